Background: an optimization exercise with open tools, aiming at a short achievable clock period and few clock cycles per item. Do not read the settings as production practice.
In this exercise RTL edits were held to simulation tests only and were not proved equivalent to the original.
The runs stand in the order in which they began. Some may have run side by side, so a run need not build on the results above it, and the first need not be the original design.
Not every run is shown, and edits may drop behaviour that the tests do not exercise.
Power is estimated from default activity; no workload was simulated.

$ cat flow/config.mk
export PLATFORM = sky130hd
export DESIGN_NAME = led_matrix_blink_framebuffer
export DESIGN_NICKNAME = led_matrix_blink_framebuffer
export VERILOG_FILES = /design/flow/design.v
export SDC_FILE = /design/flow/constraint.sdc
export NUM_CORES = 4
export LEC_CHECK = 0
export CAP_MARGIN = 20
export CORE_MARGIN = 2
export CORE_UTILIZATION = 40
export SLEW_MARGIN = 20
$ cat flow/constraint.sdc
create_clock -name core_clock -period 5.0 [get_ports {clk}]
set_input_delay 1.0000 -clock core_clock [delete_from_list [all_inputs] [get_ports {clk}]]
set_output_delay 1.0000 -clock core_clock [all_outputs]
set_load 0.01 [all_outputs]
$ cat flow/design.v
`timescale 1ns / 1ps
`default_nettype none
package led_fb_pkg;
  localparam int MATRICES_DEFAULT = 4;
  localparam int ROWS             = 8;
  localparam logic [7:0] BLANK_ROW = 8'h00;
  typedef enum logic [2:0] {
    OP_SET_ROW     = 3'd0,
    OP_PIXEL_ON    = 3'd1,
    OP_PIXEL_OFF   = 3'd2,
    OP_BLINK_ROW   = 3'd3,
    OP_BLINK_PIXEL = 3'd4,
    OP_CLEAR       = 3'd5,
    OP_REFRESH     = 3'd6
  } op_t;
  typedef struct packed {
    logic load_item;      
    logic write_back;     
    logic clear_matrix;   
    logic cnt_clear;      
    logic fetch;          
    logic load_out;       
    logic cnt_step;       
  } cmd_t;
  typedef struct packed {
    logic is_refresh;
    logic is_update;
    logic is_clear;
    logic cnt_last;
    logic out_free;
  } status_t;
endpackage
`default_nettype wire
`timescale 1ns / 1ps
`default_nettype none
import led_fb_pkg::*;
module led_fb_datapath
#(
  parameter int MATRICES = MATRICES_DEFAULT
) (
  input  wire logic       clk,
  input  wire logic       rst,
  input  led_fb_pkg::cmd_t cmd,
  output led_fb_pkg::status_t status,
  input  wire logic [2:0] operation,
  input  wire logic [1:0] matrix,
  input  wire logic [3:0] row,
  input  wire logic [3:0] column,
  input  wire logic [7:0] pattern,
  output logic            out_valid,
  input  wire logic       out_stall,
  output logic [1:0]      matrix_select,
  output logic [3:0]      digit_address,
  output logic [7:0]      row_data,
  output logic            phase,
  output logic            last
);
  localparam int MAT_W = (MATRICES > 1) ? $clog2(MATRICES) : 1;
  localparam int AW    = MAT_W + 3;
  localparam int DEPTH = ROWS * MATRICES;
  logic [7:0]       a_mem [DEPTH];
  logic [7:0]       b_mem [DEPTH];
  logic [DEPTH-1:0] row_valid;
  logic [7:0]       rd_a;
  logic [7:0]       rd_b;
  logic             rd_v;
  logic [7:0]       cur_a;
  logic [7:0]       cur_b;
  logic [2:0]       op_q;
  logic [AW-1:0]    idx_q;
  logic [7:0]       pat_q;
  logic [7:0]       mask_q;
  logic [2:0]       row_cnt;
  logic [MAT_W-1:0] mat_cnt;
  logic             ph_cnt;
  logic [4:0]       mat_ext;
  logic [4:0]       cnt_ext;
  logic             matrix_ok;
  logic             row_ok;
  logic             col_ok;
  logic [2:0]       row_idx;
  logic [2:0]       col_idx;
  logic [AW-1:0]    item_idx;
  logic [AW-1:0]    rd_addr;
  logic             rd_en;
  logic [7:0]       new_a;
  logic [7:0]       new_b;
  logic             row_end;
  logic             mat_end;
  assign mat_ext   = 5'(matrix);
  assign matrix_ok = (mat_ext < 5'(MATRICES));
  assign row_ok    = (row >= 4'd1) && (row <= 4'(ROWS));
  assign col_ok    = (column >= 4'd1) && (column <= 4'(ROWS));
  assign row_idx   = 3'(row - 4'd1);
  assign col_idx   = 3'(column - 4'd1);
  assign item_idx  = {mat_ext[MAT_W-1:0], row_idx};
  assign row_end = (row_cnt == 3'(ROWS - 1));
  assign mat_end = (mat_cnt == MAT_W'(MATRICES - 1));
  always_comb begin
    status.is_refresh = (operation == OP_REFRESH);
    status.is_clear   = (operation == OP_CLEAR) && matrix_ok;
    status.cnt_last   = ph_cnt && mat_end && row_end;
    status.out_free   = !out_valid || !out_stall;
    status.is_update  = 1'b0;
    unique case (operation)
      OP_SET_ROW, OP_BLINK_ROW: status.is_update = matrix_ok && row_ok;
      OP_PIXEL_ON, OP_PIXEL_OFF, OP_BLINK_PIXEL:
        status.is_update = matrix_ok && row_ok && col_ok;
      default: status.is_update = 1'b0;
    endcase
  end
  assign rd_en   = cmd.load_item || cmd.fetch;
  assign rd_addr = cmd.load_item ? item_idx : {mat_cnt, row_cnt};
  always_ff @(posedge clk) begin
    if (rd_en) begin
      rd_a <= a_mem[rd_addr];
      rd_b <= b_mem[rd_addr];
      rd_v <= row_valid[rd_addr];
    end
    if (cmd.write_back) begin
      a_mem[idx_q] <= new_a;
      b_mem[idx_q] <= new_b;
    end
  end
  assign cur_a = rd_v ? rd_a : BLANK_ROW;
  assign cur_b = rd_v ? rd_b : BLANK_ROW;
  always_comb begin
    new_a = cur_a;
    new_b = cur_b;
    unique case (op_q)
      OP_SET_ROW: begin
        new_a = pat_q;
        new_b = pat_q;
      end
      OP_BLINK_ROW: begin
        new_a = pat_q;
        new_b = BLANK_ROW;
      end
      OP_PIXEL_ON: begin
        new_a = cur_a | mask_q;
        new_b = cur_b | mask_q;
      end
      OP_PIXEL_OFF: begin
        new_a = cur_a & ~mask_q;
        new_b = cur_b & ~mask_q;
      end
      OP_BLINK_PIXEL: begin
        new_a = cur_a | mask_q;
        new_b = cur_b & ~mask_q;
      end
      default: begin
        new_a = cur_a;
        new_b = cur_b;
      end
    endcase
  end
  always_ff @(posedge clk) begin
    if (cmd.load_item) begin
      op_q   <= operation;
      idx_q  <= item_idx;
      pat_q  <= pattern;
      mask_q <= 8'b1 << col_idx;
    end
  end
  always_ff @(posedge clk) begin
    if (rst) begin
      row_valid <= '0;
    end else begin
      if (cmd.write_back) begin
        row_valid[idx_q] <= 1'b1;
      end
      if (cmd.clear_matrix) begin
        for (int i = 0; i < DEPTH; i++) begin
          if (i[AW-1:3] == mat_ext[MAT_W-1:0]) begin
            row_valid[i] <= 1'b0;
          end
        end
      end
    end
  end
  always_ff @(posedge clk) begin
    if (rst || cmd.cnt_clear) begin
      row_cnt <= '0;
      mat_cnt <= '0;
      ph_cnt  <= 1'b0;
    end else if (cmd.cnt_step) begin
      row_cnt <= row_cnt + 3'd1;
      if (row_end) begin
        if (mat_end) begin
          mat_cnt <= '0;
          ph_cnt  <= !ph_cnt;
        end else begin
          mat_cnt <= mat_cnt + MAT_W'(1);
        end
      end
    end
  end
  assign cnt_ext = 5'(mat_cnt);
  always_ff @(posedge clk) begin
    if (rst) begin
      out_valid <= 1'b0;
    end else if (cmd.load_out) begin
      out_valid <= 1'b1;
    end else if (!out_stall) begin
      out_valid <= 1'b0;
    end
  end
  always_ff @(posedge clk) begin
    if (cmd.load_out) begin
      matrix_select <= cnt_ext[1:0];
      digit_address <= {1'b0, row_cnt} + 4'd1;
      row_data      <= ph_cnt ? cur_b : cur_a;
      phase         <= ph_cnt;
      last          <= status.cnt_last;
    end
  end
endmodule
`default_nettype wire
`timescale 1ns / 1ps
`default_nettype none
import led_fb_pkg::*;
module led_fb_ctrl
(
  input  wire logic    clk,
  input  wire logic    rst,
  input  wire logic    in_valid,
  output logic         in_stall,
  input  led_fb_pkg::status_t status,
  output led_fb_pkg::cmd_t cmd
);
  typedef enum logic [1:0] {
    ST_IDLE,
    ST_MODIFY,
    ST_FETCH,
    ST_EMIT
  } state_t;
  state_t state;
  state_t state_next;
  logic   accept;
  assign in_stall = (state != ST_IDLE);
  assign accept   = in_valid && !in_stall;
  always_comb begin
    cmd        = '0;
    state_next = state;
    unique case (state)
      ST_IDLE: begin
        if (accept) begin
          if (status.is_refresh) begin
            cmd.cnt_clear = 1'b1;
            state_next    = ST_FETCH;
          end else if (status.is_update) begin
            cmd.load_item = 1'b1;
            state_next    = ST_MODIFY;
          end else if (status.is_clear) begin
            cmd.clear_matrix = 1'b1;
          end
        end
      end
      ST_MODIFY: begin
        cmd.write_back = 1'b1;
        state_next     = ST_IDLE;
      end
      ST_FETCH: begin
        cmd.fetch  = 1'b1;
        state_next = ST_EMIT;
      end
      ST_EMIT: begin
        if (status.out_free) begin
          cmd.load_out = 1'b1;
          cmd.cnt_step = 1'b1;
          state_next   = status.cnt_last ? ST_IDLE : ST_FETCH;
        end
      end
      default: state_next = ST_IDLE;
    endcase
  end
  always_ff @(posedge clk) begin
    if (rst) begin
      state <= ST_IDLE;
    end else begin
      state <= state_next;
    end
  end
endmodule
`default_nettype wire
`timescale 1ns / 1ps
`default_nettype none
import led_fb_pkg::*;
module led_matrix_blink_framebuffer
#(
  parameter int MATRICES = MATRICES_DEFAULT
) (
  input  wire logic       clk,
  input  wire logic       rst,
  input  wire logic       in_valid,
  output logic            in_stall,
  input  wire logic [2:0] operation,
  input  wire logic [1:0] matrix,
  input  wire logic [3:0] row,
  input  wire logic [3:0] column,
  input  wire logic [7:0] pattern,
  output logic            out_valid,
  input  wire logic       out_stall,
  output logic [1:0]      matrix_select,
  output logic [3:0]      digit_address,
  output logic [7:0]      row_data,
  output logic            phase,
  output logic            last
);
  led_fb_pkg::cmd_t    cmd;
  led_fb_pkg::status_t status;
  led_fb_ctrl u_ctrl (
    .clk      (clk),
    .rst      (rst),
    .in_valid (in_valid),
    .in_stall (in_stall),
    .status   (status),
    .cmd      (cmd)
  );
  led_fb_datapath #(
    .MATRICES (MATRICES)
  ) u_datapath (
    .clk           (clk),
    .rst           (rst),
    .cmd           (cmd),
    .status        (status),
    .operation     (operation),
    .matrix        (matrix),
    .row           (row),
    .column        (column),
    .pattern       (pattern),
    .out_valid     (out_valid),
    .out_stall     (out_stall),
    .matrix_select (matrix_select),
    .digit_address (digit_address),
    .row_data      (row_data),
    .phase         (phase),
    .last          (last)
  );
endmodule
`default_nettype wire
$ cat flow/run.sh
#!/bin/bash
# synth_recipe.tcl (not shown) runs the flow's synth.tcl, then flattens the netlist and writes it again
# the make line also repeats each setting of config.mk as NAME=value (left out here)
make -C /OpenROAD-flow-scripts/flow DESIGN_CONFIG=/design/flow/config.mk WORK_HOME=/design/flow/orfs CLKGATE_MAP_FILE= SYNTH_SCRIPT=/design/flow/synth_recipe.tcl finish
==> run_results.csv, run 1 <==
group,metric,value,unit
worst_setup_path,worstPathCellList,"clkdlybuf4s50_1 -> inv_1 -> ha_1 -> nor2b_1 -> mux2i_1 -> nand2_1 -> o21ai_4 -> and2_4 -> buf_12 -> buf_12 -> mux2i_1 -> a2111oi_0 -> buf_4 -> and4_1",
worst_setup_path,worstSetupEndpointType,"flip-flop",
drt,wirelength,76200,µm
sta,rsz0062_at_grt,"false",
worst_setup_path,reg2reg_depth,10,
synthesis,ys_seq_elements,610,
synthesis,ys_warn_count,2,
worst_setup_path,r2r_slack,1.35,ns
worst_setup_path,required,5.48,ns
run_status,status,"no timing/DRC/antenna violations",
worst_setup_path,regToRegStartpoint,"u_ctrl.state[1]$_SDFFE_PP0P_",
sta,tightest_slew,1.10,ns
floorplan,core-area,0.0655,mm²
worst_setup_path,crit_slowest_cell,"a2111oi_0",
worst_setup_path,r2r-end,"u_datapath.rd_a[5]$_DFFE_PP_",
placement,gp_congestion,0.877,
floorplan,ios,43,
sta,worst_hold_slack,0.467,ns
power,power_leakage,0.00968,µW
worst_setup_path,path_class,"in2reg",
synthesis,synth_nets,1958,
clock_tree,cts_resized,0,
final_layout,drive_gt1_frac,0.133,
hold_path,hold_path.class,"reg2reg",
sta,max_slew_margin,0.267,
synthesis,synthArstFlopShare,0,
worst_setup_path,arrival,4.98,ns
hold_path,hp-start,"u_datapath.row_valid[24]$_SDFF_PP0_",
clock_tree,clock_latency,0.62,ns
floorplan,die_h,261,µm
worst_setup_path,path_delay_family,"buffers and inverters",
drt,vias,17360,
clock_tree,ctsHoldBuffers,0,
worst_setup_path,worstPathMaxFanout,35,
drt,route.detailed.drc,0,
clock_tree,cts_setup_buffers,0,
final_layout,layout_commonest_cell,"edfxtp_1",
synthesis,synthCells,1923,
hold_path,min_to,"u_datapath.row_valid[24]$_SDFF_PP0_",
synthesis,avgSynthCellArea,13.7,µm²
drt,drtIter0Drc,1825,
final_layout,regArea,0.0179,mm²
sta,slew_violations,0,
clock_tree,cts-buffers-inserted,67,
power,ir_drop,0.229,mV
synthesis,synth.yosys.seq_area_share,0.679,
hold_path,hold_depth,2,
placement,hpwl,45700,µm
grt,antenna_found_initial,1,
worst_setup_path,slowest_delay,0.72,ns
floorplan,die-area,0.0680,mm²
clock_tree,clock-root-buffer,"clkbuf_16",
final_layout,final-instance-count-excl-fill,2943,
final_layout,syn_to_final_growth,15.8,%
clock_tree,cts_tree,"built",
floorplan,row_count,94,
power,p_per_area,364,mW/mm²
clock_tree,clock_sinks,610,
final_layout,fill_cells,5576,
drt,avgViaCountPerCell,5.90,
worst_setup_path,cp-start-kind,"input port",
drt,drt.antenna.violating_nets,0,
sta,fin_worst_skew,0.0262,ns
placement,place_inst,2827,
floorplan,initial_core_util,0.403,
clock_tree,cts_max_level,3,
final_layout,multi_input_area,0.00781,mm²
placement,numPortBuffers,42,
sta,setup_tns,0,ns
grt,grt_start_max_net_pins,126,
grt,first_global_vias,16685,
sta,hold_viol,0,
grt,grt_usage,0.223,
floorplan,die_width,261,µm
synthesis,synthesis.area,0.0264,mm²
grt,grt_pass1_wl,111000,µm
synthesis,synth_edf_count,569,
final_layout,final_cell_mix,"edfxtp_1 (569), a211oi_1 (190), nand2_1 (183)",
synthesis,synthFlopType,"edfxtp_1",
synthesis,yosys.cell_types.count,70,
sta,max_freq,0.222,GHz
clock_tree,clk_pin_slew,0.06,ns
clock_tree,cts_buffer_depth,3,
flow_run,maxCapViolCount,0,
sta,setup_viol,0,
sta,fin_crit,4.50,ns
drt,wl_per_cell,25.9,µm
grt,overflow,0,
final_layout,nNetsFinal,2068,
sta,fin_crit_sh,0.900,
worst_setup_path,path_buf_inv,5,
drt,firstDrtPassIters,7,
Yosys cell counts, types with 3 or more instances:
master	count	share of area
mux2i_1	88	0.033
buf_1	6	0.00085
a211oi_1	191	0.054
a211oi_2	3	0.0014
buf_4	10	0.0028
buf_6	6	0.0026
o21ai_0	24	0.0046
and4_1	18	0.0060
o22ai_2	5	0.0024
and2_1	3	0.00071
nor2b_1	18	0.0043
a21oi_1	55	0.010
a21boi_0	154	0.044
nand3b_1	3	0.00085
buf_2	36	0.0068
o21a_1	7	0.0020
nor3b_1	4	0.0011
clkbuf_1	84	0.012
nor2_1	145	0.021
nor3_1	8	0.0015
buf_12	4	0.0030
inv_1	7	0.0010
and3_1	5	0.0012
a22o_1	18	0.0060
a22oi_1	34	0.0097
a21o_1	3	0.00085
xnor2_1	3	0.0010
a222oi_1	7	0.0027
xor2_1	5	0.0017
o22ai_1	8	0.0019
ha_1	10	0.0047
o21bai_1	8	0.0023
nand2b_1	10	0.0024
nand3_1	29	0.0055
a2111oi_0	51	0.017
o211ai_1	3	0.00085
edfxtp_1	569	0.65
dfxtp_1	41	0.031
a221oi_1	17	0.0056
nand2_1	183	0.026
flip-flops by register name, indices dropped and copies added, names as in the netlist, 8 cells and up:
signal,flops
u_datapath.row_valid,32
u_datapath.rd_a,8
u_datapath.pat_q,8
u_datapath.mask_q,8
u_datapath.b_mem,256
u_datapath.rd_b,8
u_datapath.row_data,8
u_datapath.a_mem,256
metal layers:
metal / wire length (µm) / GRT usage
met1: 31900 / 0.305
met2: 35700 / 0.353
met3: 5430 / 0.0379
met4: 3220 / 0.0932
met5: 0 / 0
final cells by class:
cell class                      count  share of cell area
Tap cell                          864              0.0354
Clock buffer                       86              0.0586
Inverter                            9             0.00111
Antenna cell                        1           0.0000819
Clock inverter                     28             0.00897
Timing Repair Buffer              187              0.0545
Sequential cell                   610               0.586
Multi-Input combinational cell   1158               0.255
worst register-to-register path, stage by stage (launching register included):
cell	delay, ns
dfxtp_1	0.43
nor3b_2	0.38
nand2_1	0.27
o21ai_4	0.27
and2_4	0.39
buf_12	0.27
buf_12	0.26
mux2i_1	0.11
a2111oi_0	0.72
buf_4	0.24
and4_1	0.17
worst max path at each step:
stage | from | end | depth (start not counted)
floorplan | column[0] | u_datapath.rd_a[0]$_DFFE_PP_ | 11
global placement | row[0] | u_datapath.rd_a[2]$_DFFE_PP_ | 13
detailed placement | row[0] | u_datapath.rd_a[4]$_DFFE_PP_ | 14
CTS | row[0] | u_datapath.rd_a[4]$_DFFE_PP_ | 14
global route | row[0] | u_datapath.rd_a[2]$_DFFE_PP_ | 13
finish | row[0] | u_datapath.rd_a[5]$_DFFE_PP_ | 14
cells by family (layout without fill, tap and decap cells):
kind of cell / count (synthesis) / count (layout) / share of synthesized area
AND/OR/NAND/NOR: 445 / 445 / 0.0766
other: 0 / 1 / 0
flip-flops: 610 / 610 / 0.679
adder cells (fa/ha/maj): 10 / 10 / 0.00474
multiplexers: 88 / 88 / 0.0334
XOR/XNOR: 8 / 8 / 0.00266
buffers and inverters: 155 / 310 / 0.0294
AO/OA/AOI/OAI: 607 / 607 / 0.175
power breakdown:
part           switching [µW]  internal (µW)  total [µW]
logic                     501            212         712
clock network            1980           2740        4720
registers                32.3           5650        5680
metrics by stage:
step	worst slack, ns	utilization	power, µW	cell area, µm²
after floorplan	0.516	-	6160	26400
after global placement	-0.0285	0.434	6470	28500
after detailed placement	-0.0265	0.435	6480	28500
after CTS	0.616	0.466	11200	30500
after global routing	0.325	0.467	11400	30600
final	0.499	0.467	11100	30600
Testbench counts, summed over its fixed seeds: cycles 21,160, items 2,560.
==> run 2, diff against run 1 <==
==> flow/design.v (replaced) <==
`timescale 1ns / 1ps
`default_nettype none
package led_fb_pkg;
  localparam int MATRICES_DEFAULT = 4;
  localparam int ROWS             = 8;
  localparam int SLOTS_DEFAULT    = 3;
  localparam logic [2:0] OP_SET_ROW     = 3'd0;
  localparam logic [2:0] OP_PIXEL_ON    = 3'd1;
  localparam logic [2:0] OP_PIXEL_OFF   = 3'd2;
  localparam logic [2:0] OP_BLINK_ROW   = 3'd3;
  localparam logic [2:0] OP_BLINK_PIXEL = 3'd4;
  localparam logic [2:0] OP_CLEAR       = 3'd5;
  localparam logic [2:0] OP_REFRESH     = 3'd6;
endpackage
`default_nettype wire
`timescale 1ns / 1ps
`default_nettype none
import led_fb_pkg::*;
module led_fb_datapath
#(
  parameter int BEATS = 2 * MATRICES_DEFAULT * ROWS
) (
  input  wire logic               clk,
  input  wire logic               load,
  input  wire logic [BEATS*8-1:0] picture,
  input  wire logic               shift,
  output logic [7:0]              head
);
  logic [7:0] data [BEATS];
  always_ff @(posedge clk) begin
    for (int j = 0; j < BEATS; j++) begin
      if (load) begin
        data[j] <= picture[j*8 +: 8];
      end else if (shift && (j < BEATS - 1)) begin
        data[j] <= data[(j < BEATS - 1) ? j + 1 : j];
      end
    end
  end
  assign head = data[0];
endmodule
`default_nettype wire
`timescale 1ns / 1ps
`default_nettype none
import led_fb_pkg::*;
module led_fb_ctrl
#(
  parameter int MATRICES = MATRICES_DEFAULT
) (
  input  wire logic                  accept,
  input  wire logic [2:0]            operation,
  input  wire logic [1:0]            matrix,
  input  wire logic [3:0]            row,
  input  wire logic [3:0]            column,
  input  wire logic [7:0]            pattern,
  output logic [MATRICES*ROWS-1:0]   row_we,
  output logic [MATRICES-1:0]        mat_clr,
  output logic                       refresh,
  output logic [7:0]                 keep_a,
  output logic [7:0]                 set_a,
  output logic [7:0]                 keep_b,
  output logic [7:0]                 set_b
);
  logic       matrix_ok;
  logic       row_ok;
  logic       col_ok;
  logic       upd;
  logic [7:0] mask;
  assign matrix_ok = ({3'b000, matrix} < 5'(MATRICES));
  assign row_ok    = (row >= 4'd1) && (row <= 4'(ROWS));
  assign col_ok    = (column >= 4'd1) && (column <= 4'(ROWS));
  assign mask      = 8'b1 << 3'(column - 4'd1);
  always_comb begin
    upd    = 1'b0;
    keep_a = 8'hFF;
    set_a  = 8'h00;
    keep_b = 8'hFF;
    set_b  = 8'h00;
    case (operation)
      OP_SET_ROW: begin
        upd = row_ok;
        keep_a = 8'h00; set_a = pattern;
        keep_b = 8'h00; set_b = pattern;
      end
      OP_PIXEL_ON: begin
        upd = row_ok && col_ok;
        set_a = mask;
        set_b = mask;
      end
      OP_PIXEL_OFF: begin
        upd = row_ok && col_ok;
        keep_a = ~mask;
        keep_b = ~mask;
      end
      OP_BLINK_ROW: begin
        upd = row_ok;
        keep_a = 8'h00; set_a = pattern;
        keep_b = 8'h00;
      end
      OP_BLINK_PIXEL: begin
        upd = row_ok && col_ok;
        set_a = mask;
        keep_b = ~mask;
      end
      default: upd = 1'b0;
    endcase
  end
  always_comb begin
    for (int m = 0; m < MATRICES; m++) begin
      for (int r = 0; r < ROWS; r++) begin
        row_we[m*ROWS + r] = accept && upd && matrix_ok &&
                             (matrix == 2'(m)) && (row == 4'(r + 1));
      end
      mat_clr[m] = accept && (operation == OP_CLEAR) && (matrix == 2'(m));
    end
  end
  assign refresh = accept && (operation == OP_REFRESH);
endmodule
`default_nettype wire
`timescale 1ns / 1ps
`default_nettype none
import led_fb_pkg::*;
module led_matrix_blink_framebuffer
#(
  parameter int MATRICES = MATRICES_DEFAULT
) (
  input  wire logic       clk,
  input  wire logic       rst,
  input  wire logic       in_valid,
  output logic            in_stall,
  input  wire logic [2:0] operation,
  input  wire logic [1:0] matrix,
  input  wire logic [3:0] row,
  input  wire logic [3:0] column,
  input  wire logic [7:0] pattern,
  output logic            out_valid,
  input  wire logic       out_stall,
  output logic [1:0]      matrix_select,
  output logic [3:0]      digit_address,
  output logic [7:0]      row_data,
  output logic            phase,
  output logic            last
);
  localparam int MAT_W = (MATRICES > 1) ? $clog2(MATRICES) : 1;
  localparam int NROW  = MATRICES * ROWS;
  localparam int BEATS = 2 * NROW;
  localparam int K     = SLOTS_DEFAULT;
  localparam int KW    = $clog2(K + 1);
  localparam int PW    = (K > 1) ? $clog2(K) : 1;
  localparam int BW    = 2 + 4 + 8 + 1 + 1;    
  logic                in_stall_q;
  logic                accept;
  logic [NROW-1:0]     d_we;
  logic [MATRICES-1:0] d_clr;
  logic                d_ref;
  logic [7:0]          d_keep_a, d_set_a, d_keep_b, d_set_b;
  assign in_stall = in_stall_q;
  assign accept   = in_valid && !in_stall_q && !rst;
  led_fb_ctrl #(
    .MATRICES (MATRICES)
  ) u_decode (
    .accept    (accept),
    .operation (operation),
    .matrix    (matrix),
    .row       (row),
    .column    (column),
    .pattern   (pattern),
    .row_we    (d_we),
    .mat_clr   (d_clr),
    .refresh   (d_ref),
    .keep_a    (d_keep_a),
    .set_a     (d_set_a),
    .keep_b    (d_keep_b),
    .set_b     (d_set_b)
  );
  logic [NROW-1:0]     we_q;
  logic [MATRICES-1:0] clr_q;
  logic                ref_q;
  logic                rst_q;
  logic [7:0]          keep_a_q, set_a_q, keep_b_q, set_b_q;
  always_ff @(posedge clk) begin
    we_q     <= d_we;
    clr_q    <= d_clr;
    ref_q    <= d_ref;
    rst_q    <= rst;
    keep_a_q <= d_keep_a;
    set_a_q  <= d_set_a;
    keep_b_q <= d_keep_b;
    set_b_q  <= d_set_b;
  end
  logic [7:0]         live_a [NROW];
  logic [7:0]         live_b [NROW];
  logic [BEATS*8-1:0] picture;
  always_ff @(posedge clk) begin
    for (int i = 0; i < NROW; i++) begin
      if (rst_q || clr_q[i / ROWS]) begin
        live_a[i] <= 8'h00;
        live_b[i] <= 8'h00;
      end else if (we_q[i]) begin
        live_a[i] <= (live_a[i] & keep_a_q) | set_a_q;
        live_b[i] <= (live_b[i] & keep_b_q) | set_b_q;
      end
    end
  end
  always_comb begin
    for (int i = 0; i < NROW; i++) begin
      picture[i*8 +: 8]          = live_a[i];
      picture[(NROW + i)*8 +: 8] = live_b[i];
    end
  end
  logic          snap;
  logic          pop;
  logic          rel;
  logic [KW-1:0] res_q;
  logic [KW-1:0] res_next;
  logic [KW-1:0] filled_q;
  logic [PW-1:0] wr_ptr;
  logic [PW-1:0] rd_ptr;
  logic [7:0]    heads [K];
  assign snap = ref_q && !rst;
  for (genvar s = 0; s < K; s++) begin : g_slot
    led_fb_datapath #(
      .BEATS (BEATS)
    ) u_slot (
      .clk     (clk),
      .load    (snap && (wr_ptr == PW'(s))),
      .picture (picture),
      .shift   (pop && (rd_ptr == PW'(s))),
      .head    (heads[s])
    );
  end
  assign res_next = res_q + KW'(d_ref) - KW'(rel);
  always_ff @(posedge clk) begin
    if (rst) begin
      res_q      <= '0;
      in_stall_q <= 1'b0;
      filled_q   <= '0;
      wr_ptr     <= '0;
      rd_ptr     <= '0;
    end else begin
      res_q      <= res_next;
      in_stall_q <= (res_next == KW'(K));
      filled_q   <= filled_q + KW'(snap) - KW'(rel);
      if (snap) begin
        wr_ptr <= (wr_ptr == PW'(K - 1)) ? '0 : wr_ptr + PW'(1);
      end
      if (rel) begin
        rd_ptr <= (rd_ptr == PW'(K - 1)) ? '0 : rd_ptr + PW'(1);
      end
    end
  end
  logic [2:0]       row_c;
  logic [MAT_W-1:0] mat_c;
  logic             ph_c;
  logic             cnt_last;
  logic             sv_q;
  logic [BW-1:0]    beat;
  logic [BW-1:0]    s_beat;
  logic [BW-1:0]    o_beat;
  logic             ov_q;
  logic             out_free;
  assign cnt_last = ph_c && (mat_c == MAT_W'(MATRICES - 1)) && (row_c == 3'(ROWS - 1));
  assign pop      = (filled_q != '0) && !sv_q;
  assign rel      = pop && cnt_last;
  assign beat     = {2'(mat_c), {1'b0, row_c} + 4'd1, heads[rd_ptr], ph_c, cnt_last};
  always_ff @(posedge clk) begin
    if (rst) begin
      row_c <= '0;
      mat_c <= '0;
      ph_c  <= 1'b0;
    end else if (pop) begin
      row_c <= row_c + 3'd1;
      if (row_c == 3'(ROWS - 1)) begin
        if (mat_c == MAT_W'(MATRICES - 1)) begin
          mat_c <= '0;
          ph_c  <= !ph_c;
        end else begin
          mat_c <= mat_c + MAT_W'(1);
        end
      end
    end
  end
  assign out_free = !ov_q || !out_stall;
  always_ff @(posedge clk) begin
    if (rst) begin
      ov_q <= 1'b0;
      sv_q <= 1'b0;
    end else if (out_free) begin
      ov_q <= sv_q || pop;
      sv_q <= 1'b0;
    end else if (pop) begin
      sv_q <= 1'b1;
    end
  end
  always_ff @(posedge clk) begin
    if (out_free) begin
      o_beat <= sv_q ? s_beat : beat;
    end
    if (!out_free && pop) begin
      s_beat <= beat;
    end
  end
  assign out_valid = ov_q;
  assign {matrix_select, digit_address, row_data, phase, last} = o_beat;
endmodule
`default_nettype wire
--- a/flow/config.mk
+++ b/flow/config.mk
@@ -5,7 +5,9 @@
 export SDC_FILE = /design/flow/constraint.sdc
 export NUM_CORES = 4
 export LEC_CHECK = 0
+export ABC_CLOCK_PERIOD_IN_PS = 1500
 export CAP_MARGIN = 20
 export CORE_MARGIN = 2
 export CORE_UTILIZATION = 40
+export SETUP_SLACK_MARGIN = 3.0
 export SLEW_MARGIN = 20
==> run 2 against run 1 <==
Net effect:
- still clean on timing, DRC and antenna
- utilization grew 1.6 points
- non-clock buffer count grew 305
- flip-flop and latch count rose by 1557
- register-to-register slack better by 1.5 ns
- fmax rose by 91%
- via count grew to 3.1 times the previous value
- setup slack gained 2.1 ns
- cell area grew to 3.4 times the previous value
- largest power group unchanged
==> run_results.csv, run 2 <==
group,metric,value,unit
worst_setup_path,regToRegStartpoint,"ref_q$_DFF_P_",
synthesis,netlist.area_leader.share,0.539,
worst_setup_path,worstSetupEndpointType,"output pin",
floorplan,core-area,0.217,mm²
synthesis,synth_nets,6028,
sta,setup_viol,0,
drt,avgViaCountPerCell,5.76,
run_status,status,"no timing/DRC/antenna violations",
final_layout,largest-register,"g_slot.u_slot.data",
power,ir_drop,0.323,mV
floorplan,die_h,471,µm
clock_tree,clock-root-buffer,"clkbuf_16",
synthesis,yosys.cell_types.count,47,
final_layout,utilization,0.483,
synthesis,yosys-top-cells-area,"edfxtp_1 (54%), mux2_2 (19%), dfxtp_1 (14%), o21ai_0 (3.1%), a21oi_1 (3.1%)",
synthesis,synthFlopType,"edfxtp_1",
flow_run,maxCapViolCount,0,
worst_setup_path,required,4.00,ns
sta,fin_crit_sh,0.471,
final_layout,largest_reg_flops,1536,
clock_tree,cts_max_level,4,
synthesis,ys_warn_count,9,
grt,grt_usage,0.220,
sta,slew_violations,0,
synthesis,synth.most_common_cell,"edfxtp_1",
worst_setup_path,arrival,1.36,ns
sta,tightest_slew,1.18,ns
hold_path,hp-start,"row_c[1]$_SDFFE_PP0P_",
grt,grt_start_max_net_pins,77,
synthesis,yosys.area.top_type,"edfxtp_1",
drt,firstDrtPassIters,6,
clock_tree,cts_buffer_depth,3,
placement,gp_congestion,0.824,
hold_path,hold_depth,2,
sta,rsz0062_at_grt,"true",
sta,max_freq,0.424,GHz
floorplan,row_count,171,
floorplan,die-area,0.222,mm²
clock_tree,clk_pin_slew,0.06,ns
worst_setup_path,reg2reg_depth,7,
synthesis,synth_edf_count,1568,
final_layout,nNetsFinal,6295,
placement,hpwl,135000,µm
final_layout,syn_to_final_growth,20.0,%
clock_tree,clock_sinks,2167,
power,p_per_area,341,mW/mm²
grt,grt_pass1_wl,364000,µm
final_layout,layout_commonest_cell,"edfxtp_1",
power,p_total,35700,µW
power,power_leakage,0.0337,µW
drt,wirelength,272000,µm
synthesis,avgSynthCellArea,14.6,µm²
final_layout,top_regs,"g_slot.u_slot.data x1536, live_a x256, live_b x256",
floorplan,die_width,471,µm
sta,fin_crit,2.36,ns
worst_setup_path,worstPathMaxFanout,1,
hold_path,hold_path.class,"reg2reg",
synthesis,synthCells,5989,
floorplan,ios,43,
worst_setup_path,path_class,"reg2out",
sta,max_slew_margin,0.215,
sta,fin_worst_skew,0.0271,ns
clock_tree,cts_tree,"built",
grt,antenna_found_initial,11,
sta,setup_tns,0,ns
floorplan,initial_core_util,0.402,
synthesis,ys_seq_elements,2167,
placement,numPortBuffers,42,
hold_path,min_to,"row_c[1]$_SDFFE_PP0P_",
clock_tree,clock_latency,0.84,ns
synthesis,synthTopCellsByCount,"edfxtp_1 (1568), mux2_2 (1468), dfxtp_1 (599), nand2_1 (539), o21ai_0 (537)",
clock_tree,cts-buffers-inserted,210,
worst_setup_path,worstPathCellList,"buf_2",
drt,drtIter0Drc,6181,
synthesis,synth.yosys.seq_area_share,0.676,
sta,hold_viol,0,
synthesis,synthesis.area,0.0873,mm²
worst_setup_path,crit_slowest_cell,"edfxtp_1",
worst_setup_path,r2r-end,"g_slot[2].u_slot.data[57][7]$_DFFE_PP_",
worst_setup_path,slowest_delay,0.37,ns
grt,overflow,0,
worst_setup_path,r2r_slack,2.89,ns
drt,drt.antenna.violating_nets,0,
final_layout,drive_gt1_frac,0.361,
drt,wl_per_cell,29.2,µm
worst_setup_path,path_delay_family,"flip-flops",
final_layout,final_cell_mix,"edfxtp_1 (1568), mux2_2 (1315), dfxtp_1 (580)",
drt,route.detailed.drc,0,
worst_setup_path,path_depth,1,
drt,vias,53519,
worst_setup_path,cp-start-kind,"flip-flop",
grt,first_global_vias,52557,
worst_setup_path,path_buf_inv,1,
clock_tree,ctsHoldBuffers,0,
synthesis,synthArstFlopShare,0,
run 2: cell count changes after synthesis, sizes merged, moves of 187 or more:
| cell | previous run | this run |
|---|---|---|
| mux2 | 0 | 1527 |
| edfxtp | 569 | 1568 |
| dfxtp | 41 | 599 |
| o21ai | 26 | 537 |
| a21oi | 56 | 535 |
| nand2 | 183 | 539 |
| a211oi | 194 | 0 |
| clkbuf | 84 | 271 |
run 2: power breakdown:
part           total, µW  internal, µW  leakage [µW]  switching [µW]
Sequential         19200         19100        0.0189            52.9
Clock              15700          8750       0.00327            6950
Combinational        837           225        0.0115             612
run 2: how the worst max path moves through the flow:
| stage | startpoint | end | slack, ns |
|---|---|---|---|
| finish | o_beat[10]$_DFFE_PP_ | digit_address[0] | 2.64 |
| global route | o_beat[9]$_DFFE_PP_ | row_data[7] | 2.56 |
| global placement | rst | g_slot[1].u_slot.data[61][6]$_DFFE_PP_ | 1.38 |
| floorplan | rst | g_slot[1].u_slot.data[0][0]$_DFFE_PP_ | -0.48 |
| detailed placement | rst | g_slot[1].u_slot.data[62][2]$_DFFE_PP_ | 1.32 |
| CTS | o_beat[10]$_DFFE_PP_ | digit_address[0] | 2.57 |
run 2: final cells by class:
type	count	area, µm²
flip-flops and latches	2167	59100
clock inverters	77	642
multi-input cells	3341	26900
clock buffers	322	6080
well taps	2854	3570
fillers	18089	112000
diodes	2	5.00
repair buffers	492	8320
inverters	44	169
run 2: logic make-up (layout without fill, tap and decap cells):
kind of cell / after synthesis / after routing / share of synthesized area
compound gates: 1102 / 1105 / 0.0641
xor+xnor: 7 / 7 / 0.000702
fa+ha+maj: 14 / 14 / 0.00201
buf+inv: 492 / 935 / 0.0268
flops: 2167 / 2167 / 0.676
mux: 1538 / 1538 / 0.198
other cells: 0 / 2 / 0
simple gates: 669 / 677 / 0.0317
run 2: stage by stage:
stage | worst slack [ns] | std cells | hold WS (ns) | area [µm²]
floorplan | -0.483 | 5989 | 0.437 | 87400
global placement | 1.38 | 8616 | 0.459 | 91300
detailed placement | 1.32 | 8616 | 0.466 | 91300
CTS | 2.57 | 9141 | 0.479 | 101000
global route | 2.56 | 9298 | 0.522 | 105000
finish | 2.64 | 9299 | 0.490 | 105000
run 2: repair_timing:
action                                  4_1_cts  5_1_grt
gates cloned                                 57      110
pin swaps                                    13       13
resized for setup                           244      301
setup buffers                                69       46
endpoints found under the setup margin     3232     2393
endpoints found under the hold margin         0        0
run 2: layer usage:
| metal | up-vias | global-route usage | share of wire |
|---|---|---|---|
| met5 | - | 0 | 0.000048 |
| met4 | 2 | 0.0601 | 0.025 |
| met3 | 435 | 0.0328 | 0.073 |
| met2 | 2397 | 0.370 | 0.49 |
| met1 | 27842 | 0.296 | 0.41 |
| li1 | 22843 | - | - |
Testbench counts for the RTL of run 2, summed over its fixed seeds: cycles 8,399, items 2,560.
==> run 3, diff against run 2 <==
--- a/flow/design.v
+++ b/flow/design.v
@@ -3,7 +3,6 @@
 package led_fb_pkg;
   localparam int MATRICES_DEFAULT = 4;
   localparam int ROWS             = 8;
-  localparam int SLOTS_DEFAULT    = 3;
   localparam logic [2:0] OP_SET_ROW     = 3'd0;
   localparam logic [2:0] OP_PIXEL_ON    = 3'd1;
   localparam logic [2:0] OP_PIXEL_OFF   = 3'd2;
@@ -143,9 +142,6 @@
   localparam int MAT_W = (MATRICES > 1) ? $clog2(MATRICES) : 1;
   localparam int NROW  = MATRICES * ROWS;
   localparam int BEATS = 2 * NROW;
-  localparam int K     = SLOTS_DEFAULT;
-  localparam int KW    = $clog2(K + 1);
-  localparam int PW    = (K > 1) ? $clog2(K) : 1;
   localparam int BW    = 2 + 4 + 8 + 1 + 1;    
   logic                in_stall_q;
   logic                accept;
@@ -172,32 +168,17 @@
     .keep_b    (d_keep_b),
     .set_b     (d_set_b)
   );
-  logic [NROW-1:0]     we_q;
-  logic [MATRICES-1:0] clr_q;
-  logic                ref_q;
-  logic                rst_q;
-  logic [7:0]          keep_a_q, set_a_q, keep_b_q, set_b_q;
-  always_ff @(posedge clk) begin
-    we_q     <= d_we;
-    clr_q    <= d_clr;
-    ref_q    <= d_ref;
-    rst_q    <= rst;
-    keep_a_q <= d_keep_a;
-    set_a_q  <= d_set_a;
-    keep_b_q <= d_keep_b;
-    set_b_q  <= d_set_b;
-  end
   logic [7:0]         live_a [NROW];
   logic [7:0]         live_b [NROW];
   logic [BEATS*8-1:0] picture;
   always_ff @(posedge clk) begin
     for (int i = 0; i < NROW; i++) begin
-      if (rst_q || clr_q[i / ROWS]) begin
+      if (rst || d_clr[i / ROWS]) begin
         live_a[i] <= 8'h00;
         live_b[i] <= 8'h00;
-      end else if (we_q[i]) begin
-        live_a[i] <= (live_a[i] & keep_a_q) | set_a_q;
-        live_b[i] <= (live_b[i] & keep_b_q) | set_b_q;
+      end else if (d_we[i]) begin
+        live_a[i] <= (live_a[i] & d_keep_a) | d_set_a;
+        live_b[i] <= (live_b[i] & d_keep_b) | d_set_b;
       end
     end
   end
@@ -207,68 +188,61 @@
       picture[(NROW + i)*8 +: 8] = live_b[i];
     end
   end
-  logic          snap;
-  logic          pop;
-  logic          rel;
-  logic [KW-1:0] res_q;
-  logic [KW-1:0] res_next;
-  logic [KW-1:0] filled_q;
-  logic [PW-1:0] wr_ptr;
-  logic [PW-1:0] rd_ptr;
-  logic [7:0]    heads [K];
-  assign snap = ref_q && !rst;
-  for (genvar s = 0; s < K; s++) begin : g_slot
-    led_fb_datapath #(
-      .BEATS (BEATS)
-    ) u_slot (
-      .clk     (clk),
-      .load    (snap && (wr_ptr == PW'(s))),
-      .picture (picture),
-      .shift   (pop && (rd_ptr == PW'(s))),
-      .head    (heads[s])
-    );
-  end
-  assign res_next = res_q + KW'(d_ref) - KW'(rel);
+  logic       want;
+  logic       snap;
+  logic       pop;
+  logic       rel;
+  logic       busy_q;
+  logic       pend_q;
+  logic       busy_next;
+  logic [7:0] head;
+  assign want      = d_ref || pend_q;
+  assign snap      = want && (!busy_q || rel);
+  assign busy_next = (busy_q && !rel) || snap;
+  led_fb_datapath #(
+    .BEATS (BEATS)
+  ) u_slot (
+    .clk     (clk),
+    .load    (snap),
+    .picture (picture),
+    .shift   (pop),
+    .head    (head)
+  );
   always_ff @(posedge clk) begin
     if (rst) begin
-      res_q      <= '0;
+      busy_q     <= 1'b0;
+      pend_q     <= 1'b0;
       in_stall_q <= 1'b0;
-      filled_q   <= '0;
-      wr_ptr     <= '0;
-      rd_ptr     <= '0;
     end else begin
-      res_q      <= res_next;
-      in_stall_q <= (res_next == KW'(K));
-      filled_q   <= filled_q + KW'(snap) - KW'(rel);
-      if (snap) begin
-        wr_ptr <= (wr_ptr == PW'(K - 1)) ? '0 : wr_ptr + PW'(1);
-      end
-      if (rel) begin
-        rd_ptr <= (rd_ptr == PW'(K - 1)) ? '0 : rd_ptr + PW'(1);
-      end
+      busy_q     <= busy_next;
+      pend_q     <= want && !snap;
+      in_stall_q <= want && !snap;
     end
   end
   logic [2:0]       row_c;
   logic [MAT_W-1:0] mat_c;
   logic             ph_c;
   logic             cnt_last;
+  logic             pre_last;
   logic             sv_q;
   logic [BW-1:0]    beat;
   logic [BW-1:0]    s_beat;
   logic [BW-1:0]    o_beat;
   logic             ov_q;
   logic             out_free;
-  assign cnt_last = ph_c && (mat_c == MAT_W'(MATRICES - 1)) && (row_c == 3'(ROWS - 1));
-  assign pop      = (filled_q != '0) && !sv_q;
+  assign pre_last = ph_c && (mat_c == MAT_W'(MATRICES - 1)) && (row_c == 3'(ROWS - 2));
+  assign pop      = busy_q && !sv_q;
   assign rel      = pop && cnt_last;
-  assign beat     = {2'(mat_c), {1'b0, row_c} + 4'd1, heads[rd_ptr], ph_c, cnt_last};
+  assign beat     = {2'(mat_c), {1'b0, row_c} + 4'd1, head, ph_c, cnt_last};
   always_ff @(posedge clk) begin
     if (rst) begin
-      row_c <= '0;
-      mat_c <= '0;
-      ph_c  <= 1'b0;
+      row_c    <= '0;
+      mat_c    <= '0;
+      ph_c     <= 1'b0;
+      cnt_last <= 1'b0;
     end else if (pop) begin
-      row_c <= row_c + 3'd1;
+      cnt_last <= pre_last;
+      row_c    <= row_c + 3'd1;
       if (row_c == 3'(ROWS - 1)) begin
         if (mat_c == MAT_W'(MATRICES - 1)) begin
           mat_c <= '0;
--- a/flow/config.mk
+++ b/flow/config.mk
@@ -8,6 +8,8 @@
 export ABC_CLOCK_PERIOD_IN_PS = 1500
 export CAP_MARGIN = 20
 export CORE_MARGIN = 2
-export CORE_UTILIZATION = 40
+export CORE_UTILIZATION = 60
+export CTS_CLUSTER_DIAMETER = 60
+export CTS_CLUSTER_SIZE = 20
 export SETUP_SLACK_MARGIN = 3.0
 export SLEW_MARGIN = 20
==> run 3 against run 2 <==
Net effect:
- the run now fails in 5_1_grt
- area after synthesis down 50%
- synthesized cell count down 41%
==> run_results.csv, run 3 <==
group,metric,value,unit
synthesis,avgSynthCellArea,12.5,µm²
run_status,haltStage,"5_1_grt",
synthesis,synth.most_common_cell,"edfxtp_1",
floorplan,die_h,274,µm
synthesis,yosys.area.top_type,"edfxtp_1",
floorplan,ios,43,
clock_tree,cts_buffer_depth,3,
placement,gp_congestion,0.865,
synthesis,synth_edf_count,544,
grt,grt_start_max_net_pins,57,
floorplan,initial_core_util,0.603,
clock_tree,clock_sinks,1067,
floorplan,die_width,274,µm
synthesis,ys_seq_elements,1067,
floorplan,row_count,99,
placement,numPortBuffers,42,
synthesis,synthFlopType,"edfxtp_1",
placement,place_inst,4294,
synthesis,yosys-top-cells-area,"edfxtp_1 (37%), dfxtp_1 (24%), mux2_2 (13%), o31ai_1 (3.3%), o21ai_0 (3.1%)",
synthesis,netlist.area_leader.share,0.373,
grt,overflow,2132,
synthesis,synthesis.area,0.0438,mm²
run_status,tool.error,"[ERROR GRT-0232] Routing congestion too high. Check the congestion heatmap in the GUI.",
placement,hpwl,72100,µm
clock_tree,cts_max_level,3,
grt,grt_usage,0.925,
sta,grt-worst-endpoint,"u_slot.data[41][6]$_DFFE_PP_/D",
synthesis,synthTopCellsByCount,"edfxtp_1 (544), dfxtp_1 (523), mux2_2 (520), o21ai_0 (274), nand2_1 (253)",
synthesis,synthCells,3512,
run_status,status,"aborted with a tool error",
sta,endpoint_type,"register input",
synthesis,synth.yosys.seq_area_share,0.613,
clock_tree,clock-root-buffer,"clkbuf_16",
synthesis,synth_nets,3543,
clock_tree,cts-buffers-inserted,69,
synthesis,yosys.cell_types.count,69,
synthesis,synthArstFlopShare,0,
synthesis,ys_warn_count,6,
-- run 3: cell count changes after synthesis, sizes merged, moves of 50 or more --
cell,before,now
a21oi,535,207
dfxtp,599,523
edfxtp,1568,544
mux2,1527,520
nand2,539,253
nand3,6,56
o21ai,537,288
o22ai,8,145
o311ai,0,135
o31ai,0,193
-- run 3: cell families after synthesis --
family / Yosys count / share of synthesized area
XOR/XNOR: 3 / 0.000601
AND/OR/NAND/NOR: 465 / 0.0547
AO/OA/AOI/OAI: 1079 / 0.160
flip-flops: 1067 / 0.613
buffers and inverters: 371 / 0.0366
multiplexers: 521 / 0.134
adder cells (fa/ha/maj): 6 / 0.00172
-- run 3: metal layers --
| layer | GRT overflow | GRT usage |
|---|---|---|
| met3 | 60 | 0.810 |
| met2 | 1298 | 1.06 |
| met4 | 715 | 0.990 |
| met5 | 14 | 0.535 |
| met1 | 45 | 0.891 |
-- run 3: timing repair --
action | 4_1_cts
setup endpoints to repair | 1563
setup buffers | 335
cloned | 211
pin swaps | 223
resized for setup | 1609
hold buffers | 0
-- run 3: worst max path at each step --
stage | slack (ns) | end | start
after CTS | 2.41 | u_slot.data[41][6]$_DFFE_PP_ | operation[0]
after detailed placement | 0.81 | live_b[2][3]$_SDFFE_PP0P_ | row[1]
after floorplan | -6.18 | u_slot.data[0][0]$_DFFE_PP_ | operation[0]
after global placement | 0.93 | live_b[2][3]$_SDFFE_PP0P_ | row[1]
-- run 3: power groups by stage --
stage | combinational, µW | clock, µW | sequential [µW]
2_1_floorplan | 548 | 0 | 9530
3_3_place_gp | 831 | 0 | 9490
3_5_place_dp | 846 | 0 | 9500
4_1_cts | 1900 | 6040 | 9290
-- run 3: stage by stage --
stage	instance area [µm²]	TNS (ns)	total power (µW)	setup WS (ns)	hold WS (ns)
after detailed placement	45500	0	10300	0.808	0.412
after global placement	45500	0	10300	0.928	0.412
after floorplan	44200	-3116.45	10100	-6.18	0.402
after CTS	62500	0	17200	2.41	0.431
Testbench counts for the RTL of run 3, summed over its fixed seeds: cycles 8,468, items 2,560.
==> run 4, diff against run 3 <==
--- a/flow/config.mk
+++ b/flow/config.mk
@@ -8,8 +8,9 @@
 export ABC_CLOCK_PERIOD_IN_PS = 1500
 export CAP_MARGIN = 20
 export CORE_MARGIN = 2
-export CORE_UTILIZATION = 60
+export CORE_UTILIZATION = 75
 export CTS_CLUSTER_DIAMETER = 60
 export CTS_CLUSTER_SIZE = 20
+export PLACE_DENSITY = 0.8
 export SETUP_SLACK_MARGIN = 3.0
 export SLEW_MARGIN = 20
==> run 4 against run 3 <==
Net effect:
- the run fails in 4_1_cts
- area after synthesis unchanged
- synthesized cell count is the same
==> run_results.csv, run 4 <==
group,metric,value,unit
synthesis,yosys.cell_types.count,69,
clock_tree,ctsHoldBuffers,0,
clock_tree,clock-root-buffer,"clkbuf_16",
synthesis,synthCells,3512,
floorplan,die_width,246,µm
clock_tree,clock_sinks,1067,
floorplan,row_count,88,
run_status,tool.error,"[ERROR DPL-0038] Utilization greater than 100%, impossible to legalize",
floorplan,die_h,246,µm
synthesis,synth_edf_count,544,
synthesis,synthArstFlopShare,0,
clock_tree,cts_max_level,2,
floorplan,initial_core_util,0.758,
synthesis,synthTopCellsByCount,"edfxtp_1 (544), dfxtp_1 (523), mux2_2 (520), o21ai_0 (274), nand2_1 (253)",
synthesis,ys_warn_count,6,
synthesis,yosys-top-cells-area,"edfxtp_1 (37%), dfxtp_1 (24%), mux2_2 (13%), o31ai_1 (3.3%), o21ai_0 (3.1%)",
synthesis,avgSynthCellArea,12.5,µm²
synthesis,yosys.area.top_type,"edfxtp_1",
run_status,haltStage,"4_1_cts",
clock_tree,cts_resized,1423,
synthesis,ys_seq_elements,1067,
run_status,status,"aborted with a tool error",
clock_tree,cts_setup_buffers,258,
synthesis,synthFlopType,"edfxtp_1",
synthesis,synth_nets,3543,
clock_tree,cts_buffer_depth,3,
synthesis,synth.most_common_cell,"edfxtp_1",
clock_tree,cts-buffers-inserted,61,
synthesis,synth.yosys.seq_area_share,0.613,
placement,gp_congestion,0.881,
synthesis,synthesis.area,0.0438,mm²
floorplan,ios,43,
placement,hpwl,69400,µm
placement,placed_area,0.0451,mm²
placement,numPortBuffers,42,
synthesis,netlist.area_leader.share,0.373,
-- run 4: worst min-delay path by stage --
stage | from | to | cells past startpoint | slack (ns)
after global placement | live_b[31][7]$_SDFFE_PP0P_ | u_slot.data[63][7]$_DFFE_PP_ | 0 | 0.41
after detailed placement | live_b[31][0]$_SDFFE_PP0P_ | u_slot.data[63][0]$_DFFE_PP_ | 0 | 0.42
after floorplan | live_b[31][7]$_SDFFE_PP0P_ | u_slot.data[63][7]$_DFFE_PP_ | 0 | 0.40
-- run 4: power by group through the flow --
stage	registers (µW)	clock network, µW	logic, µW
detailed placement	9500	0	811
global placement	9490	0	793
floorplan	9530	0	548
-- run 4: through the flow --
stage | instances | TNS (ns) | worst slack (ns)
detailed placement | 4086 | 0 | 0.705
global placement | 4085 | 0 | 0.573
floorplan | 3512 | -3116.45 | -6.18
-- run 4: cells by family after synthesis --
kind of cell / after synthesis / share of synthesized area
XOR/XNOR: 3 / 0.000601
flip-flops: 1067 / 0.613
AND/OR/NAND/NOR: 465 / 0.0547
buffers and inverters: 371 / 0.0366
AO/OA/AOI/OAI: 1079 / 0.160
adder cells (fa/ha/maj): 6 / 0.00172
multiplexers: 521 / 0.134
==> run 5, diff against run 4 <==
--- a/flow/config.mk
+++ b/flow/config.mk
@@ -8,9 +8,9 @@
 export ABC_CLOCK_PERIOD_IN_PS = 1500
 export CAP_MARGIN = 20
 export CORE_MARGIN = 2
-export CORE_UTILIZATION = 75
+export CORE_UTILIZATION = 68
 export CTS_CLUSTER_DIAMETER = 60
 export CTS_CLUSTER_SIZE = 20
-export PLACE_DENSITY = 0.8
-export SETUP_SLACK_MARGIN = 3.0
+export PLACE_DENSITY = 0.75
+export SETUP_SLACK_MARGIN = 2.9
 export SLEW_MARGIN = 20
==> run 5 against run 4 <==
Net effect:
- the flow stops in 5_1_grt
- synthesized cell count stayed put
- area after synthesis unchanged
==> run_results.csv, run 5 <==
group,metric,value,unit
run_status,status,"aborted with a tool error",
run_status,haltStage,"5_1_grt",
run_status,tool.error,"[ERROR DPL-0038] Utilization greater than 100%, impossible to legalize",
synthesis,netlist.area_leader.share,0.373,
placement,place_inst,4180,
synthesis,yosys.cell_types.count,69,
placement,gp_congestion,0.893,
placement,hpwl,71200,µm
clock_tree,clock-root-buffer,"clkbuf_16",
clock_tree,cts_buffer_depth,3,
clock_tree,cts-buffers-inserted,66,
synthesis,synth_nets,3543,
placement,numPortBuffers,42,
synthesis,synth.most_common_cell,"edfxtp_1",
synthesis,synthFlopType,"edfxtp_1",
clock_tree,cts_max_level,3,
synthesis,synthArstFlopShare,0,
synthesis,ys_seq_elements,1067,
floorplan,row_count,92,
grt,grt_start_max_net_pins,49,
synthesis,avgSynthCellArea,12.5,µm²
synthesis,yosys-top-cells-area,"edfxtp_1 (37%), dfxtp_1 (24%), mux2_2 (13%), o31ai_1 (3.3%), o21ai_0 (3.1%)",
synthesis,synth.yosys.seq_area_share,0.613,
synthesis,synthesis.area,0.0438,mm²
floorplan,die_width,258,µm
synthesis,ys_warn_count,6,
floorplan,initial_core_util,0.691,
synthesis,synth_edf_count,544,
clock_tree,clock_sinks,1067,
synthesis,synthTopCellsByCount,"edfxtp_1 (544), dfxtp_1 (523), mux2_2 (520), o21ai_0 (274), nand2_1 (253)",
floorplan,ios,43,
floorplan,die_h,258,µm
synthesis,synthCells,3512,
synthesis,yosys.area.top_type,"edfxtp_1",
run 5: cell counts after synthesis:
No cell type changed its count.
run 5: timing repair:
item                       4_1_cts
setup buffers                  289
pin swaps                      107
gates resized for setup       1215
gates cloned                   161
hold buffers                     0
setup endpoints to repair     1562
run 5: cells by family after synthesis:
| logic type | synth area share |
|---|---|
| AO/OA/AOI/OAI | 0.160 |
| XOR/XNOR | 0.000601 |
| multiplexers | 0.134 |
| AND/OR/NAND/NOR | 0.0547 |
| buffers and inverters | 0.0366 |
| flip-flops | 0.613 |
| adder cells (fa/ha/maj) | 0.00172 |
run 5: through the flow:
step	setup slack [ns]	TNS [ns]	cell area [µm²]	util
2_1_floorplan	-6.18	-3116.45	44200	-
3_3_place_gp	0.925	0	45400	0.717
3_5_place_dp	0.743	0	45400	0.717
4_1_cts	2.51	0	58900	0.930
run 5: power by group through the flow:
stage	registers (µW)	clock network [µW]	logic [µW]
detailed placement	9500	0	830
CTS	9300	5710	1660
global placement	9500	0	809
floorplan	9530	0	548
run 5: worst max path at each step:
| stage | startpoint | to | slack, ns | depth (start not counted) |
|---|---|---|---|---|
| 2_1_floorplan | operation[0] | u_slot.data[0][0]$_DFFE_PP_ | -6.18 | 3 |
| 3_3_place_gp | column[1] | live_b[0][4]$_SDFFE_PP0P_ | 0.93 | 7 |
| 3_5_place_dp | column[1] | live_b[22][4]$_SDFFE_PP0P_ | 0.74 | 7 |
| 4_1_cts | operation[1] | u_slot.data[20][5]$_DFFE_PP_ | 2.51 | 11 |
==> run 6, diff against run 5 <==
--- a/flow/design.v
+++ b/flow/design.v
@@ -168,17 +168,32 @@
     .keep_b    (d_keep_b),
     .set_b     (d_set_b)
   );
+  logic [NROW-1:0]     we_q;
+  logic [MATRICES-1:0] clr_q;
+  logic                ref_q;
+  logic                rst_q;
+  logic [7:0]          keep_a_q, set_a_q, keep_b_q, set_b_q;
+  always_ff @(posedge clk) begin
+    we_q     <= d_we;
+    clr_q    <= d_clr;
+    ref_q    <= !rst && ref_next;
+    rst_q    <= rst;
+    keep_a_q <= d_keep_a;
+    set_a_q  <= d_set_a;
+    keep_b_q <= d_keep_b;
+    set_b_q  <= d_set_b;
+  end
   logic [7:0]         live_a [NROW];
   logic [7:0]         live_b [NROW];
   logic [BEATS*8-1:0] picture;
   always_ff @(posedge clk) begin
     for (int i = 0; i < NROW; i++) begin
-      if (rst || d_clr[i / ROWS]) begin
+      if (rst_q || clr_q[i / ROWS]) begin
         live_a[i] <= 8'h00;
         live_b[i] <= 8'h00;
-      end else if (d_we[i]) begin
-        live_a[i] <= (live_a[i] & d_keep_a) | d_set_a;
-        live_b[i] <= (live_b[i] & d_keep_b) | d_set_b;
+      end else if (we_q[i]) begin
+        live_a[i] <= (live_a[i] & keep_a_q) | set_a_q;
+        live_b[i] <= (live_b[i] & keep_b_q) | set_b_q;
       end
     end
   end
@@ -188,16 +203,15 @@
       picture[(NROW + i)*8 +: 8] = live_b[i];
     end
   end
-  logic       want;
-  logic       snap;
-  logic       pop;
-  logic       rel;
-  logic       busy_q;
-  logic       pend_q;
-  logic       busy_next;
+  logic snap;
+  logic pop;
+  logic rel;
+  logic busy_q;
+  logic ref_next;
+  logic busy_next;
   logic [7:0] head;
-  assign want      = d_ref || pend_q;
-  assign snap      = want && (!busy_q || rel);
+  assign snap      = ref_q && (!busy_q || rel);
+  assign ref_next  = d_ref || (ref_q && !snap);
   assign busy_next = (busy_q && !rel) || snap;
   led_fb_datapath #(
     .BEATS (BEATS)
@@ -211,12 +225,10 @@
   always_ff @(posedge clk) begin
     if (rst) begin
       busy_q     <= 1'b0;
-      pend_q     <= 1'b0;
       in_stall_q <= 1'b0;
     end else begin
       busy_q     <= busy_next;
-      pend_q     <= want && !snap;
-      in_stall_q <= want && !snap;
+      in_stall_q <= ref_next && busy_next;
     end
   end
   logic [2:0]       row_c;
--- a/flow/config.mk
+++ b/flow/config.mk
@@ -8,9 +8,8 @@
 export ABC_CLOCK_PERIOD_IN_PS = 1500
 export CAP_MARGIN = 20
 export CORE_MARGIN = 2
-export CORE_UTILIZATION = 68
+export CORE_UTILIZATION = 60
 export CTS_CLUSTER_DIAMETER = 60
 export CTS_CLUSTER_SIZE = 20
-export PLACE_DENSITY = 0.75
-export SETUP_SLACK_MARGIN = 2.9
+export SETUP_SLACK_MARGIN = 3.0
 export SLEW_MARGIN = 20
==> run 6 against run 5 <==
Net effect:
- now clean on timing, DRC and antenna
- synthesized cell count up 7.8%
- area after synthesis up 0.43%
==> run_results.csv, run 6 <==
group,metric,value,unit
synthesis,synth_edf_count,544,
placement,hpwl,60900,µm
synthesis,synthCells,3786,
worst_setup_path,worstSetupEndpointType,"output pin",
grt,antenna_found_initial,7,
synthesis,synthFlopType,"dfxtp_1",
power,power_leakage,0.0156,µW
final_layout,top_regs,"u_slot.data x512, live_a x256, live_b x256",
floorplan,die_width,275,µm
synthesis,netlist.area_leader.share,0.372,
clock_tree,ctsHoldBuffers,0,
worst_setup_path,worstPathCellList,"buf_2",
synthesis,yosys.cell_types.count,42,
worst_setup_path,worstPathMaxFanout,1,
grt,grt_pass1_wl,171000,µm
power,ir_drop,0.407,mV
clock_tree,cts_tree,"built",
synthesis,synth-simple-area-share,0.0608,
worst_setup_path,regToRegStartpoint,"sv_q$_SDFFE_PP0P_",
clock_tree,cts-buffers-inserted,77,
drt,wirelength,114000,µm
final_layout,largest-register,"u_slot.data",
worst_setup_path,arrival,1.15,ns
hold_path,hp-start,"live_b[31][3]$_SDFFE_PP0P_",
worst_setup_path,path_delay_family,"flip-flops",
floorplan,die_h,275,µm
worst_setup_path,r2r_slack,3.02,ns
sta,tightest_slew,1.10,ns
clock_tree,cts_max_level,3,
synthesis,synth_mux_area_frac,0.134,
synthesis,synthArstFlopShare,0,
floorplan,row_count,99,
final_layout,syn_to_final_growth,9.57,%
placement,numPortBuffers,42,
worst_setup_path,crit_slowest_cell,"edfxtp_1",
final_layout,antenna_cells,0,
sta,max_freq,0.466,GHz
synthesis,synth.yosys.seq_area_share,0.642,
synthesis,synthAdderAreaFrac,0.00194,
floorplan,core-area,0.0727,mm²
drt,drtIter0Drc,2967,
worst_setup_path,cp-start-kind,"flip-flop",
final_layout,largest_reg_flops,512,
synthesis,ys_warn_count,6,
sta,hold_viol,0,
run_status,status,"no timing/DRC/antenna violations",
clock_tree,clock_sinks,1137,
hold_path,hold_depth,0,
sta,fin_crit_sh,0.429,
power,p_total,17000,µW
floorplan,ios,43,
sta,fin_crit,2.15,ns
sta,fin_worst_skew,0.0220,ns
grt,first_global_vias,29427,
final_layout,final_area,0.0482,mm²
grt,grt_start_max_net_pins,93,
synthesis,avgSynthCellArea,11.6,µm²
worst_setup_path,path_class,"reg2out",
worst_setup_path,path_buf_inv,1,
grt,overflow,0,
placement,gp_congestion,0.808,
drt,firstDrtPassIters,6,
worst_setup_path,reg2reg_depth,6,
sta,setup_viol,0,
sta,max_slew_margin,0.264,
synthesis,synthTopCellsByCount,"dfxtp_1 (593), nand2_1 (550), edfxtp_1 (544), o21ai_0 (540), a21oi_1 (528)",
worst_setup_path,slowest_delay,0.37,ns
clock_tree,clock_latency,0.64,ns
synthesis,synth_nets,3817,
grt,grt_usage,0.295,
clock_tree,clock-root-buffer,"clkbuf_16",
synthesis,synthesis.area,0.0439,mm²
hold_path,hold_path.class,"reg2reg",
placement,placed_area,0.0450,mm²
worst_setup_path,r2r-end,"u_slot.data[55][4]$_DFFE_PP_",
flow_run,maxCapViolCount,0,
sta,setup_tns,0,ns
synthesis,synth.most_common_cell,"dfxtp_1",
synthesis,synth_xor_area_frac,0.000598,
sta,rsz0062_at_grt,"true",
floorplan,die-area,0.0754,mm²
drt,avgViaCountPerCell,6.23,
synthesis,yosys.area.top_type,"edfxtp_1",
worst_setup_path,required,4.00,ns
drt,route.detailed.drc,0,
synthesis,synth_comb_area_leader,"multiplexers",
final_layout,drive_gt1_frac,0.222,
power,p_per_area,352,mW/mm²
drt,wl_per_cell,24.2,µm
synthesis,ys_seq_elements,1137,
synthesis,yosys-top-cells-area,"edfxtp_1 (37%), dfxtp_1 (27%), mux2_2 (13%), o21ai_0 (6.1%), a21oi_1 (6.0%)",
clock_tree,cts_buffer_depth,3,
final_layout,nNetsFinal,3722,
drt,drt.antenna.violating_nets,0,
final_layout,layout_commonest_cell,"dfxtp_1",
clock_tree,clk_pin_slew,0.08,ns
hold_path,min_to,"u_slot.data[63][3]$_DFFE_PP_",
drt,vias,29315,
sta,slew_violations,0,
final_layout,final_cell_mix,"dfxtp_1 (584), nand2_1 (545), edfxtp_1 (544)",
floorplan,initial_core_util,0.604,
synthesis,synth_compound_area_frac,0.125,
run 6: cell count changes after synthesis, sizes merged, moves of 34 or more:
| cell | before | now |
|---|---|---|
| buf | 129 | 60 |
| a21oi | 207 | 528 |
| o21ai | 288 | 540 |
| clkbuf | 233 | 267 |
| o311ai | 135 | 0 |
| o211ai | 48 | 0 |
| dfxtp | 523 | 593 |
| o22ai | 145 | 8 |
| o31ai | 193 | 1 |
| nand2 | 253 | 551 |
| nand3 | 56 | 5 |
run 6: what timing repair did:
item,CTS,global route
gates cloned,12,7
resized for setup,163,15
setup endpoints to repair,1318,278
setup buffers,19,0
pin swaps,8,5
run 6: kinds of logic (layout without fill, tap and decap cells):
| kind of cell | Yosys count | after routing |
|---|---|---|
| XOR/XNOR | 3 | 3 |
| multiplexers | 525 | 525 |
| buffers and inverters | 367 | 322 |
| AND/OR/NAND/NOR | 661 | 669 |
| AO/OA/AOI/OAI | 1086 | 1087 |
| adder cells (fa/ha/maj) | 7 | 7 |
| flip-flops | 1137 | 1137 |
run 6: layer usage:
| metal | vias up | GRT usage | part of all wire |
|---|---|---|---|
| li1 | 13253 | - | - |
| met1 | 14674 | 0.406 | 0.42 |
| met2 | 1160 | 0.489 | 0.48 |
| met3 | 226 | 0.0333 | 0.065 |
| met4 | 2 | 0.0997 | 0.031 |
| met5 | - | 0 | 0.000079 |
run 6: power breakdown:
group,leakage [µW],switching (µW),internal (µW),total [µW]
registers,0.00974,38.0,9770,9810
clock network,0.00118,3290,3180,6470
logic,0.00464,511,182,693
total,0.0156,3840,13100,17000
run 6: worst max path at each step:
stage | start | to | slack, ns | cells past startpoint
finish | o_beat[0]$_DFFE_PP_ | last | 2.85 | 1
global route | o_beat[11]$_DFFE_PP_ | digit_address[1] | 2.80 | 1
CTS | o_beat[9]$_DFFE_PP_ | row_data[7] | 2.81 | 1
detailed placement | operation[1] | keep_a_q[3]$_DFF_P_ | 1.47 | 4
global placement | operation[2] | in_stall_q$_SDFF_PP0_ | 1.50 | 5
floorplan | ref_q$_DFF_P_ | u_slot.data[0][0]$_DFFE_PP_ | -3.98 | 2
run 6: layout make-up:
class | count | area (µm²)
multi-input cells | 2291 | 14600
flip-flops and latches | 1137 | 28200
clock buffers | 104 | 2050
repair buffers | 144 | 1570
inverters | 40 | 150
well taps | 959 | 1200
clock inverters | 34 | 393
fillers | 5329 | 24600
run 6: stage by stage:
| stage | utilization | hold WS, ns | std cells | setup WS, ns |
|---|---|---|---|---|
| after detailed placement | 0.619 | 0.411 | 4533 | 1.47 |
| after global placement | 0.619 | 0.405 | 4533 | 1.50 |
| after floorplan | - | 0.402 | 3786 | -3.98 |
| after global routing | 0.662 | 0.441 | 4709 | 2.80 |
| after CTS | 0.661 | 0.430 | 4702 | 2.81 |
| final | 0.662 | 0.423 | 4709 | 2.85 |
Testbench counts for the RTL of run 6, summed over its fixed seeds: cycles 8,480, items 2,560.
==> run 7, diff against run 6 <==
--- a/flow/design.v
+++ b/flow/design.v
@@ -240,6 +240,7 @@
   logic [BW-1:0]    beat;
   logic [BW-1:0]    s_beat;
   logic [BW-1:0]    o_beat;
+  logic [BW-1:0]    h_beat;
   logic             ov_q;
   logic             out_free;
   assign pre_last = ph_c && (mat_c == MAT_W'(MATRICES - 1)) && (row_c == 3'(ROWS - 2));
@@ -278,9 +279,8 @@
     end
   end
   always_ff @(posedge clk) begin
-    if (out_free) begin
-      o_beat <= sv_q ? s_beat : beat;
-    end
+    o_beat <= out_free ? (sv_q ? s_beat : beat) : h_beat;
+    h_beat <= out_free ? (sv_q ? s_beat : beat) : o_beat;
     if (!out_free && pop) begin
       s_beat <= beat;
     end
==> run 7 against run 6 <==
Net effect:
- area after synthesis rose by 1.1%
- non-clock buffer count up 29
- first-iteration DRC count up 9.1%
- sequential power up 1%
- fmax up 1.7%
- clock skew is 0.00098 ns lower
- sequential share of layout area decreased by 1.0 points
- utilization grew 1.1 points
- critical endpoint is now digit_address[1]
- largest power group unchanged
- highest routed layer unchanged
==> run_results.csv, run 7 <==
group,metric,value,unit
worst_setup_path,path_buf_inv,1,
power,internal_power,13200,µW
sta,fin_crit_sh,0.422,
sta,slew_violations,0,
clock_tree,ctsHoldBuffers,0,
clock_tree,cts_max_level,3,
run_status,status,"no timing/DRC/antenna violations",
sta,max_freq,0.474,GHz
synthesis,yosys-top-cells-area,"edfxtp_1 (36%), dfxtp_1 (28%), mux2_2 (13%), o21ai_0 (6.0%), a21oi_1 (6.0%)",
synthesis,synthesis.area,0.0444,mm²
clock_tree,cts-buffers-inserted,76,
synthesis,synthFlopType,"dfxtp_1",
sta,max_slew_margin,0.271,
floorplan,core-area,0.0732,mm²
drt,drt.antenna.violating_nets,0,
grt,overflow,0,
hold_path,hold_path.class,"reg2reg",
sta,setup_viol,0,
clock_tree,clk_pin_slew,0.08,ns
worst_setup_path,path_depth,1,
drt,wl_per_cell,24.4,µm
drt,drtIter0Drc,3237,
drt,route.detailed.drc,0,
synthesis,synthCells,3853,
final_layout,nNetsFinal,3806,
power,comb_power_share,0.040,
synthesis,yosys.area.top_type,"edfxtp_1",
drt,vias,29938,
power,power_leakage,0.0156,µW
hold_path,hold_depth,0,
placement,numPortBuffers,42,
final_layout,top_regs,"u_slot.data x512, live_a x256, live_b x256",
grt,first_global_vias,29577,
worst_setup_path,cp-start-kind,"flip-flop",
worst_setup_path,path_delay_family,"flip-flops",
worst_setup_path,slowest_delay,0.36,ns
synthesis,synth_nets,3884,
final_layout,final-instance-count-excl-fill,4797,
power,p_sw_frac,0.227,
placement,place_inst,4600,
grt,grt_pass1_wl,177000,µm
grt,antenna_found_initial,9,
floorplan,die_h,276,µm
synthesis,yosys.cell_types.count,43,
sta,fin_crit,2.11,ns
clock_tree,cts_buffer_depth,3,
power,p_clk_frac,0.378,
synthesis,netlist.area_leader.share,0.357,
synthesis,synthTopCellsByCount,"dfxtp_1 (625), nand2_1 (562), o21ai_0 (537), a21oi_1 (530), edfxtp_1 (528)",
worst_setup_path,reg2reg_depth,7,
drt,avgViaCountPerCell,6.24,
final_layout,drive_gt1_frac,0.223,
synthesis,ys_warn_count,6,
synthesis,synth_edf_count,528,
worst_setup_path,worstPathCellList,"buf_6",
synthesis,synthArstFlopShare,0,
floorplan,die_width,276,µm
floorplan,row_count,99,
grt,grt_start_max_net_pins,99,
power,p_per_area,346,mW/mm²
worst_setup_path,crit_slowest_cell,"dfxtp_2",
synthesis,synth.most_common_cell,"dfxtp_1",
drt,firstDrtPassIters,5,
drt,wirelength,117000,µm
final_layout,layout_commonest_cell,"dfxtp_1",
synthesis,ys_seq_elements,1153,
clock_tree,cts_tree,"built",
sta,rsz0062_at_grt,"true",
worst_setup_path,arrival,1.11,ns
power,share_seq_of_total_power,0.582,
grt,grt_usage,0.298,
final_layout,largest_reg_flops,512,
sta,tightest_slew,1.09,ns
clock_tree,clock_sinks,1153,
final_layout,final_cell_mix,"dfxtp_1 (599), nand2_1 (557), a21oi_1 (529)",
clock_tree,clock-root-buffer,"clkbuf_16",
final_layout,largest-register,"u_slot.data",
final_layout,utilization,0.674,
power,p_sw,3870,µW
power,ir_drop,0.306,mV
synthesis,synth.yosys.seq_area_share,0.638,
sta,hold_viol,0,
synthesis,avgSynthCellArea,11.5,µm²
final_layout,syn_to_final_growth,10.9,%
worst_setup_path,worstSetupEndpointType,"output pin",
floorplan,die-area,0.0763,mm²
power,p_total,17100,µW
sta,fin_worst_skew,0.0210,ns
clock_tree,clock_latency,0.64,ns
placement,gp_congestion,0.806,
floorplan,ios,43,
worst_setup_path,required,4.00,ns
flow_run,maxCapViolCount,0,
floorplan,initial_core_util,0.607,
final_layout,fill_cells,5430,
placement,hpwl,63500,µm
worst_setup_path,path_class,"reg2out",
worst_setup_path,worstPathMaxFanout,2,
==> run 7: per-layer routing <==
metal	track usage	share of wire	vias up
met2	0.489	0.48	1169
met5	0	0.00012	-
li1	-	-	13505
met1	0.423	0.42	15071
met4	0.0808	0.027	2
met3	0.0370	0.072	191
==> run 7: power groups by stage <==
stage               sequential (µW)  combinational (µW)  clock (µW)
global placement              10200                 594           0
floorplan                     10100                 374           0
global route                   9950                 708        6900
CTS                            9940                 655        6560
detailed placement            10200                 605           0
finish                         9940                 680        6460
==> run 7: stage by stage <==
step	area [µm²]	hold WS [ns]	worst slack (ns)	TNS (ns)
floorplan	44700	0.402	-3.96	-1996.65
global placement	45500	0.407	1.54	0
detailed placement	45500	0.413	1.47	0
CTS	49100	0.429	2.86	0
global route	49300	0.440	2.84	0
finish	49300	0.436	2.89	0
==> run 7: final cells by class <==
class | count | area (µm²) | share of cell area
Antenna cell | 2 | 5.00 | 0.000101
Clock buffer | 112 | 2150 | 0.0436
Clock inverter | 27 | 292 | 0.00591
Inverter | 40 | 154 | 0.00312
Multi-Input combinational cell | 2331 | 14800 | 0.300
Sequential cell | 1153 | 28400 | 0.576
Tap cell | 959 | 1200 | 0.0243
Timing Repair Buffer | 173 | 2320 | 0.0470
==> run 7: cells by family after synthesis <==
logic type | count (synthesis) | synth area share
flip-flops | 1153 | 0.638
AO/OA/AOI/OAI | 1122 | 0.130
AND/OR/NAND/NOR | 674 | 0.0613
multiplexers | 524 | 0.132
buffers and inverters | 372 | 0.0360
adder cells (fa/ha/maj) | 6 | 0.00169
XOR/XNOR | 2 | 0.000394
==> run 7: path summary, 6_finish.rpt <==
check | end | start | slack [ns]
worst min-delay path | u_slot.data[63][3]$_DFFE_PP_ | live_b[31][3]$_SDFFE_PP0P_ | 0.44
worst min register to register | u_slot.data[63][3]$_DFFE_PP_ | live_b[31][3]$_SDFFE_PP0P_ | 0.44
worst max-delay path | digit_address[1] | o_beat[11]$_DFF_P_ | 2.89
worst max register to register | u_slot.data[10][6]$_DFFE_PP_ | sv_q$_SDFFE_PP0P_ | 3.01
==> run 7: what timing repair did <==
item | CTS | global route
cloned | 18 | 7
setup endpoints to repair | 1325 | 670
pin swaps | 8 | 8
setup buffers | 26 | 3
resized for setup | 193 | 33
==> run 7: worst reg2reg max path, delay by kind of cell, from the launching register on <==
family / cells / cell delay [ns]
buffers and inverters: 4 / 0.69
DFF: 1 / 0.36
muxes: 1 / 0.34
AOI/OAI and AO/OA: 1 / 0.18
and+or+nand+nor: 1 / 0.17
Testbench counts for the RTL of run 7, summed over its fixed seeds: cycles 8,480, items 2,560.
==> run 8, diff against run 7 <==
--- a/flow/design.v
+++ b/flow/design.v
@@ -144,13 +144,15 @@
   localparam int BEATS = 2 * NROW;
   localparam int BW    = 2 + 4 + 8 + 1 + 1;    
   logic                in_stall_q;
+  logic                ref_q;
+  logic                busy_q;
   logic                accept;
   logic [NROW-1:0]     d_we;
   logic [MATRICES-1:0] d_clr;
   logic                d_ref;
   logic [7:0]          d_keep_a, d_set_a, d_keep_b, d_set_b;
   assign in_stall = in_stall_q;
-  assign accept   = in_valid && !in_stall_q && !rst;
+  assign accept   = in_valid && !(ref_q && busy_q) && !rst;
   led_fb_ctrl #(
     .MATRICES (MATRICES)
   ) u_decode (
@@ -170,14 +172,11 @@
   );
   logic [NROW-1:0]     we_q;
   logic [MATRICES-1:0] clr_q;
-  logic                ref_q;
-  logic                rst_q;
   logic [7:0]          keep_a_q, set_a_q, keep_b_q, set_b_q;
   always_ff @(posedge clk) begin
     we_q     <= d_we;
-    clr_q    <= d_clr;
+    clr_q    <= d_clr | {MATRICES{rst}};
     ref_q    <= !rst && ref_next;
-    rst_q    <= rst;
     keep_a_q <= d_keep_a;
     set_a_q  <= d_set_a;
     keep_b_q <= d_keep_b;
@@ -188,7 +187,7 @@
   logic [BEATS*8-1:0] picture;
   always_ff @(posedge clk) begin
     for (int i = 0; i < NROW; i++) begin
-      if (rst_q || clr_q[i / ROWS]) begin
+      if (clr_q[i / ROWS]) begin
         live_a[i] <= 8'h00;
         live_b[i] <= 8'h00;
       end else if (we_q[i]) begin
@@ -206,7 +205,6 @@
   logic snap;
   logic pop;
   logic rel;
-  logic busy_q;
   logic ref_next;
   logic busy_next;
   logic [7:0] head;
==> run 8 against run 7 <==
Net effect:
- register-to-register slack got worse by 0.04 ns
- area after synthesis fell by 0.43%
- hold slack got worse by 0.0023 ns
- non-clock buffer count did not move
- still clean
- flip-flop and latch count fell by 1
- sequential power barely moved
==> run_results.csv, run 8 <==
group,metric,value,unit
run_status,status,"no timing/DRC/antenna violations",
grt,grt_usage,0.315,
floorplan,die_h,276,µm
grt,use_met3,0.0465,
clock_tree,clock_latency,0.64,ns
sta,fin_worst_skew,0.0262,ns
grt,overflow,0,
hold_path,hp-start,"live_b[31][7]$_SDFFE_PP0P_",
floorplan,die-area,0.0759,mm²
synthesis,netlist.area_leader.share,0.358,
clock_tree,cts-buffers-inserted,75,
clock_tree,clock-root-buffer,"clkbuf_16",
hold_path,hold_path.class,"reg2reg",
final_layout,drive_gt1_frac,0.220,
placement,gp_congestion,0.839,
sta,tightest_slew,1.10,ns
drt,drt.antenna.violating_nets,0,
synthesis,synth_nets,3860,
drt,firstDrtPassIters,8,
final_layout,fill_cells,5331,
synthesis,synthesis.area,0.0443,mm²
sta,slew_violations,0,
clock_tree,ctsHoldBuffers,0,
sta,worst_hold_slack,0.434,ns
synthesis,synthCells,3829,
clock_tree,cts_max_level,3,
clock_tree,clk_pin_slew,0.08,ns
clock_tree,cts_tree,"built",
synthesis,avgSynthCellArea,11.6,µm²
final_layout,nNetsFinal,3785,
floorplan,core-area,0.0730,mm²
clock_tree,cts_buffer_depth,3,
floorplan,die_width,276,µm
worst_setup_path,worstSetupEndpointType,"output pin",
final_layout,top_regs,"u_slot.data x512, live_a x256, live_b x256",
final_layout,syn_to_final_growth,11.1,%
worst_setup_path,cp-start-kind,"flip-flop",
grt,grt_pass1_wl,180000,µm
synthesis,synth.most_common_cell,"dfxtp_1",
worst_setup_path,r2r-end,"u_slot.data[0][3]$_DFFE_PP_",
synthesis,synthTopCellsByCount,"dfxtp_1 (624), nand2_1 (554), o21ai_0 (535), a21oi_1 (528), edfxtp_1 (528)",
power,power_leakage,0.0157,µW
placement,numPortBuffers,42,
grt,grt_start_max_net_pins,87,
grt,busiest_layer,"met2",
final_layout,final_cell_mix,"dfxtp_1 (585), nand2_1 (553), o21ai_0 (529)",
final_layout,largest-register,"u_slot.data",
worst_setup_path,arrival,1.10,ns
worst_setup_path,reg2reg_depth,7,
drt,route.detailed.drc,0,
sta,rsz0062_at_grt,"true",
drt,wirelength,122000,µm
synthesis,ys_warn_count,6,
hold_path,hold_depth,0,
synthesis,synthArstFlopShare,0,
clock_tree,clock_sinks,1152,
drt,avgViaCountPerCell,6.29,
power,ir_drop,0.293,mV
placement,hpwl,66700,µm
power,p_per_area,346,mW/mm²
worst_setup_path,worstPathCellList,"buf_6",
final_layout,largest_reg_flops,512,
synthesis,yosys.area.top_type,"edfxtp_1",
synthesis,yosys.cell_types.count,43,
synthesis,synthFlopType,"dfxtp_1",
floorplan,ios,43,
worst_setup_path,crit_slowest_cell,"dfxtp_2",
worst_setup_path,r2r_slack,2.97,ns
hold_path,min_to,"u_slot.data[63][7]$_DFFE_PP_",
grt,antenna_found_initial,10,
sta,max_slew_margin,0.269,
drt,drtIter0Drc,3222,
final_layout,final_area,0.0492,mm²
sta,fin_crit_sh,0.421,
sta,max_freq,0.475,GHz
sta,fin_crit,2.10,ns
final_layout,layout_commonest_cell,"dfxtp_1",
worst_setup_path,path_delay_family,"flip-flops",
synthesis,synth.yosys.seq_area_share,0.641,
worst_setup_path,slowest_delay,0.35,ns
floorplan,initial_core_util,0.607,
synthesis,yosys-top-cells-area,"edfxtp_1 (36%), dfxtp_1 (28%), mux2_2 (13%), o21ai_0 (6.0%), a21oi_1 (6.0%)",
grt,grt_util_met2,0.504,
placement,placed_area,0.0452,mm²
grt,met1_usage,0.448,
flow_run,maxCapViolCount,0,
worst_setup_path,regToRegStartpoint,"sv_q$_SDFFE_PP0P_",
worst_setup_path,path_buf_inv,1,
drt,vias,30003,
floorplan,row_count,99,
grt,first_global_vias,29308,
synthesis,synth_edf_count,528,
synthesis,ys_seq_elements,1152,
drt,wl_per_cell,25.5,µm
worst_setup_path,path_class,"reg2out",
sta,hold_viol,0,
worst_setup_path,required,4.00,ns
worst_setup_path,worstPathMaxFanout,2,
sta,setup_viol,0,
-- run 8: worst max-delay path by stage --
| stage | start | end | slack (ns) | cells past startpoint |
|---|---|---|---|---|
| final | o_beat[11]$_DFF_P_ | digit_address[1] | 2.90 | 1 |
| after global routing | o_beat[11]$_DFF_P_ | digit_address[1] | 2.86 | 1 |
| after CTS | ov_q$_SDFFE_PP0N_ | out_valid | 2.87 | 1 |
| after detailed placement | operation[2] | set_a_q[5]$_DFF_P_ | 1.69 | 3 |
| after global placement | operation[2] | set_a_q[5]$_DFF_P_ | 1.79 | 3 |
| after floorplan | ref_q$_DFF_P_ | u_slot.data[0][0]$_DFFE_PP_ | -4.00 | 2 |
-- run 8: worst reg2reg max path, stage by stage, from the launching register on --
cell	delay [ns]
dfxtp_4	0.36
nand2b_4	0.16
a21oi_4	0.27
buf_12	0.16
buf_16	0.16
buf_12	0.18
clkbuf_16	0.21
mux2_4	0.31
-- run 8: kinds of logic after synthesis --
kind of cell / Yosys count / synth area share
buffers and inverters: 373 / 0.0361
multiplexers: 524 / 0.133
flip-flops: 1152 / 0.641
AND/OR/NAND/NOR: 656 / 0.0584
adder cells (fa/ha/maj): 6 / 0.00170
XOR/XNOR: 2 / 0.000396
AO/OA/AOI/OAI: 1116 / 0.130
-- run 8: area by class of cell --
| type | instances | area, µm² | share of cell area |
|---|---|---|---|
| Timing Repair Buffer | 173 | 2250 | 0.0458 |
| Sequential cell | 1152 | 28400 | 0.578 |
| Inverter | 47 | 179 | 0.00364 |
| Tap cell | 959 | 1200 | 0.0244 |
| Clock inverter | 24 | 239 | 0.00486 |
| Antenna cell | 2 | 5.00 | 0.000102 |
| Clock buffer | 110 | 2130 | 0.0434 |
| Multi-Input combinational cell | 2305 | 14700 | 0.300 |
-- run 8: per-stage QoR --
step | TNS (ns) | setup WS (ns) | util | instances | total power [µW]
6_report | 0 | 2.90 | 0.674 | 4772 | 17000
5_1_grt | 0 | 2.86 | 0.674 | 4770 | 17400
4_1_cts | 0 | 2.87 | 0.666 | 4752 | 17000
3_5_place_dp | 0 | 1.69 | 0.620 | 4575 | 10800
3_3_place_gp | 0 | 1.79 | 0.620 | 4575 | 10700
2_1_floorplan | -2016.35 | -4.00 | - | 3829 | 10500
-- run 8: per-layer routing --
layer / routed length [µm] / share of wire
met5: 95 / 0.00078
met4: 3430 / 0.028
met3: 9300 / 0.076
met2: 56500 / 0.46
met1: 52500 / 0.43
-- run 8: power breakdown --
part           internal (µW)  switching (µW)  leakage [µW]
clock                   3100            3300       0.00116
combinational            176             417       0.00473
sequential              9870             139       0.00984
total                  13100            3850        0.0157
-- run 8: timing repair --
item	4_1_cts	5_1_grt
resized for setup	179	86
endpoints found under the setup margin	1193	390
endpoints found under the hold margin	0	0
pin swaps	6	10
cloned	18	10
setup buffers	25	8
Testbench counts for the RTL of run 8, summed over its fixed seeds: cycles 8,480, items 2,560.
==> run 9, diff against run 8 <==
--- a/flow/design.v
+++ b/flow/design.v
@@ -23,7 +23,8 @@
   input  wire logic               load,
   input  wire logic [BEATS*8-1:0] picture,
   input  wire logic               shift,
-  output logic [7:0]              head
+  output logic [7:0]              head,
+  output logic [7:0]              head1
 );
   logic [7:0] data [BEATS];
   always_ff @(posedge clk) begin
@@ -35,7 +36,8 @@
       end
     end
   end
-  assign head = data[0];
+  assign head  = data[0];
+  assign head1 = data[1];
 endmodule
 `default_nettype wire
 `timescale 1ns / 1ps
@@ -207,10 +209,16 @@
   logic rel;
   logic ref_next;
   logic busy_next;
+  logic [7:0] head0;
+  logic [7:0] head1;
   logic [7:0] head;
+  logic       direct;
+  logic       offset_q;
   assign snap      = ref_q && (!busy_q || rel);
   assign ref_next  = d_ref || (ref_q && !snap);
   assign busy_next = (busy_q && !rel) || snap;
+  assign direct    = ref_q && !busy_q && !ov_q;
+  assign head      = offset_q ? head1 : head0;
   led_fb_datapath #(
     .BEATS (BEATS)
   ) u_slot (
@@ -218,13 +226,18 @@
     .load    (snap),
     .picture (picture),
     .shift   (pop),
-    .head    (head)
+    .head    (head0),
+    .head1   (head1)
   );
   always_ff @(posedge clk) begin
     if (rst) begin
       busy_q     <= 1'b0;
       in_stall_q <= 1'b0;
+      offset_q   <= 1'b0;
     end else begin
+      if (snap) begin
+        offset_q <= direct;
+      end
       busy_q     <= busy_next;
       in_stall_q <= ref_next && busy_next;
     end
@@ -241,17 +254,21 @@
   logic [BW-1:0]    h_beat;
   logic             ov_q;
   logic             out_free;
+  logic             step;
+  logic [BW-1:0]    beat0;
   assign pre_last = ph_c && (mat_c == MAT_W'(MATRICES - 1)) && (row_c == 3'(ROWS - 2));
   assign pop      = busy_q && !sv_q;
   assign rel      = pop && cnt_last;
   assign beat     = {2'(mat_c), {1'b0, row_c} + 4'd1, head, ph_c, cnt_last};
+  assign beat0    = {2'd0, 4'd1, picture[7:0], 1'b0, 1'b0};
+  assign step     = pop || direct;
   always_ff @(posedge clk) begin
     if (rst) begin
       row_c    <= '0;
       mat_c    <= '0;
       ph_c     <= 1'b0;
       cnt_last <= 1'b0;
-    end else if (pop) begin
+    end else if (step) begin
       cnt_last <= pre_last;
       row_c    <= row_c + 3'd1;
       if (row_c == 3'(ROWS - 1)) begin
@@ -270,15 +287,15 @@
       ov_q <= 1'b0;
       sv_q <= 1'b0;
     end else if (out_free) begin
-      ov_q <= sv_q || pop;
+      ov_q <= sv_q || pop || direct;
       sv_q <= 1'b0;
     end else if (pop) begin
       sv_q <= 1'b1;
     end
   end
   always_ff @(posedge clk) begin
-    o_beat <= out_free ? (sv_q ? s_beat : beat) : h_beat;
-    h_beat <= out_free ? (sv_q ? s_beat : beat) : o_beat;
+    o_beat <= out_free ? (direct ? beat0 : sv_q ? s_beat : beat) : h_beat;
+    h_beat <= out_free ? (direct ? beat0 : sv_q ? s_beat : beat) : o_beat;
     if (!out_free && pop) begin
       s_beat <= beat;
     end
==> run 9 against run 8 <==
Net effect:
- die area is 1.0% higher
- sequential share of layout area is 0.28 points higher
- non-clock buffer count is 17 lower
- critical path type unchanged
- critical endpoint is now out_valid
==> run_results.csv, run 9 <==
group,metric,value,unit
clock_tree,cts_max_level,3,
sta,tightest_slew,1.03,ns
worst_setup_path,r2r_slack,3.05,ns
placement,gp_congestion,0.820,
clock_tree,clock_sinks,1153,
placement,hpwl,64000,µm
synthesis,synthesis.area,0.0447,mm²
grt,antenna_found_initial,5,
hold_path,hold_path.class,"reg2reg",
power,p_per_area,353,mW/mm²
final_layout,top_regs,"u_slot.data x512, live_a x256, live_b x256",
drt,avgViaCountPerCell,5.88,
worst_setup_path,worstSetupEndpointType,"output pin",
clock_tree,clk_pin_slew,0.09,ns
worst_setup_path,required,4.00,ns
final_layout,fill_cells,6032,
worst_setup_path,crit_start,"ov_q$_SDFFE_PP0N_",
final_layout,nNetsFinal,4802,
placement,placed_area,0.0455,mm²
synthesis,synthArstFlopShare,0,
synthesis,synth_edf_count,528,
clock_tree,clock_latency,0.66,ns
final_layout,drive_gt1_frac,0.0680,
sta,worst_hold_slack,0.429,ns
synthesis,yosys-top-cells-area,"edfxtp_1 (35%), dfxtp_1 (28%), nand2_1 (17%), o21ai_0 (6.1%), a21oi_1 (6.0%)",
clock_tree,cts_tree,"built",
floorplan,initial_core_util,0.604,
final_layout,final-instance-count-excl-fill,5806,
sta,max_freq,0.475,GHz
grt,grt_start_max_net_pins,95,
worst_setup_path,worstPathCellList,"buf_6",
floorplan,die_h,277,µm
clock_tree,clock-root-buffer,"clkbuf_16",
clock_tree,ctsHoldBuffers,0,
final_layout,final_area,0.0489,mm²
drt,wirelength,125000,µm
worst_setup_path,path_depth,1,
sta,max_slew_margin,0.310,
drt,wl_per_cell,21.6,µm
synthesis,synth.most_common_cell,"nand2_1",
placement,place_inst,5619,
synthesis,synthTopCellsByCount,"nand2_1 (2048), dfxtp_1 (625), o21ai_0 (545), a21oi_1 (536), edfxtp_1 (528)",
synthesis,synth.yosys.seq_area_share,0.634,
drt,route.detailed.drc,0,
grt,first_global_vias,32384,
grt,grt_pass1_wl,191000,µm
worst_setup_path,reg2reg_depth,4,
worst_setup_path,worstPathMaxFanout,2,
synthesis,netlist.area_leader.share,0.355,
floorplan,core-area,0.0741,mm²
sta,fin_crit_sh,0.421,
drt,drtIter0Drc,3614,
worst_setup_path,arrival,1.10,ns
clock_tree,cts-buffers-inserted,77,
floorplan,ios,43,
power,ir_drop,0.268,mV
flow_run,maxCapViolCount,0,
drt,vias,34128,
worst_setup_path,crit_slowest_cell,"dfxtp_4",
synthesis,synthFlopType,"dfxtp_1",
worst_setup_path,cp-start-kind,"flip-flop",
sta,setup_viol,0,
floorplan,row_count,100,
worst_setup_path,slowest_delay,0.35,ns
final_layout,largest-register,"u_slot.data",
drt,drt.antenna.violating_nets,0,
worst_setup_path,crit_end,"out_valid",
power,power_leakage,0.0180,µW
final_layout,final_cell_mix,"nand2_1 (2046), dfxtp_1 (593), o21ai_0 (538)",
worst_setup_path,path_class,"reg2out",
drt,firstDrtPassIters,5,
sta,setup_tns,0,ns
worst_setup_path,path_delay_family,"flip-flops",
synthesis,synth_nets,4946,
sta,fin_worst_skew,0.0277,ns
synthesis,yosys.cell_types.count,51,
run_status,status,"no timing/DRC/antenna violations",
grt,grt_usage,0.319,
grt,overflow,0,
worst_setup_path,path_buf_inv,1,
worst_setup_path,r2r-end,"u_slot.data[2][0]$_DFFE_PP_",
floorplan,die-area,0.0767,mm²
final_layout,syn_to_final_growth,9.46,%
synthesis,ys_seq_elements,1153,
worst_setup_path,regToRegStartpoint,"busy_q$_SDFF_PP0_",
sta,fin_crit,2.10,ns
floorplan,die_width,277,µm
sta,hold_viol,0,
synthesis,synthCells,4915,
placement,numPortBuffers,42,
final_layout,layout_commonest_cell,"nand2_1",
sta,slew_violations,0,
synthesis,avgSynthCellArea,9.10,µm²
final_layout,largest_reg_flops,512,
clock_tree,cts_buffer_depth,3,
sta,rsz0062_at_grt,"true",
synthesis,yosys.area.top_type,"edfxtp_1",
synthesis,ys_warn_count,6,
-- run 9: what timing repair did --
action,4_1_cts,5_1_grt
gates cloned,11,4
setup endpoints to repair,1127,270
resized for setup,153,29
setup buffers,20,7
pin swaps,5,1
-- run 9: routing by layer --
layer,GRT usage,wire [µm]
met1,0.461,53600
met2,0.509,57400
met3,0.0491,11700
met4,0.0804,2450
met5,0,0
-- run 9: power by group --
group / internal (µW) / total, µW / leakage, µW / switching [µW]
Clock: 3260 / 6670 / 0.00122 / 3410
Sequential: 9880 / 9980 / 0.00983 / 97.7
Combinational: 139 / 635 / 0.00698 / 496
-- run 9: per-stage QoR --
stage / power [µW] / setup WS (ns) / util
global placement: 10800 / 1.84 / 0.615
floorplan: 10500 / -3.99 / -
finish: 17300 / 2.90 / 0.661
CTS: 17300 / 2.76 / 0.658
detailed placement: 10800 / 1.77 / 0.615
global route: 17700 / 2.86 / 0.661
-- run 9: cells by family after synthesis --
| family | share of synthesized area |
|---|---|
| AND/OR/NAND/NOR | 0.186 |
| flip-flops | 0.634 |
| AO/OA/AOI/OAI | 0.131 |
| buffers and inverters | 0.0395 |
| multiplexers | 0.00716 |
| adder cells (fa/ha/maj) | 0.00168 |
| XOR/XNOR | 0.000756 |
-- run 9: worst min-delay path by stage --
stage / slack (ns) / from / cells after the start / end
6_report: 0.43 / live_b[31][4]$_SDFFE_PP0P_ / 0 / u_slot.data[63][4]$_DFFE_PP_
5_1_grt: 0.44 / live_b[31][2]$_SDFFE_PP0P_ / 0 / u_slot.data[63][2]$_DFFE_PP_
4_1_cts: 0.43 / live_b[31][1]$_SDFFE_PP0P_ / 0 / u_slot.data[63][1]$_DFFE_PP_
3_5_place_dp: 0.41 / live_b[31][1]$_SDFFE_PP0P_ / 0 / u_slot.data[63][1]$_DFFE_PP_
3_3_place_gp: 0.41 / live_b[31][1]$_SDFFE_PP0P_ / 0 / u_slot.data[63][1]$_DFFE_PP_
2_1_floorplan: 0.40 / live_b[31][0]$_SDFFE_PP0P_ / 0 / u_slot.data[63][0]$_DFFE_PP_
-- run 9: area by class of cell --
cell class / count / area [µm²] / share of cell area
diodes: 2 / 5.00 / 0.000102
clock buffers: 110 / 2140 / 0.0438
clock inverters: 33 / 370 / 0.00757
inverters: 46 / 193 / 0.00394
multi-input cells: 3335 / 14700 / 0.301
flip-flops and latches: 1153 / 28400 / 0.581
well taps: 969 / 1210 / 0.0248
repair buffers: 156 / 1830 / 0.0373
repair inverters: 2 / 20.0 / 0.000409
Testbench counts for the RTL of run 9, summed over its fixed seeds: cycles 8,468, items 2,560.
==> run 10, diff against run 9 <==
--- a/flow/design.v
+++ b/flow/design.v
@@ -24,7 +24,8 @@
   input  wire logic [BEATS*8-1:0] picture,
   input  wire logic               shift,
   output logic [7:0]              head,
-  output logic [7:0]              head1
+  output logic [7:0]              head1,
+  output logic [7:0]              head2
 );
   logic [7:0] data [BEATS];
   always_ff @(posedge clk) begin
@@ -38,6 +39,7 @@
   end
   assign head  = data[0];
   assign head1 = data[1];
+  assign head2 = data[2];
 endmodule
 `default_nettype wire
 `timescale 1ns / 1ps
@@ -211,14 +213,20 @@
   logic busy_next;
   logic [7:0] head0;
   logic [7:0] head1;
+  logic [7:0] head2;
   logic [7:0] head;
   logic       direct;
-  logic       offset_q;
+  logic       early;
+  logic       early_q;
+  logic       direct2;
+  logic [1:0] offset_q;
   assign snap      = ref_q && (!busy_q || rel);
   assign ref_next  = d_ref || (ref_q && !snap);
   assign busy_next = (busy_q && !rel) || snap;
+  assign early     = d_ref && !busy_q && !ref_q && !ov_q;
   assign direct    = ref_q && !busy_q && !ov_q;
-  assign head      = offset_q ? head1 : head0;
+  assign direct2   = early_q && out_free;
+  assign head      = (offset_q == 2'd2) ? head2 : (offset_q == 2'd1) ? head1 : head0;
   led_fb_datapath #(
     .BEATS (BEATS)
   ) u_slot (
@@ -227,16 +235,19 @@
     .picture (picture),
     .shift   (pop),
     .head    (head0),
-    .head1   (head1)
+    .head1   (head1),
+    .head2   (head2)
   );
   always_ff @(posedge clk) begin
     if (rst) begin
       busy_q     <= 1'b0;
       in_stall_q <= 1'b0;
-      offset_q   <= 1'b0;
+      offset_q   <= 2'd0;
+      early_q    <= 1'b0;
     end else begin
+      early_q <= early;
       if (snap) begin
-        offset_q <= direct;
+        offset_q <= early_q ? (out_free ? 2'd2 : 2'd1) : {1'b0, direct};
       end
       busy_q     <= busy_next;
       in_stall_q <= ref_next && busy_next;
@@ -255,13 +266,21 @@
   logic             ov_q;
   logic             out_free;
   logic             step;
+  logic [BW-1:0]    o_new;
   logic [BW-1:0]    beat0;
+  logic [BW-1:0]    beat_e0;
+  logic [BW-1:0]    beat_e1;
+  logic [7:0]       a0_next;
   assign pre_last = ph_c && (mat_c == MAT_W'(MATRICES - 1)) && (row_c == 3'(ROWS - 2));
   assign pop      = busy_q && !sv_q;
   assign rel      = pop && cnt_last;
   assign beat     = {2'(mat_c), {1'b0, row_c} + 4'd1, head, ph_c, cnt_last};
   assign beat0    = {2'd0, 4'd1, picture[7:0], 1'b0, 1'b0};
-  assign step     = pop || direct;
+  assign a0_next  = clr_q[0] ? 8'h00 :
+                    we_q[0]  ? ((live_a[0] & keep_a_q) | set_a_q) : live_a[0];
+  assign beat_e0  = {2'd0, 4'd1, a0_next, 1'b0, 1'b0};
+  assign beat_e1  = {2'd0, 4'd2, picture[15:8], 1'b0, 1'b0};
+  assign step     = pop || direct || early || direct2;
   always_ff @(posedge clk) begin
     if (rst) begin
       row_c    <= '0;
@@ -287,15 +306,19 @@
       ov_q <= 1'b0;
       sv_q <= 1'b0;
     end else if (out_free) begin
-      ov_q <= sv_q || pop || direct;
+      ov_q <= sv_q || pop || direct || early || direct2;
       sv_q <= 1'b0;
     end else if (pop) begin
       sv_q <= 1'b1;
     end
   end
+  assign o_new = early   ? beat_e0 :
+                 direct2 ? beat_e1 :
+                 direct  ? beat0   :
+                 sv_q    ? s_beat  : beat;
   always_ff @(posedge clk) begin
-    o_beat <= out_free ? (direct ? beat0 : sv_q ? s_beat : beat) : h_beat;
-    h_beat <= out_free ? (direct ? beat0 : sv_q ? s_beat : beat) : o_beat;
+    o_beat <= out_free ? o_new : h_beat;
+    h_beat <= out_free ? o_new : o_beat;
     if (!out_free && pop) begin
       s_beat <= beat;
     end
==> run 10 against run 9 <==
Net effect:
- sequential power is essentially flat
- fmax shrank 0.52%
- hold slack lost 0.019 ns
- count of clock-buffer cells in the layout grew 4
- wire length grew 0.75%
- critical path type unchanged
- flip-flop and latch count grew 2
- sequential share of layout area shrank 1.3 points
- clock skew shrank 0.0051 ns
==> run_results.csv, run 10 <==
group,metric,value,unit
clock_tree,cts_tree,"built",
synthesis,netlist.area_leader.share,0.350,
worst_setup_path,worstPathCellList,"buf_6",
power,p_sw,4100,µW
worst_setup_path,arrival,1.12,ns
synthesis,synth.yosys.seq_area_share,0.627,
power,ir_drop,0.298,mV
worst_setup_path,crit_slowest_cell,"dfxtp_4",
sta,fin_crit,2.12,ns
final_layout,layout_commonest_cell,"nand2_1",
power,p_total,17700,µW
synthesis,synthesis.area,0.0453,mm²
power,p_clk_frac,0.397,
floorplan,ios,43,
sta,tightest_slew,1.09,ns
floorplan,die-area,0.0778,mm²
sta,max_freq,0.473,GHz
worst_setup_path,required,4.00,ns
drt,firstDrtPassIters,6,
drt,wirelength,126000,µm
final_layout,final_cell_mix,"nand2_1 (2074), dfxtp_1 (592), edfxtp_1 (528)",
sta,hold_viol,0,
drt,vias,35078,
drt,route.detailed.drc,0,
power,share_seq_of_total_power,0.565,
synthesis,synthFlopType,"dfxtp_1",
power,internal_power,13600,µW
floorplan,core-area,0.0746,mm²
grt,antenna_found_initial,3,
sta,fin_worst_skew,0.0226,ns
synthesis,synthTopCellsByCount,"nand2_1 (2076), dfxtp_1 (627), o21ai_0 (529), edfxtp_1 (528), a21oi_1 (525)",
synthesis,ys_warn_count,6,
placement,gp_congestion,0.817,
final_layout,utilization,0.672,
floorplan,row_count,100,
worst_setup_path,cp-start-kind,"flip-flop",
grt,overflow,0,
worst_setup_path,path_delay_family,"flip-flops",
drt,drtIter0Drc,3684,
flow_run,maxCapViolCount,0,
synthesis,synth_edf_count,528,
clock_tree,clk_pin_slew,0.08,ns
synthesis,avgSynthCellArea,9.01,µm²
final_layout,largest-register,"u_slot.data",
sta,max_slew_margin,0.271,
floorplan,die_width,279,µm
sta,slew_violations,0,
clock_tree,cts_max_level,3,
placement,hpwl,66100,µm
clock_tree,clock_latency,0.66,ns
final_layout,syn_to_final_growth,10.6,%
drt,wl_per_cell,21.3,µm
sta,setup_viol,0,
worst_setup_path,slowest_delay,0.36,ns
worst_setup_path,worstPathMaxFanout,2,
hold_path,hold_path.class,"reg2reg",
worst_setup_path,worstSetupEndpointType,"output pin",
worst_setup_path,path_class,"reg2out",
final_layout,top_regs,"u_slot.data x512, live_a x256, live_b x256",
hold_path,hp-start,"live_b[31][1]$_SDFFE_PP0P_",
final_layout,nNetsFinal,4920,
clock_tree,clock_sinks,1155,
power,p_per_area,354,mW/mm²
final_layout,largest_reg_flops,512,
power,comb_power_share,0.038,
synthesis,yosys-top-cells-area,"edfxtp_1 (35%), dfxtp_1 (28%), nand2_1 (17%), o21ai_0 (5.8%), a21oi_1 (5.8%)",
synthesis,synth_nets,5062,
sta,worst_hold_slack,0.410,ns
drt,drt.antenna.violating_nets,0,
synthesis,yosys.cell_types.count,64,
floorplan,die_h,279,µm
worst_setup_path,crit_start,"ov_q$_SDFFE_PP0N_",
run_status,status,"no timing/DRC/antenna violations",
synthesis,synthCells,5031,
placement,dpl_worst_slack,1.60,ns
synthesis,synth.most_common_cell,"nand2_1",
grt,grt_start_max_net_pins,101,
power,power_leakage,0.0184,µW
sta,rsz0062_at_grt,"true",
clock_tree,clock-root-buffer,"clkbuf_16",
grt,first_global_vias,32848,
final_layout,drive_gt1_frac,0.0748,
clock_tree,cts_buffer_depth,3,
synthesis,synthArstFlopShare,0,
worst_setup_path,regToRegStartpoint,"ov_q$_SDFFE_PP0N_",
worst_setup_path,path_buf_inv,1,
synthesis,yosys.area.top_type,"edfxtp_1",
clock_tree,ctsHoldBuffers,0,
synthesis,ys_seq_elements,1155,
floorplan,initial_core_util,0.608,
clock_tree,cts-buffers-inserted,80,
sta,setup_tns,0,ns
power,p_sw_frac,0.231,
drt,avgViaCountPerCell,5.92,
sta,fin_crit_sh,0.423,
grt,grt_usage,0.316,
grt,grt_pass1_wl,192000,µm
sta,setup_ws,2.88,ns
placement,numPortBuffers,42,
[run 10: cells by family after synthesis]
logic type | count (synthesis) | synth area share
AO/OA/AOI/OAI | 1136 | 0.131
buffers and inverters | 445 | 0.0387
adder cells (fa/ha/maj) | 6 | 0.00166
flip-flops | 1155 | 0.627
XOR/XNOR | 2 | 0.000386
multiplexers | 37 | 0.00822
AND/OR/NAND/NOR | 2250 | 0.194
[run 10: worst paths after layout]
check                                      end  slack [ns]  depth (start not counted)
setup / recovery                     out_valid        2.88                          1
hold / removal    u_slot.data[63][1]$_DFFE_PP_        0.41                          0
setup reg to reg         mat_c[0]$_SDFFE_PP0P_        2.96                          6
hold reg to reg   u_slot.data[63][1]$_DFFE_PP_        0.41                          0
[run 10: through the flow]
stage          instance area [µm²]  std cells
6_report                     50100       5928
5_1_grt                      50100       5927
4_1_cts                      49800       5908
3_5_place_dp                 46300       5725
3_3_place_gp                 46300       5725
2_1_floorplan                45600       5031
[run 10: final cells by class]
| class | instances | area [µm²] |
|---|---|---|
| sequential | 1155 | 28500 |
| fill | 5956 | 24400 |
| multi-input combinational | 3436 | 15500 |
| clock buffer | 114 | 2310 |
| timing repair buffer | 168 | 1940 |
| tap | 969 | 1210 |
| clock inverter | 36 | 433 |
| inverter | 47 | 215 |
| timing repair inverter | 1 | 8.76 |
| antenna | 2 | 5.00 |
[run 10: what timing repair did]
action,4_1_cts,5_1_grt
setup buffers,21,12
endpoints found under the setup margin,1091,870
resized for setup,185,39
cloned,12,6
pin swaps,8,4
endpoints found under the hold margin,0,0
[run 10: worst reg2reg max path, cell delays in order (launching register included)]
cell	delay [ns]
dfxtp_4	0.36
buf_6	0.12
buf_12	0.12
or2_1	0.21
or4_4	0.60
a21boi_2	0.22
mux2_4	0.31
[run 10: metal layers]
metal / vias up / track usage / part of all wire
met5: - / 0 / 0
met3: 225 / 0.0375 / 0.072
met2: 1367 / 0.523 / 0.48
met4: 0 / 0.0962 / 0.030
met1: 17020 / 0.438 / 0.42
li1: 16466 / - / -
[run 10: power by group through the flow]
| stage | Combinational (µW) | Sequential, µW | Clock (µW) |
|---|---|---|---|
| after floorplan | 375 | 10200 | 0 |
| after global placement | 577 | 10300 | 0 |
| after detailed placement | 581 | 10300 | 0 |
| after CTS | 624 | 10000 | 7130 |
| after global routing | 699 | 10000 | 7440 |
| final | 665 | 10000 | 7040 |
Testbench counts for the RTL of run 10, summed over its fixed seeds: cycles 8,456, items 2,560.

port drivers added, routing unchanged:
In the flow no input, the clock included, has a driving cell. The finished layouts below were timed again as built, in two steps. Step 1 (the two cells are an assumption about what drives the block):
set clk [get_ports {clk}]
set_driving_cell -lib_cell sky130_fd_sc_hd__clkbuf_16 $clk
set_driving_cell -lib_cell sky130_fd_sc_hd__buf_2 [delete_from_list [all_inputs] $clk]
Step 2 also shifts input and output timing later by t, the mid clock arrival at the registers, as if the neighbouring blocks saw the same clock. Slacks: no drivers / after step 1 / after step 2; pairs: no drivers / after step 1.
run	shift t [ns]	setup WS [ns]	worst slew at a driven data input, ns
run 1	0.665	0.499 / 0.531 / -0.134	0.04
run 2	0.918	2.644 / 2.554 / 2.007	0.05
run 6	0.692	2.854 / 2.787 / 2.352	0.14
run 7	0.704	2.890 / 2.820 / 2.338	0.14
run 8	0.700	2.896 / 2.826 / 2.301	0.13
run 9	0.710	2.896 / 2.828 / 2.379	0.12
run 10	0.710	2.885 / 2.818 / 2.317	0.07
Met with ideal ports but missed after step 2: setup timing in run 1. The setup slack of run 2, which loses most, moves by -0.090 ns with the drivers and by -0.637 ns with both steps.
